This design comes from an exercise in tuning for small area on the open sky130 flow, not from production work. In this exercise RTL edits were held to simulation tests only and were not proved equivalent to the original. The runs stand in the order in which they began. Some may have run side by side, so a run need not build on the results above it, and the first need not be the original design. Some runs may be left out. An edit can pass the tests and still lose a function that they never use. No activity file was given, so power comes from the tool's default toggle rates.

==> flow/design.v <==
`default_nettype none
package oq_stats_pkg;
  localparam int data_width = 32;
  localparam int addr_width = 8;
  typedef logic [data_width-1:0] word_t;
  typedef logic [addr_width-1:0] reg_addr_t;
  localparam reg_addr_t ctrl_addr  = 8'd0;    
  localparam reg_addr_t ipd_addr   = 8'd1;
  localparam reg_addr_t stats_base = 8'd16;   
  localparam reg_addr_t rcv_base   = 8'd64;   
  localparam int        stats_per_queue = 8;
  typedef struct packed {
    logic  stored;
    logic  removed;
    logic  dropped;
    word_t bytes_removed;   
  } q_event_t;
  typedef struct packed {
    word_t pkt_stored;
    word_t bytes_stored;
    word_t pkt_removed;
    word_t bytes_removed;
    word_t pkt_dropped;
    word_t bytes_dropped;
    word_t pkt_in_queue;
    word_t bytes_in_queue;
  } q_stats_t;
endpackage
`default_nettype wire
`default_nettype none
module usec_timer #(
  parameter int usec_div = 125
) (
  input  wire                 axi_aclk,
  input  wire                 axi_resetn,
  output logic [31:0]         usec_time
);
  localparam int               div_w    = (usec_div > 1) ? $clog2(usec_div) : 1;
  localparam logic [div_w-1:0] div_last = div_w'(usec_div - 1);
  logic [div_w-1:0] div_cnt;
  logic             tick;
  always_ff @(posedge axi_aclk) begin
    if (!axi_resetn) begin
      div_cnt <= '0;
      tick    <= 1'b0;
    end else if (div_cnt == div_last) begin
      div_cnt <= '0;
      tick    <= 1'b1;
    end else begin
      div_cnt <= div_cnt + 1'b1;
      tick    <= 1'b0;
    end
  end
  wire [32:0] c;
  wire [31:0] nxt;
  assign c[0] = tick;
  for (genvar i = 0; i < 32; i++) begin : g_inc
    assign nxt[i]  = usec_time[i] ^ c[i];
    assign c[i+1]  = usec_time[i] & c[i];
  end
  always_ff @(posedge axi_aclk) begin
    if (!axi_resetn) begin
      usec_time <= '0;
    end else begin
      usec_time <= nxt;   
    end
  end
endmodule
`default_nettype wire
`default_nettype none
module acc32 #(
  parameter int CH = 16
) (
  input  wire              axi_aclk,
  input  wire              z,
  input  wire [31:0]       b,
  input  wire              ci,
  output logic [31:0]      s_q,      
  output wire  [31:0]      c_vec,    
  output wire  [31:0]      s_g,      
  output wire  [31:0]      c_g       
);
  logic [31:0] pc_q;    
  wire  [32:0] c;
  wire  [31:0] sum;
  assign s_g = s_q & {32{~z}};
  assign c_g = c_vec & {32{~z}};
  for (genvar i = 0; i < 32; i++) begin : g_bit
    wire cin;
    if (i == 0) begin : g_c0
      assign cin = ci;
    end else if (i % CH == 0) begin : g_cp
      assign cin = c_g[i];
    end else begin : g_cr
      assign cin = c[i];
    end
    assign sum[i] = s_g[i] ^ b[i] ^ cin;
    assign c[i+1] = (s_g[i] & b[i]) | (cin & (s_g[i] ^ b[i]));
    if (i > 0 && i % CH == 0) begin : g_pc
      always_ff @(posedge axi_aclk) pc_q[i] <= c[i];
      assign c_vec[i] = pc_q[i];
    end else begin : g_npc
      assign c_vec[i] = 1'b0;
    end
  end
  always_ff @(posedge axi_aclk) s_q <= sum;
endmodule
module queue_stats #(
  parameter int CHP = 16,   
  parameter int CHB = 11    
) (
  input  wire              axi_aclk,
  input  wire              z,
  input  wire              cnt_en,          
  input  wire [34:0]       q_event,
  input  wire [31:0]       bytes_stored,
  input  wire [31:0]       bytes_dropped,
  output wire [6*32-1:0]   f_s,             
  output wire [6*32-1:0]   f_c,
  output logic [31:0]      rp_s,            
  output logic [31:0]      rp_c,
  output logic             s_prev,          
  output logic             r_prev           
);
  wire st = q_event[34] & cnt_en;
  wire rm = q_event[33] & cnt_en;
  wire dr = q_event[32] & cnt_en;
  wire [31:0] br_g, br_cg;
  wire [31:0] unused_g [6];
  wire [31:0] unused_cg [6];
  acc32 #(.CH(CHP)) u_ps (.axi_aclk(axi_aclk), .z(z), .b(32'd0), .ci(st),
    .s_q(f_s[0*32 +: 32]), .c_vec(f_c[0*32 +: 32]), .s_g(unused_g[0]), .c_g(unused_cg[0]));
  acc32 #(.CH(CHB)) u_bs (.axi_aclk(axi_aclk), .z(z), .b(bytes_stored & {32{st}}), .ci(1'b0),
    .s_q(f_s[1*32 +: 32]), .c_vec(f_c[1*32 +: 32]), .s_g(unused_g[1]), .c_g(unused_cg[1]));
  acc32 #(.CH(CHP)) u_pr (.axi_aclk(axi_aclk), .z(z), .b(32'd0), .ci(rm),
    .s_q(f_s[2*32 +: 32]), .c_vec(f_c[2*32 +: 32]), .s_g(unused_g[2]), .c_g(unused_cg[2]));
  acc32 #(.CH(CHB)) u_br (.axi_aclk(axi_aclk), .z(z), .b(q_event[31:0] & {32{rm}}), .ci(1'b0),
    .s_q(f_s[3*32 +: 32]), .c_vec(f_c[3*32 +: 32]), .s_g(br_g), .c_g(br_cg));
  acc32 #(.CH(CHP)) u_pd (.axi_aclk(axi_aclk), .z(z), .b(32'd0), .ci(dr),
    .s_q(f_s[4*32 +: 32]), .c_vec(f_c[4*32 +: 32]), .s_g(unused_g[4]), .c_g(unused_cg[4]));
  acc32 #(.CH(CHB)) u_bd (.axi_aclk(axi_aclk), .z(z), .b(bytes_dropped & {32{dr}}), .ci(1'b0),
    .s_q(f_s[5*32 +: 32]), .c_vec(f_c[5*32 +: 32]), .s_g(unused_g[5]), .c_g(unused_cg[5]));
  assign unused_g[3]  = br_g;
  assign unused_cg[3] = br_cg;
  always_ff @(posedge axi_aclk) begin
    rp_s   <= br_g;
    rp_c   <= br_cg;
    s_prev <= st;
    r_prev <= rm;
  end
endmodule
`default_nettype wire
`default_nettype none
module rcv_time_log #(
  parameter int num_rcv_time = 8
) (
  input  wire                                      axi_aclk,
  input  wire                                      axi_resetn,
  input  wire                                      pkt_stored,
  input  wire [31:0]                               usec_time,
  output logic [num_rcv_time*32-1:0]               entries
);
  localparam int               idx_w    = (num_rcv_time > 1) ? $clog2(num_rcv_time) : 1;
  localparam logic [idx_w-1:0] idx_last = idx_w'(num_rcv_time - 1);
  logic [idx_w-1:0] wr_idx;   
  always_ff @(posedge axi_aclk) begin
    if (!axi_resetn) begin
      wr_idx <= '0;
    end else if (pkt_stored) begin
      wr_idx <= (wr_idx == idx_last) ? '0 : wr_idx + 1'b1;
    end
  end
  always_ff @(posedge axi_aclk) begin
    if (!axi_resetn) begin
      entries <= '0;
    end else if (pkt_stored) begin
      entries[wr_idx*32 +: 32] <= usec_time;
    end
  end
endmodule
`default_nettype wire
`default_nettype none
module stats_regs #(
  parameter int num_queues   = 5,
  parameter int num_rcv_time = 8
) (
  input  wire                                         axi_aclk,
  input  wire                                         axi_resetn,
  input  wire [7:0]                                   reg_addr,
  input  wire                                         reg_wr,
  input  wire                                         reg_rd,
  input  wire [31:0]                                  reg_wdata,
  output logic [31:0]                                 reg_rdata,
  output logic                                        reg_rd_ack,
  output logic                                        clear_cntrs,
  output logic [31:0]                                 ipd_value,
  input  wire                                         z,        
  input  wire                                         dz,       
  input  wire [num_queues*6*32-1:0]                   f_s,      
  input  wire [num_queues*6*32-1:0]                   f_c,      
  input  wire [num_queues*32-1:0]                     rp_s,
  input  wire [num_queues*32-1:0]                     rp_c,
  input  wire [num_queues-1:0]                        s_prev,
  input  wire [num_queues-1:0]                        r_prev,
  input  wire [31:0]                                  a_prev,
  input  wire [num_rcv_time*32-1:0]                   rcv_entries
);
  always_ff @(posedge axi_aclk) begin
    if (!axi_resetn) begin
      clear_cntrs <= 1'b0;
      ipd_value   <= '0;
    end else if (reg_wr) begin
      if (reg_addr == oq_stats_pkg::ctrl_addr) begin
        clear_cntrs <= reg_wdata[0];
      end
      if (reg_addr == oq_stats_pkg::ipd_addr) begin
        ipd_value <= reg_wdata;
      end
    end
  end
  wire [2:0] k    = reg_addr[2:0];
  wire [2:0] q    = reg_addr[5:3] - 3'd2;
  wire       in_q = (k[2:1] == 2'b11);               
  wire [2:0] f    = in_q ? {2'b00, k[0]} : k;        
  logic [31:0] m1_s, m1_c, m2_s, m2_c, op3;
  logic        sp, rpv;
  always_comb begin
    m1_s = '0; m1_c = '0; m2_s = '0; m2_c = '0; sp = 1'b0; rpv = 1'b0;
    for (int i = 0; i < num_queues; i++) begin
      if (q == 3'(i)) begin
        for (int j = 0; j < 6; j++) begin
          if (f == 3'(j)) begin
            m1_s = f_s[(i*6+j)*32 +: 32];
            m1_c = f_c[(i*6+j)*32 +: 32];
          end
        end
        if (k[0]) begin
          m2_s = rp_s[i*32 +: 32];
          m2_c = rp_c[i*32 +: 32];
        end else begin
          m2_s = f_s[(i*6+2)*32 +: 32];
          m2_c = f_c[(i*6+2)*32 +: 32];
        end
        sp  = s_prev[i];
        rpv = r_prev[i];
      end
    end
    if (k[0]) op3 = sp ? a_prev : 32'd0;
    else      op3 = {{31{rpv & ~sp}}, sp ^ rpv};
  end
  wire [31:0] v1 = m1_s + m1_c;
  wire [31:0] v2 = m2_s + m2_c + op3;
  wire [31:0] stats_word = ((in_q ? dz : z) ? 32'd0 : (in_q ? v1 - v2 : v1));
  logic [31:0] rd_word;
  always_comb begin
    rd_word = '0;
    if (reg_addr == oq_stats_pkg::ctrl_addr) begin
      rd_word[0] = clear_cntrs;
    end else if (reg_addr == oq_stats_pkg::ipd_addr) begin
      rd_word = ipd_value;
    end else if (reg_addr >= 8'd16 && reg_addr < 8'd56) begin
      rd_word = stats_word;
    end else if (reg_addr >= 8'd64 && reg_addr < 8'd72) begin
      rd_word = rcv_entries[reg_addr[2:0]*32 +: 32];
    end
  end
  always_ff @(posedge axi_aclk) begin
    if (!axi_resetn) begin
      reg_rd_ack <= 1'b0;
    end else begin
      reg_rd_ack <= reg_rd;   
    end
  end
  always_ff @(posedge axi_aclk) begin
    reg_rdata <= rd_word;
  end
endmodule
`default_nettype wire
`default_nettype none
module oq_stats_top #(
  parameter int num_queues   = 5,     
  parameter int usec_div     = 125,   
  parameter int watch_queue  = 3,
  parameter int num_rcv_time = 8,
  parameter int chunk_pkt    = 16,    
  parameter int chunk_bytes  = 11     
) (
  input  wire                         axi_aclk,
  input  wire                         axi_resetn,
  input  wire [num_queues*35-1:0]     q_events,
  input  wire [31:0]                  bytes_stored,
  input  wire [31:0]                  bytes_dropped,
  input  wire [7:0]                   reg_addr,
  input  wire                         reg_wr,
  input  wire                         reg_rd,
  input  wire [31:0]                  reg_wdata,
  output wire [31:0]                  reg_rdata,
  output wire                         reg_rd_ack,
  output wire [31:0]                  ipd_value
);
  wire [31:0]                 usec_time;
  wire                        clear_cntrs;
  wire [num_rcv_time*32-1:0]  rcv_entries;
  wire [num_queues*6*32-1:0]  f_s, f_c;
  wire [num_queues*32-1:0]    rp_s, rp_c;
  wire [num_queues-1:0]       s_prev, r_prev;
  logic        z, dz;
  logic [31:0] a_prev;   
  always_ff @(posedge axi_aclk) begin
    z      <= !axi_resetn || clear_cntrs;
    dz     <= !axi_resetn;
    a_prev <= bytes_stored;
  end
  usec_timer #(
    .usec_div (usec_div)
  ) u_usec_timer (
    .axi_aclk   (axi_aclk),
    .axi_resetn (axi_resetn),
    .usec_time  (usec_time)
  );
  for (genvar q = 0; q < num_queues; q++) begin : g_queue
    queue_stats #(
      .CHP (chunk_pkt),
      .CHB (chunk_bytes)
    ) u_queue_stats (
      .axi_aclk      (axi_aclk),
      .z             (z),
      .cnt_en        (!clear_cntrs),
      .q_event       (q_events[q*35 +: 35]),
      .bytes_stored  (bytes_stored),
      .bytes_dropped (bytes_dropped),
      .f_s           (f_s[q*192 +: 192]),
      .f_c           (f_c[q*192 +: 192]),
      .rp_s          (rp_s[q*32 +: 32]),
      .rp_c          (rp_c[q*32 +: 32]),
      .s_prev        (s_prev[q]),
      .r_prev        (r_prev[q])
    );
  end
  rcv_time_log #(
    .num_rcv_time (num_rcv_time)
  ) u_rcv_time_log (
    .axi_aclk   (axi_aclk),
    .axi_resetn (axi_resetn),
    .pkt_stored (q_events[watch_queue*35 + 34]),
    .usec_time  (usec_time),
    .entries    (rcv_entries)
  );
  stats_regs #(
    .num_queues   (num_queues),
    .num_rcv_time (num_rcv_time)
  ) u_stats_regs (
    .axi_aclk    (axi_aclk),
    .axi_resetn  (axi_resetn),
    .reg_addr    (reg_addr),
    .reg_wr      (reg_wr),
    .reg_rd      (reg_rd),
    .reg_wdata   (reg_wdata),
    .reg_rdata   (reg_rdata),
    .reg_rd_ack  (reg_rd_ack),
    .clear_cntrs (clear_cntrs),
    .ipd_value   (ipd_value),
    .z           (z),
    .dz          (dz),
    .f_s         (f_s),
    .f_c         (f_c),
    .rp_s        (rp_s),
    .rp_c        (rp_c),
    .s_prev      (s_prev),
    .r_prev      (r_prev),
    .a_prev      (a_prev),
    .rcv_entries (rcv_entries)
  );
endmodule
`default_nettype wire
==> flow/run.sh <==
#!/bin/bash
# synth_recipe.tcl (not shown) runs the flow's synth.tcl, then flattens the netlist and writes it again
# the make line also repeats each setting of config.mk as NAME=value (left out here)
make -C /OpenROAD-flow-scripts/flow DESIGN_CONFIG=/design/flow/config.mk WORK_HOME=/design/flow/orfs CLKGATE_MAP_FILE= SYNTH_SCRIPT=/design/flow/synth_recipe.tcl finish
==> flow/config.mk <==
export PLATFORM = sky130hd
export DESIGN_NAME = oq_stats_top
export DESIGN_NICKNAME = oq_stats_top
export VERILOG_FILES = /design/flow/design.v
export SDC_FILE = /design/flow/constraint.sdc
export NUM_CORES = 4
export LEC_CHECK = 0
export CAP_MARGIN = 20
export CORE_MARGIN = 2
export CORE_UTILIZATION = 40
export SLEW_MARGIN = 20
==> flow/constraint.sdc <==
create_clock -name core_clock -period 8.0 [get_ports {axi_aclk}]
set_input_delay 1.6000 -clock core_clock [delete_from_list [all_inputs] [get_ports {axi_aclk}]]
set_output_delay 1.6000 -clock core_clock [all_outputs]
set_load 0.01 [all_outputs]
==> notes.md, run 1 <==
Final Critical Period=7650 ps; Primary FF master, synth=dfxtp_1; layout cell share with drive strength beyond 1=12.2%; top fanout value on the critical path=7; largest net degree at the start of global routing=135; initial antenna violation count=22; Hold-fix buffers, CTS=0; critical path class=in -> reg; # clock sinks=around 1600; final worst path period share=95.6%; yosys warns=7; Total GRT Usage=30.2%; final hold slack=between 400 and 500 ps; hold crit path type=reg -> reg; worst reg2reg endpoint=u_usec_timer.usec_time[31]; fmax=between 0.1 and 0.15 GHz; Setup Viol. Count Final=0; cts bufs inserted=approximately 170; Synth Register Bits=between 1500 and 2000; worst reg-to-reg setup slack=~900 ps; vias in the first global route=62882; post-synthesis cell count=about 7700; final hold violations=0; crit path to=u_stats_regs.reg_rdata[28]; Worst R2R Start=u_usec_timer.tick; CTS H-tree depth=4; Worst setup SP type=input port; Antenna Violating Nets Remaining=0; Mean Syn Cell Area=~11 µm²; Remaining DRCs=0; relative slew slack=22.0%; WL final=around 320 mm; CTS max path bufs=3; Die Ht=approximately 460 µm; status=complete, no violations; TritonCTS clock tree=built; syn_nets=slightly above 9000; number of synthesized flops with an enable pin=0; Slowest-stage cell, CP=clkdlybuf4s50_1; # rows=between 150 and 200; R2R depth=33; IO Pins=roughly 350; area delta synth->final=17.4%; post-DP HPWL=~240 mm; Final nets=about 9400; clock latency on the worst-skew pair=around 860 ps; Post-Syn Area=between 80000 and 90000 µm²; GR Overflow Total=0; TritonRoute pass-1 iters=8; clock skew=between 40 and 50 ps; Critical Path Most Common Cell=buf_4; max cap viols=0; WL/cell=just under 30 µm; Slew @ Worst Pin=approximately 1200 ps; Worst setup startpoint=reg_addr[4]; max-slew violations=0; Buffers on Ports=roughly 350; first-pass GRT wire length=~460 mm; min-delay src=g_queue[4].u_queue_stats.u_br.s_q[0]; FFs w/ async S/R, synth=0%; via-per-instance ratio=5.64; Worst Path Required=slightly below 9000 ps; CTS Root Cell=clkbuf_16; Crit. End Element=register; Die Area=~210000 µm²; Leakage=about 0.043 µW; # fillers=around 19000; CP peak stage delay=roughly 510 ps; drt first-iter violations=approximately 6700; Die Wd=approximately 460 µm; Netlist cell types=86; setup TNS=0 ps; CTS clk-pin slew, worst paths=60 ps; GPL Wtd Cong=1.02; VDD IR-drop max=~0.25 mV; pwr/cell area=between 200 and 250 nW/µm²; CP Data Arrival Time=between 8000 and 9000 ps; Starting Density=between 40% and 50%; post-synthesis sequential area ratio=around two fifths; Core Region=204000 µm²; via count=slightly above 60000
## state kept, by name, indices dropped and copies added (netlist names), 160 cells and up
register / cells
g_queue.u_queue_stats.u_bd.s_q: 160
g_queue.u_queue_stats.u_pr.s_q: 160
g_queue.u_queue_stats.u_pd.s_q: 160
g_queue.u_queue_stats.u_br.s_q: 160
u_rcv_time_log.entries: 256
g_queue.u_queue_stats.u_bs.s_q: 160
g_queue.u_queue_stats.u_ps.s_q: 160
g_queue.u_queue_stats.rp_s: 160
## layout make-up
class | count | area [µm²] | share of cell area [%]
Multi-Input combinational cell | 5280 | 47200 | 49.0
Sequential cell | 1584 | 31700 | 32.9
Timing Repair Buffer | 732 | 6760 | 7.02
Clock buffer | 251 | 5030 | 5.23
Tap cell | 2688 | 3360 | 3.49
Inverter | 318 | 1200 | 1.25
Clock inverter | 69 | 1000 | 1.04
Antenna cell | 18 | 45.0 | 0.0468
## cell usage after synthesis (84+ instances only)
master    instances  area share, %
ha_1            589            9.0
nor2_1          426            1.9
mux4_2          185            5.1
nand2_1         299            1.4
clkbuf_1        362            1.7
a22oi_1         288            2.6
mux2i_1         262            3.2
o22ai_1          84           0.64
a21oi_1         243            1.5
o21ai_0         137           0.84
fa_1            484             12
and2_1          437            3.3
inv_1           316            1.4
dfxtp_1        1584             39
nor2b_1         944            7.2
nand2b_1        151            1.2
## worst min path at each step
stage,to,slack [ps],cells past startpoint
after CTS,g_queue[4].u_queue_stats.rp_s[0],470,1
after global routing,g_queue[4].u_queue_stats.rp_s[0],500,1
after global placement,u_rcv_time_log.entries[114],460,2
final,g_queue[4].u_queue_stats.rp_s[0],470,1
after detailed placement,u_usec_timer.div_cnt[0],470,1
after floorplan,u_usec_timer.div_cnt[0],440,1
## layer usage
| metal | GRT usage (%) | vias to the layer above | routed length, µm |
|---|---|---|---|
| li1 | - | 27142 | - |
| met3 | 4.76 | 760 | 23300 |
| met2 | 47.4 | 2892 | 143000 |
| met4 | 20.0 | 10 | 25500 |
| met5 | 0 | - | 67 |
| met1 | 38.5 | 30932 | 126000 |
## kinds of logic (layout without fill, tap and decap cells)
family / after synthesis / in the layout / share of synthesized area, %
AOI/OAI and AO/OA: 1140 / 1140 / 9.58
xor gates and xnor gates: 99 / 99 / 1.09
adders and majority gates: 1073 / 1073 / 20.8
buffers and inverters: 833 / 1370 / 4.18
DFF: 1584 / 1584 / 38.7
muxes: 509 / 509 / 9.13
other: 0 / 18 / 0
and+or+nand+nor: 2459 / 2459 / 16.6
## power by group
group / internal [µW] / switching (µW)
Clock: 4950 / 3560
Sequential: 8840 / 675
Combinational: 2060 / 2630
Total: 15800 / 6870
## stage by stage
step	setup WS (ps)	std cells	power [µW]	util, %	area (µm²)
after detailed placement	-656	10599	14200	44.1	90100
after floorplan	13.1	7697	12100	-	82000
final	351	10940	22700	47.2	96300
after global placement	-625	10598	14200	44.1	90100
after CTS	179	10919	22800	47.1	96200
after global routing	-53.0	10923	23600	47.1	96200
## critical path: cells and delay by family
family / cells / cell delay, ps
AOI/OAI and AO/OA: 11 / 2350
buffers and inverters: 8 / 1720
adders and majority gates: 4 / 1450
and+or+nand+nor: 5 / 990
xor gates and xnor gates: 2 / 250
## placed cells by master, fill, tap and decap left out, types with 23 or more instances in the layout
cell and count:
nor2_1 424, clkdlybuf4s50_1 342, o21ai_0 137, o22a_1 23
a21oi_1 243, a21o_1 39, mux2_2 62, mux2i_1 262
xor2_1 26, o221ai_1 34, fa_1 484, clkbuf_8 39
o22ai_1 83, a221o_1 39, clkbuf_1 38, clkbuf_16 174
a22oi_1 288, nand3_1 44, inv_1 314, a211oi_1 48
buf_4 355, mux4_2 185, and2_1 435, and3_1 46
nor2b_1 925, buf_12 29, a31oi_1 28, nand2b_1 149
ha_1 589, o211ai_1 23, dfxtp_1 1582, nor3_1 32
xnor2_1 67, nand2_1 293, clkinv_2 26
## repair_timing
action	4_1_cts	5_1_grt
gates resized for setup	0	7
setup endpoints to repair	0	4
setup buffers	0	1
==> inputs of run 2 (changes only) <==
--- a/flow/design.v
+++ b/flow/design.v
@@ -71,3 +71,3 @@
 module acc32 #(
-  parameter int CH = 16
+  parameter int CH = 11
 ) (
@@ -76,7 +76,4 @@
   input  wire [31:0]       b,
-  input  wire              ci,
   output logic [31:0]      s_q,      
-  output wire  [31:0]      c_vec,    
-  output wire  [31:0]      s_g,      
-  output wire  [31:0]      c_g       
+  output wire  [31:0]      c_vec     
 );
@@ -85,10 +82,10 @@
   wire  [31:0] sum;
-  assign s_g = s_q & {32{~z}};
-  assign c_g = c_vec & {32{~z}};
+  wire  [31:0] s_g = s_q & {32{~z}};
   for (genvar i = 0; i < 32; i++) begin : g_bit
+    wire a_i = s_g[i];
     wire cin;
     if (i == 0) begin : g_c0
-      assign cin = ci;
+      assign cin = 1'b0;
     end else if (i % CH == 0) begin : g_cp
-      assign cin = c_g[i];
+      assign cin = pc_q[i] & ~z;
     end else begin : g_cr
@@ -96,4 +93,4 @@
     end
-    assign sum[i] = s_g[i] ^ b[i] ^ cin;
-    assign c[i+1] = (s_g[i] & b[i]) | (cin & (s_g[i] ^ b[i]));
+    assign sum[i] = a_i ^ b[i] ^ cin;
+    assign c[i+1] = (a_i & b[i]) | (cin & (a_i ^ b[i]));
     if (i > 0 && i % CH == 0) begin : g_pc
@@ -107,4 +104,28 @@
 endmodule
+module cnt32 (
+  input  wire              axi_aclk,
+  input  wire              z,
+  input  wire              ci,
+  output logic [31:0]      s_q
+);
+  wire [32:0] c;      
+  wire [31:0] nxt;
+  wire        zn  = ~z;
+  wire        c0z = ci & zn;
+  wire        c0n = ~ci & zn;
+  assign c[0] = ci;
+  assign c[1] = s_q[0] & c0z;
+  assign nxt[0] = (s_q[0] & zn) ? ~ci : ci;
+  for (genvar i = 1; i < 32; i++) begin : g_bit
+    wire cz = c[i] & zn;
+    wire cn = ~(c[i] | z);
+    assign nxt[i]  = s_q[i] ? cn : cz;
+    if (i < 31) begin : g_c
+      assign c[i+1] = s_q[i] & c[i];
+    end
+  end
+  assign c[32] = 1'b0;
+  always_ff @(posedge axi_aclk) s_q <= nxt;
+endmodule
 module queue_stats #(
-  parameter int CHP = 16,   
   parameter int CHB = 11    
@@ -127,22 +148,17 @@
   wire dr = q_event[32] & cnt_en;
-  wire [31:0] br_g, br_cg;
-  wire [31:0] unused_g [6];
-  wire [31:0] unused_cg [6];
-  acc32 #(.CH(CHP)) u_ps (.axi_aclk(axi_aclk), .z(z), .b(32'd0), .ci(st),
-    .s_q(f_s[0*32 +: 32]), .c_vec(f_c[0*32 +: 32]), .s_g(unused_g[0]), .c_g(unused_cg[0]));
-  acc32 #(.CH(CHB)) u_bs (.axi_aclk(axi_aclk), .z(z), .b(bytes_stored & {32{st}}), .ci(1'b0),
-    .s_q(f_s[1*32 +: 32]), .c_vec(f_c[1*32 +: 32]), .s_g(unused_g[1]), .c_g(unused_cg[1]));
-  acc32 #(.CH(CHP)) u_pr (.axi_aclk(axi_aclk), .z(z), .b(32'd0), .ci(rm),
-    .s_q(f_s[2*32 +: 32]), .c_vec(f_c[2*32 +: 32]), .s_g(unused_g[2]), .c_g(unused_cg[2]));
-  acc32 #(.CH(CHB)) u_br (.axi_aclk(axi_aclk), .z(z), .b(q_event[31:0] & {32{rm}}), .ci(1'b0),
-    .s_q(f_s[3*32 +: 32]), .c_vec(f_c[3*32 +: 32]), .s_g(br_g), .c_g(br_cg));
-  acc32 #(.CH(CHP)) u_pd (.axi_aclk(axi_aclk), .z(z), .b(32'd0), .ci(dr),
-    .s_q(f_s[4*32 +: 32]), .c_vec(f_c[4*32 +: 32]), .s_g(unused_g[4]), .c_g(unused_cg[4]));
-  acc32 #(.CH(CHB)) u_bd (.axi_aclk(axi_aclk), .z(z), .b(bytes_dropped & {32{dr}}), .ci(1'b0),
-    .s_q(f_s[5*32 +: 32]), .c_vec(f_c[5*32 +: 32]), .s_g(unused_g[5]), .c_g(unused_cg[5]));
-  assign unused_g[3]  = br_g;
-  assign unused_cg[3] = br_cg;
+  cnt32 u_ps (.axi_aclk(axi_aclk), .z(z), .ci(st), .s_q(f_s[0*32 +: 32]));
+  acc32 #(.CH(CHB)) u_bs (.axi_aclk(axi_aclk), .z(z), .b(bytes_stored & {32{st}}),
+    .s_q(f_s[1*32 +: 32]), .c_vec(f_c[1*32 +: 32]));
+  cnt32 u_pr (.axi_aclk(axi_aclk), .z(z), .ci(rm), .s_q(f_s[2*32 +: 32]));
+  acc32 #(.CH(CHB)) u_br (.axi_aclk(axi_aclk), .z(z), .b(q_event[31:0] & {32{rm}}),
+    .s_q(f_s[3*32 +: 32]), .c_vec(f_c[3*32 +: 32]));
+  cnt32 u_pd (.axi_aclk(axi_aclk), .z(z), .ci(dr), .s_q(f_s[4*32 +: 32]));
+  acc32 #(.CH(CHB)) u_bd (.axi_aclk(axi_aclk), .z(z), .b(bytes_dropped & {32{dr}}),
+    .s_q(f_s[5*32 +: 32]), .c_vec(f_c[5*32 +: 32]));
+  assign f_c[0*32 +: 32] = '0;
+  assign f_c[2*32 +: 32] = '0;
+  assign f_c[4*32 +: 32] = '0;
   always_ff @(posedge axi_aclk) begin
-    rp_s   <= br_g;
-    rp_c   <= br_cg;
+    rp_s   <= f_s[3*32 +: 32];
+    rp_c   <= f_c[3*32 +: 32];
     s_prev <= st;
@@ -198,2 +214,3 @@
   input  wire                                         dz,       
+  input  wire                                         rz,       
   input  wire [num_queues*6*32-1:0]                   f_s,      
@@ -220,6 +237,10 @@
   end
-  wire [2:0] k    = reg_addr[2:0];
-  wire [2:0] q    = reg_addr[5:3] - 3'd2;
-  wire       in_q = (k[2:1] == 2'b11);               
-  wire [2:0] f    = in_q ? {2'b00, k[0]} : k;        
+  wire [2:0] k     = reg_addr[2:0];
+  wire       in_q  = (k[2:1] == 2'b11);               
+  wire [2:0] f     = in_q ? {2'b00, k[0]} : k;        
+  wire       hit_s = (reg_addr[7:6] == 2'b00) && (reg_addr[5:4] != 2'b00) &&
+                     (reg_addr[5:3] != 3'b111);       
+  wire       en1   = hit_s && !(in_q ? dz : z);
+  wire       en2   = hit_s && in_q && !dz;
+  wire       hit_l = (reg_addr[7:3] == 5'b01000);     
   logic [31:0] m1_s, m1_c, m2_s, m2_c, op3;
@@ -229,20 +250,25 @@
     for (int i = 0; i < num_queues; i++) begin
-      if (q == 3'(i)) begin
-        for (int j = 0; j < 6; j++) begin
-          if (f == 3'(j)) begin
-            m1_s = f_s[(i*6+j)*32 +: 32];
-            m1_c = f_c[(i*6+j)*32 +: 32];
-          end
+      for (int j = 0; j < 6; j++) begin
+        if (en1 && reg_addr[5:3] == 3'(i + 2) && f == 3'(j)) begin
+          m1_s = m1_s | f_s[(i*6+j)*32 +: 32];
+          m1_c = m1_c | f_c[(i*6+j)*32 +: 32];
         end
-        if (k[0]) begin
-          m2_s = rp_s[i*32 +: 32];
-          m2_c = rp_c[i*32 +: 32];
-        end else begin
-          m2_s = f_s[(i*6+2)*32 +: 32];
-          m2_c = f_c[(i*6+2)*32 +: 32];
+      end
+      if (en2 && reg_addr[5:3] == 3'(i + 2)) begin
+        if (!k[0]) begin
+          m2_s = m2_s | f_s[(i*6+2)*32 +: 32];
+          m2_c = m2_c | f_c[(i*6+2)*32 +: 32];
+        end else if (!rz) begin
+          m2_s = m2_s | rp_s[i*32 +: 32];
+          m2_c = m2_c | rp_c[i*32 +: 32];
         end
-        sp  = s_prev[i];
-        rpv = r_prev[i];
+        sp   = sp  | s_prev[i];
+        rpv  = rpv | r_prev[i];
       end
     end
+    for (int i = 0; i < num_rcv_time; i++) begin
+      if (hit_l && k == 3'(i)) m1_s = m1_s | rcv_entries[i*32 +: 32];
+    end
+    if (reg_addr == oq_stats_pkg::ctrl_addr) m1_s[0] = m1_s[0] | clear_cntrs;
+    if (reg_addr == oq_stats_pkg::ipd_addr)  m1_s = m1_s | ipd_value;
     if (k[0]) op3 = sp ? a_prev : 32'd0;
@@ -250,18 +276,3 @@
   end
-  wire [31:0] v1 = m1_s + m1_c;
-  wire [31:0] v2 = m2_s + m2_c + op3;
-  wire [31:0] stats_word = ((in_q ? dz : z) ? 32'd0 : (in_q ? v1 - v2 : v1));
-  logic [31:0] rd_word;
-  always_comb begin
-    rd_word = '0;
-    if (reg_addr == oq_stats_pkg::ctrl_addr) begin
-      rd_word[0] = clear_cntrs;
-    end else if (reg_addr == oq_stats_pkg::ipd_addr) begin
-      rd_word = ipd_value;
-    end else if (reg_addr >= 8'd16 && reg_addr < 8'd56) begin
-      rd_word = stats_word;
-    end else if (reg_addr >= 8'd64 && reg_addr < 8'd72) begin
-      rd_word = rcv_entries[reg_addr[2:0]*32 +: 32];
-    end
-  end
+  wire [31:0] rd_word = m1_s + m1_c - m2_s - m2_c - op3;
   always_ff @(posedge axi_aclk) begin
@@ -284,3 +295,2 @@
   parameter int num_rcv_time = 8,
-  parameter int chunk_pkt    = 16,    
   parameter int chunk_bytes  = 11     
@@ -306,3 +316,3 @@
   wire [num_queues-1:0]       s_prev, r_prev;
-  logic        z, dz;
+  logic        z, dz, rz;
   logic [31:0] a_prev;   
@@ -311,2 +321,3 @@
     dz     <= !axi_resetn;
+    rz     <= z;
     a_prev <= bytes_stored;
@@ -322,3 +333,2 @@
     queue_stats #(
-      .CHP (chunk_pkt),
       .CHB (chunk_bytes)
@@ -364,2 +374,3 @@
     .dz          (dz),
+    .rz          (rz),
     .f_s         (f_s),
--- a/flow/config.mk
+++ b/flow/config.mk
@@ -9,3 +9,3 @@
 export CORE_MARGIN = 2
-export CORE_UTILIZATION = 40
+export CORE_UTILIZATION = 55
 export SLEW_MARGIN = 20
==> run 2 against run 1 <==
Against the previous run: still clean; clock power fell by 2%; fmax fell by 2.5%; count of clock-buffer cells in the layout down 17; setup slack worse by 200 ps; die area decreased by 32%; first-iteration DRC count rose by 63%; sequential share of layout area increased by 1.7 points; total power fell by 4.7%; synthesized area shrank 6.8%; critical endpoint is now u_stats_regs.reg_rdata[29].
==> notes.md, run 2 <==
status=complete, no violations; Final Critical Period=7850 ps (+199 ps); WL/cell=33.7 µm (+16%); pwr/cell area=239 nW/µm² (+1.2%); TritonRoute pass-1 iters=9 (+1); relative slew slack=21.2% (-0.82 points); Sequential Power Share=49.6% (+7.7 points); max cap viols=0 (unchanged); Post-synth top cells=dfxtp_1, nor2_1, nor2b_1; ranking of synthesized cells by area=dfxtp_1, fa_1, a22oi_1; largest net degree at the start of global routing=201 (+49%); area delta synth->final=18.6%; cts bufs inserted=168 (-3.4%); Die Ht=377 µm (-17%); commonest non-fill, non-tap cell in the layout=dfxtp_1; hold crit path type=reg -> reg; leading area contributor after synthesis=dfxtp_1; via count=67112 (+8.7%); syn_nets=8762 (-3.2%); FFs w/ async S/R, synth=0% (unchanged); final worst path period share=98.1% (+2.5 points); final hold violations=0 (unchanged); multi-input combinational cell area=42200 µm² (-11%); Die Wd=377 µm (-17%); via-per-instance ratio=6.49 (+15%); clock latency on the worst-skew pair=830 ps (-30 ps); VDD IR-drop max=0.201 mV (-20%); Biggest register=u_rcv_time_log.entries; post-synthesis cell count=7849 (+2.0%); Mean Syn Cell Area=9.74 µm² (-8.6%); fmax=0.127 GHz (-2.5%); first-pass GRT wire length=479 mm (+4.9%); CTS clk-pin slew, worst paths=60 ps (about the same); Primary FF master, synth=dfxtp_1; clock network fraction of total power=38.6% (+1.1 points); most frequent cells in the layout=dfxtp_1, nor2_1, fa_1; P_sw=6620 µW (-3.6%); Comb pwr share=11.8% (-8.8 points); Worst Path Required=8690 ps (-30 ps); clock skew=23.9 ps (-24.7 ps); share of the synthesized area in the top cell type=41.1% (+2.4 points); top fanout value on the critical path=7 (unchanged); Leakage=0.0366 µW (-14%); Netlist cell types=68 (-21%); GR Overflow Total=0 (unchanged); Worst setup SP type=input port; Power Internal=15000 µW (-5.2%); critical path class=in -> reg; drt first-iter violations=10945 (+63%); initial antenna violation count=66 (+200%); post-DP HPWL=274 mm (+14%); sw frac=30.6% (+0.37 points); Hold-fix buffers, CTS=0 (unchanged); yosys warns=7 (unchanged); Cells after DPL=9980 (-5.8%); CTS H-tree depth=4 (unchanged); max-slew violations=0 (unchanged); number of synthesized flops with an enable pin=0 (unchanged); RSZ-0062 raised after global routing=no; Buffers on Ports=347 (unchanged); most numerous cell in the Yosys netlist=dfxtp_1; Core Region=138000 µm² (-33%); Final nets=9271 (-1.9%); # rows=136 (-18%); # fillers=10993 (-41%); # clock sinks=1570 (-0.88%); IO Pins=348 (unchanged); Sequential cell area=31400 µm² (-0.88%); CP Data Arrival Time=8540 ps (+170 ps); TritonCTS clock tree=built; vias in the first global route=62552 (-0.52%); Antenna Violating Nets Remaining=0 (unchanged); Total GRT Usage=48.3% (+18 points); Starting Density=55.6% (+15 points); Remaining DRCs=0 (unchanged); Slew @ Worst Pin=1180 ps (+12.3 ps); GPL Wtd Cong=1.08 (+5.5%); Die Area=142000 µm² (-32%); WL final=349 mm (+9.5%); CTS max path bufs=3 (unchanged); Post-Syn Area=76500 µm² (-6.8%); Synth Register Bits=1570 (-0.88%); Crit. End Element=register; Setup Viol. Count Final=0 (unchanged); Finished Layout Cells=10334 (-5.5%); total power draw=21600 µW (-4.7%); CTS Root Cell=clkbuf_16; number of flip-flops in the largest register=256 (unchanged); post-synthesis sequential area ratio=41.1% (+2.4 points); layout cell share with drive strength beyond 1=10.4% (-1.8 points)
## run 2: cell types whose count changed in the layout (fill, tap and decap cells not counted), sizes merged, moves of 94 or more
| cell | change |
|---|---|
| a21oi | -94 |
| a221oi | +198 |
| a22o | +162 |
| a22oi | +194 |
| ha | -443 |
| mux2i | -227 |
| mux4 | -185 |
| nand2 | +180 |
| nand4 | +160 |
| nor2 | +421 |
| nor2b | -452 |
| xnor2 | +207 |
| xor2 | +216 |
## run 2: cell type report
class | count | area share [%]
antenna | 45 | 0.124
clock buffer | 234 | 5.38
clock inverter | 73 | 1.11
inverter | 350 | 1.46
multi-input combinational | 5450 | 46.5
sequential | 1570 | 34.7
tap | 1794 | 2.48
timing repair buffer | 818 | 8.28
## run 2: metrics by stage
stage	setup slack (ps)	cell area (µm²)	TNS [ps]	hold WS [ps]	util, %
global placement	-367	84700	-1720	434	61.5
floorplan	477	76500	0	343	-
CTS	533	90600	0	435	65.8
finish	152	90700	0	443	65.9
detailed placement	-334	84700	-1860	429	61.5
global route	28.7	90600	0	446	65.8
## run 2: what timing repair did
action | in CTS | in global routing
hold endpoints to repair | 0 | 0
setup buffers | 0 | 0
gates resized for setup | 0 | 1
setup endpoints to repair | 0 | 1
## run 2: power by group through the flow
stage	sequential (µW)	clock (µW)	combinational, µW
final	10700	8350	2550
after global routing	10700	8660	2800
after CTS	10500	8330	2520
after detailed placement	10600	0	2480
after global placement	10600	0	2360
after floorplan	9500	0	1510
## run 2: logic make-up after synthesis
group | after synthesis | share of synthesized area [%]
AOI/OAI and AO/OA | 1254 | 12.5
xor gates and xnor gates | 522 | 5.98
adders and majority gates | 630 | 15.1
buffers and inverters | 829 | 4.16
DFF | 1570 | 41.1
muxes | 38 | 0.502
and+or+nand+nor | 3006 | 20.7
## run 2: worst max-delay path: stages
cell,delay [ps]
clkdlybuf4s50_1,480
buf_4,230
nor2b_1,160
nand2_1,480
buf_4,300
nor3_2,80
buf_12,140
buf_4,140
a22o_1,230
a221oi_1,240
nand4_1,330
nor3_1,940
buf_4,270
fa_1,380
inv_1,60
ha_1,230
ha_1,310
o21ai_0,250
buf_4,170
a21oi_1,60
a21oi_1,160
buf_4,160
o211ai_1,110
nand2_1,160
a31oi_1,160
a211oi_1,340
o21ai_0,160
xor2_1,160
## run 2: final timing paths
kind,startpoint,depth (start not counted),to,slack (ps)
worst max register to register,u_stats_regs.clear_cntrs,17,g_queue[1].u_queue_stats.u_bs.s_q[21],1070
worst max-delay path,reg_addr[4],28,u_stats_regs.reg_rdata[29],150
worst min-delay path,g_queue[4].u_queue_stats.u_br.s_q[28],0,g_queue[4].u_queue_stats.rp_s[28],440
worst min register to register,g_queue[4].u_queue_stats.u_br.s_q[28],0,g_queue[4].u_queue_stats.rp_s[28],440
## run 2: routing by layer
layer	up-vias	share of wire, %	GRT usage, %	wire, µm
met5	-	0.26	0.926	895
met4	78	5.2	21.1	18100
met3	854	18	27.5	62600
met2	4962	38	61.9	131000
met1	33394	39	64.8	136000
li1	27824	-	-	-
==> inputs of run 3 (changes only) <==
--- a/flow/config.mk
+++ b/flow/config.mk
@@ -10,2 +10,4 @@
 export CORE_UTILIZATION = 55
+export CTS_BUF_LIST = sky130_fd_sc_hd__clkbuf_4
+export CTS_CLUSTER_SIZE = 20
 export SLEW_MARGIN = 20
==> run 3 against run 2 <==
Against the previous run: flip-flop and latch count did not move; largest cell class unchanged; setup slack better by 510 ps; critical endpoint unchanged; core utilization down 0.65 points; fmax is 7.0% higher; global-route usage rose by 0.075 points; final area is 0.98% lower; still clean; cell count grew 3.8%; hold slack got worse by 56 ps; first-iteration DRC count up 1.7%; combinational power about the same; total power is 6.2% lower.
==> notes.md, run 3 <==
# clock sinks=1570 (unchanged); total power draw=20300 µW (-6.2%); Starting Density=55.6% (unchanged); clock skew=99.0 ps (+75.1 ps); ranking of synthesized cells by area=dfxtp_1, fa_1, a22oi_1; Die Wd=377 µm (unchanged); cts bufs inserted=423 (+150%); fmax=0.136 GHz (+7.0%); Remaining DRCs=0 (unchanged); Finished Layout Cells=10722 (+3.8%); post-DP HPWL=274 mm (unchanged); WL final=350 mm (+0.27%); worst reg2reg endpoint=g_queue[1].u_queue_stats.u_bs.s_q[21]; Buffers on Ports=347 (unchanged); Die Ht=377 µm (unchanged); CTS clk-pin slew, worst paths=70 ps (about the same); Mean Syn Cell Area=9.74 µm² (unchanged); max cap viols=0 (unchanged); CTS max path bufs=4 (+1); Worst R2R Start=u_stats_regs.clear_cntrs; FFs w/ async S/R, synth=0% (unchanged); layout cell share with drive strength beyond 1=13.8% (+3.5 points); Antenna Violating Nets Remaining=0 (unchanged); Leakage=0.0367 µW (+0.31%); TritonRoute pass-1 iters=9 (unchanged); Hold-fix buffers, CTS=0 (unchanged); relative slew slack=17.2% (-4.0 points); share of the synthesized area in the top cell type=41.1% (unchanged); clock latency on the worst-skew pair=1380 ps (+550 ps); critical path class=in -> reg; # rows=136 (unchanged); sw frac=32.5% (+1.9 points); Netlist cell types=68 (unchanged); clock network fraction of total power=34.6% (-4.0 points); first-pass GRT wire length=481 mm (+0.38%); leading area contributor after synthesis=dfxtp_1; yosys warns=7 (unchanged); commonest non-fill, non-tap cell in the layout=dfxtp_1; GPL Wtd Cong=1.08 (unchanged); number of flip-flops in the largest register=256 (unchanged); Final nets=9526 (+2.8%); CTS Root Cell=clkbuf_4; Setup Viol. Count Final=0 (unchanged); area delta synth->final=17.4%; Cells after DPL=9980 (unchanged); syn_nets=8762 (unchanged); VDD IR-drop max=0.147 mV (-27%); # resized after CTS=0 (unchanged); most numerous cell in the Yosys netlist=dfxtp_1; initial antenna violation count=58 (-12%); Core Region=138000 µm² (unchanged); Final Critical Period=7330 ps (-515 ps); P_sw=6600 µW (-0.37%); pwr/cell area=226 nW/µm² (-5.3%); most frequent cells in the layout=dfxtp_1, nor2_1, clkbuf_4; R2R depth=17 (unchanged); IO Pins=348 (unchanged); worst reg-to-reg setup slack=1060 ps (about the same); Total GRT Usage=48.3% (+0.075 points); number of synthesized flops with an enable pin=0 (unchanged); Comb pwr share=12.5% (+0.7 points); Post-synth top cells=dfxtp_1, nor2_1, nor2b_1; final hold violations=0 (unchanged); Slew @ Worst Pin=1230 ps (+50.0 ps); crit path to=u_stats_regs.reg_rdata[29]; via-per-instance ratio=6.40 (-1.4%); TritonCTS clock tree=built; Primary FF master, synth=dfxtp_1; Critical Path Most Common Cell=buf_4; post-synthesis cell count=7849 (unchanged); Crit. End Element=register; CP Data Arrival Time=8560 ps (+20 ps); Power Internal=13700 µW (-8.8%); Biggest register=u_rcv_time_log.entries; largest net degree at the start of global routing=201 (unchanged); final worst path period share=91.7% (-6.4 points); via count=68670 (+2.3%); WL/cell=32.6 µm (-3.4%); Worst setup startpoint=reg_addr[1]; max-slew violations=0 (unchanged); Die Area=142000 µm² (unchanged); CTS H-tree depth=5 (+1); hold crit path type=reg -> reg; # fillers=11287 (+2.7%); Worst setup SP type=input port; GR Overflow Total=0 (unchanged); Slowest-stage cell, CP=fa_1; core occupancy in the finished layout=65.2% (-0.65 points); Post-CTS Setup Inserts=0 (unchanged); Post-Syn Area=76500 µm² (unchanged); final hold slack=387 ps (-56.4 ps); RSZ-0062 raised after global routing=no; Sequential Power Share=52.9% (+3.3 points); CP peak stage delay=600 ps (-340 ps); Worst Path Required=9230 ps (+540 ps); status=complete, no violations; drt first-iter violations=11134 (+1.7%); top fanout value on the critical path=9 (+2); Synth Register Bits=1570 (unchanged); vias in the first global route=64138 (+2.5%); post-synthesis sequential area ratio=41.1% (unchanged)
==> run 3: cell counts after synthesis <==
Identical to the previous run, type by type.
==> run 3: cells by family after synthesis <==
logic type	count (synthesis)	share of synthesized area (%)
AO/OA/AOI/OAI	1254	12.5
adder cells (fa/ha/maj)	630	15.1
buffers and inverters	829	4.16
AND/OR/NAND/NOR	3006	20.7
XOR/XNOR	522	5.98
multiplexers	38	0.502
flip-flops	1570	41.1
==> run 3: power by group through the flow <==
stage	sequential, µW	clock, µW	combinational (µW)
after detailed placement	10600	0	2480
final	10700	7020	2550
after CTS	10500	7020	2510
after global routing	10700	7440	2790
after global placement	10600	0	2360
after floorplan	9500	0	1510
==> run 3: routing by layer <==
| layer | GRT usage, % | routed length (µm) | share of wire (%) | up-vias |
|---|---|---|---|---|
| li1 | - | - | - | 28518 |
| met1 | 65.3 | 137000 | 39 | 33836 |
| met2 | 62.3 | 132000 | 38 | 5418 |
| met3 | 27.0 | 62800 | 18 | 850 |
| met4 | 20.9 | 17100 | 4.9 | 48 |
| met5 | 0 | 714 | 0.20 | - |
==> run 3: worst min path at each step <==
stage                                                      from                                end  slack (ps)  cells past startpoint
after floorplan            g_queue[0].u_queue_stats.u_br.s_q[0]   g_queue[0].u_queue_stats.rp_s[0]         340                      0
after global routing       g_queue[2].u_queue_stats.u_br.s_q[5]   g_queue[2].u_queue_stats.rp_s[5]         370                      0
after CTS                  g_queue[2].u_queue_stats.u_br.s_q[5]   g_queue[2].u_queue_stats.rp_s[5]         380                      0
after detailed placement  g_queue[4].u_queue_stats.u_br.s_q[28]  g_queue[4].u_queue_stats.rp_s[28]         430                      0
final                      g_queue[2].u_queue_stats.u_br.s_q[5]   g_queue[2].u_queue_stats.rp_s[5]         390                      0
after global placement     g_queue[2].u_queue_stats.u_br.s_q[7]   g_queue[2].u_queue_stats.rp_s[7]         430                      0
==> run 3: worst max-delay path: cells and delay by family <==
kind,cells,cell delay (ps)
AOI/OAI and AO/OA,9,2300
adders and majority gates,3,1280
buffers and inverters,7,1630
xor gates and xnor gates,1,160
and+or+nand+nor,7,1560
==> run 3: through the flow <==
step	instance area, µm²	setup TNS (ps)	setup WS [ps]
after global routing	89700	0	499
after floorplan	76500	0	477
after CTS	89700	0	1070
final	89800	0	666
after detailed placement	84700	-1860	-334
after global placement	84700	-1720	-367
==> run 3: layout make-up <==
cell class / count / area (µm²) / share of cell area, %
Clock buffer: 607 / 4560 / 5.07
Antenna cell: 52 / 130 / 0.145
Multi-Input combinational cell: 5450 / 42200 / 47.0
Inverter: 350 / 1320 / 1.47
Clock inverter: 81 / 424 / 0.472
Sequential cell: 1570 / 31400 / 35.0
Tap cell: 1794 / 2240 / 2.50
Timing Repair Buffer: 818 / 7510 / 8.36
==> inputs of run 4 (changes only) <==
==> flow/flow/run.sh (new file) <==
#!/bin/bash
# Standard layout (bash standard.sh, unchanged synthesis, floorplan, power grid and
# routing) with these choices passed through the environment:
#  - the port buffers are buf_1 cells (the standard flow picks a delay buffer);
#  - CTS uses clkbuf_4/clkbuf_8 and inserts no dummy loads.
# The full output of the run goes to standard.log in the work folder; ORFS keeps
# each step's own log under orfs/logs/.
set -euo pipefail
export BUFFER_PORTS_ARGS="-buffer_cell sky130_fd_sc_hd__buf_1"
export CTS_ARGS="-sink_clustering_enable -repair_clock_nets -dont_use_dummy_load -buf_list {sky130_fd_sc_hd__clkbuf_4 sky130_fd_sc_hd__clkbuf_8}"
bash standard.sh > standard.log 2>&1
==> flow/standard.sh (new file) <==
#!/bin/bash
# synth_recipe.tcl (not shown) runs the flow's synth.tcl, then flattens the netlist and writes it again
# the make line also repeats each setting of config.mk as NAME=value (left out here)
make -C /OpenROAD-flow-scripts/flow DESIGN_CONFIG=/design/flow/config.mk WORK_HOME=/design/flow/orfs CLKGATE_MAP_FILE= SYNTH_SCRIPT=/design/flow/synth_recipe.tcl "${@:-finish}"
--- a/flow/config.mk
+++ b/flow/config.mk
@@ -10,4 +10,3 @@
 export CORE_UTILIZATION = 55
-export CTS_BUF_LIST = sky130_fd_sc_hd__clkbuf_4
-export CTS_CLUSTER_SIZE = 20
+export SETUP_SLACK_MARGIN = 0.15
 export SLEW_MARGIN = 20
removed: flow/run.sh
==> run 4 against run 3 <==
Against the previous run: still clean; hold slack better by 23 ps; final area down 4.6%; clock skew down 15 ps; largest cell class unchanged; critical path depth down 2; count of clock-buffer cells in the layout down 320; synthesized cell count unchanged; setup slack worse by 250 ps; first-iteration DRC count down 5.2%; core utilization down 3.0 points.
==> notes.md, run 4 <==
RSZ-0062 raised after global routing=no; CP Data Arrival Time=8440 ps (-120 ps); clock skew=83.9 ps (-15.1 ps); post-synthesis sequential area ratio=41.1% (unchanged); multi-input combinational cell area=42200 µm² (about the same); min-delay src=g_queue[4].u_queue_stats.u_br.s_q[27]; CTS max path bufs=4 (unchanged); Post-Syn Area=76500 µm² (unchanged); TritonRoute pass-1 iters=9 (unchanged); cell area after layout=85700 µm² (-4.6%); R2R depth=22 (+5); final worst path period share=94.8% (+3.1 points); most frequent cells in the layout=dfxtp_1, nor2_1, fa_1; hold crit path type=reg -> reg; Remaining DRCs=0 (unchanged); layout cell share with drive strength beyond 1=9.28% (-4.5 points); post-synthesis cell count=7849 (unchanged); Crit. End Element=register; VDD IR-drop max=0.180 mV (+22%); Final Critical Period=7580 ps (+250 ps); max-slew violations=0 (unchanged); number of synthesized flops with an enable pin=0 (unchanged); share of the synthesized area in the top cell type=41.1% (unchanged); WL/cell=33.9 µm (+3.9%); Total GRT Usage=47.8% (-0.57 points); CTS clk-pin slew, worst paths=60 ps (about the same); Leakage=0.0342 µW (-6.6%); ranking of synthesized cells by area=dfxtp_1, fa_1, a22oi_1; # fillers=11673 (+3.4%); WL final=345 mm (-1.3%); setup TNS=0 ps (unchanged); cts bufs inserted=287 (-32%); area delta synth->final=12.0%; leading area contributor after synthesis=dfxtp_1; vias in the first global route=61257 (-4.5%); post-DP HPWL=273 mm (-0.46%); commonest non-fill, non-tap cell in the layout=dfxtp_1; Worst R2R Start=z; first-pass GRT wire length=473 mm (-1.7%); # clock sinks=1570 (unchanged); final hold violations=0 (unchanged); Worst Path Required=8860 ps (-370 ps); Slew @ Worst Pin=1210 ps (-22.0 ps); Netlist cell types=68 (unchanged); Biggest register=u_rcv_time_log.entries; largest net degree at the start of global routing=129 (-36%); Antenna Violating Nets Remaining=0 (unchanged); pwr/cell area=226 nW/µm² (+0.10%); TritonCTS clock tree=built; Die Ht=377 µm (unchanged); initial antenna violation count=63 (+8.6%); Mean Syn Cell Area=9.74 µm² (unchanged); via count=66388 (-3.3%); critical path class=in -> reg; Die Wd=377 µm (unchanged); Synth Register Bits=1570 (unchanged); fmax=0.132 GHz (-3.3%); drt first-iter violations=10560 (-5.2%); relative slew slack=18.9% (+1.7 points); IO Pins=348 (unchanged); total power draw=19400 µW (-4.5%); CTS Root Cell=clkbuf_8; worst reg2reg endpoint=u_stats_regs.reg_rdata[30]; Post-synth top cells=dfxtp_1, nor2_1, nor2b_1; via-per-instance ratio=6.51 (+1.7%); GPL Wtd Cong=1.12 (+3.8%); Setup Viol. Count Final=0 (unchanged); Min-Delay Endpoint=g_queue[4].u_queue_stats.rp_s[27]; worst reg-to-reg setup slack=720 ps (-340 ps); Worst setup SP type=input port; final hold slack=410 ps (+23.2 ps); Worst Hold Depth=0 (unchanged); syn_nets=8762 (unchanged); Primary FF master, synth=dfxtp_1; GR Overflow Total=0 (unchanged); clock latency on the worst-skew pair=1020 ps (-360 ps); Core Region=138000 µm² (unchanged); status=complete, no violations; Buffers on Ports=347 (unchanged); most numerous cell in the Yosys netlist=dfxtp_1; FFs w/ async S/R, synth=0% (unchanged); number of flip-flops in the largest register=256 (unchanged); Final nets=9273 (-2.7%); # rows=136 (unchanged); yosys warns=7 (unchanged); Placement Cell Area=81600 µm² (-3.6%); max cap viols=0 (unchanged); Sequential cell area=31400 µm² (unchanged); Die Area=142000 µm² (unchanged); top fanout value on the critical path=21 (+12); CTS H-tree depth=5 (unchanged); Starting Density=55.6% (unchanged)
run 4: cell counts after synthesis:
No cell type changed its count.
run 4: kinds of logic after synthesis:
logic type	count (synthesis)	synth area share [%]
flip-flops	1570	41.1
AO/OA/AOI/OAI	1254	12.5
AND/OR/NAND/NOR	3006	20.7
XOR/XNOR	522	5.98
adder cells (fa/ha/maj)	630	15.1
multiplexers	38	0.502
buffers and inverters	829	4.16
run 4: stage by stage:
step,cells,util [%],worst slack [ps]
after floorplan,7849,-,477
after global placement,9865,59.3,-374
after detailed placement,9865,59.3,-349
after CTS,10152,62.1,672
after global routing,10168,62.2,301
final,10191,62.2,416
run 4: final cells by class:
class                   count  share of cell area [%]
repair buffers            701                    5.16
well taps                1794                    2.62
multi-input cells        5450                    49.3
inverters                 350                    1.54
diodes                     39                   0.114
clock buffers             287                    4.61
flip-flops and latches   1570                    36.7
run 4: power breakdown:
group	switching [µW]	internal [µW]	leakage (µW)
Clock	3130	3170	0.00206
Sequential	1820	8950	0.0129
Combinational	1320	999	0.0193
Total	6270	13100	0.0342
run 4: critical path, stage by stage:
cell      delay (ps)
buf_1            260
nand3_1          130
o211ai_1         200
buf_4            200
or2_1            140
buf_12           220
nor3_4           100
buf_4            280
buf_4            280
a22oi_1          650
nand4_1          460
nor3_2           560
buf_4            210
fa_1             380
inv_1             70
ha_1             250
ha_1             340
and3_1           210
a32o_1           210
a41oi_1          110
o31ai_1          710
a211oi_1         190
o41ai_1          370
a21oi_1          120
xnor2_1          140
run 4: how the worst max path moves through the flow:
| stage | slack [ps] | cells past startpoint | end | start |
|---|---|---|---|---|
| after floorplan | 480 | 28 | u_stats_regs.reg_rdata[30] | reg_addr[3] |
| after global placement | -370 | 24 | u_stats_regs.reg_rdata[30] | reg_addr[2] |
| after detailed placement | -350 | 25 | u_stats_regs.reg_rdata[30] | reg_addr[4] |
| after CTS | 670 | 25 | u_stats_regs.reg_rdata[30] | reg_addr[4] |
| after global routing | 300 | 25 | u_stats_regs.reg_rdata[30] | reg_addr[6] |
| final | 420 | 25 | u_stats_regs.reg_rdata[30] | reg_addr[5] |
run 4: metal layers:
layer  global-route usage, %  vias to the layer above  share of wire [%]
li1                        -                    27628                  -
met1                    65.4                    32956                 40
met2                    61.1                     5010                 38
met3                    26.2                      744                 18
met4                    19.9                       50                4.4
met5                       0                        -               0.11
run 4: what timing repair did:
action / CTS / global route
endpoints found under the setup margin: 0 / 1
resized for setup: 0 / 1
setup buffers: 0 / 0
hold buffers: 0 / 0
==> inputs of run 5 (changes only) <==
==> flow/flow/run.sh (replaced) <==
#!/bin/bash
# Standard layout (bash standard.sh, unchanged synthesis, floorplan, power grid and
# routing) with these choices passed through the environment:
#  - the port buffers are buf_1 cells (the standard flow picks a delay buffer);
#  - CTS uses clkbuf_4, clusters of up to 8 sinks within 50 um, and inserts no dummy loads.
# The full output of the run goes to standard.log in the work folder; ORFS keeps
# each step's own log under orfs/logs/.
set -euo pipefail
export BUFFER_PORTS_ARGS="-buffer_cell sky130_fd_sc_hd__buf_1"
export CTS_ARGS="-sink_clustering_enable -repair_clock_nets -dont_use_dummy_load -sink_clustering_size 8 -sink_clustering_max_diameter 50 -buf_list sky130_fd_sc_hd__clkbuf_4"
bash standard.sh > standard.log 2>&1
==> run 5 against run 4 <==
Against the previous run: clock power shrank 36%; total power shrank 12%; fmax shrank 0.20%; flip-flop and latch count is the same; synthesized area is the same; die area is the same; non-clock buffer count is the same; via count shrank 0.59%; critical path type unchanged; largest power group unchanged.
==> notes.md, run 5 <==
status=complete, no violations; IO Pins=348 (unchanged); Biggest register=u_rcv_time_log.entries; clock latency on the worst-skew pair=1320 ps (+300 ps); Slew @ Worst Pin=1230 ps (+15.8 ps); P_sw=5900 µW (-6.0%); Netlist cell types=68 (unchanged); final worst path period share=95.0% (+0.19 points); Placement Cell Area=81600 µm² (unchanged); max-slew violations=0 (unchanged); vias in the first global route=60701 (-0.91%); number of flip-flops in the largest register=256 (unchanged); initial antenna violation count=63 (unchanged); met2 GRT Util=61.1% (about the same); Post-synth top cells=dfxtp_1, nor2_1, nor2b_1; cell area after layout=83400 µm² (-2.6%); Primary FF master, synth=dfxtp_1; Slowest-stage cell, CP=nor3_1; Starting Density=55.6% (unchanged); via-per-instance ratio=6.50 (-0.19%); Worst setup startpoint=reg_addr[6]; post-synthesis cell count=7849 (unchanged); Post-CTS Setup Inserts=0 (unchanged); R2R depth=22 (unchanged); final hold violations=0 (unchanged); Post-Syn Area=76500 µm² (unchanged); FFs w/ async S/R, synth=0% (unchanged); CP Data Arrival Time=8760 ps (+320 ps); Remaining DRCs=0 (unchanged); via count=65993 (-0.59%); GPL Wtd Cong=1.12 (unchanged); Buffers on Ports=347 (unchanged); Hold-fix buffers, CTS=0 (unchanged); ranking of synthesized cells by area=dfxtp_1, fa_1, a22oi_1; hold crit path type=reg -> reg; syn_nets=8762 (unchanged); Worst R2R Start=z; WL final=344 mm (-0.40%); Sequential Power Share=62.8% (+7.2 points); max cap viols=0 (unchanged); most numerous cell in the Yosys netlist=dfxtp_1; pwr/cell area=205 nW/µm² (-9.4%); post-synthesis sequential area ratio=41.1% (unchanged); number of synthesized flops with an enable pin=0 (unchanged); Leakage=0.0332 µW (-3.0%); layout cell share with drive strength beyond 1=8.61% (-0.68 points); largest net degree at the start of global routing=129 (unchanged); Critical Path Most Common Cell=buf_4; crit path to=u_stats_regs.reg_rdata[30]; fmax=0.132 GHz (-0.20%); top fanout value on the critical path=21 (unchanged); drt first-iter violations=10752 (+1.8%); busiest layer in global routing=met1; Final Critical Period=7600 ps (+15.1 ps); cts bufs inserted=226 (-21%); Power Internal=11200 µW (-15%); first-pass GRT wire length=470 mm (-0.50%); Die Ht=377 µm (unchanged); worst reg2reg endpoint=u_stats_regs.reg_rdata[30]; Die Wd=377 µm (unchanged); Die Area=142000 µm² (unchanged); Antenna Violating Nets Remaining=0 (unchanged); CTS Root Cell=clkbuf_4; clock skew=144 ps (+60.6 ps); CTS max path bufs=3 (-1); Total GRT Usage=47.6% (-0.20 points); VDD IR-drop max=0.160 mV (-11%); Worst Path Required=9160 ps (+300 ps); leading area contributor after synthesis=dfxtp_1; share of the synthesized area in the top cell type=41.1% (unchanged); # resized after CTS=0 (unchanged); relative slew slack=17.9% (-1.1 points); most frequent cells in the layout=dfxtp_1, nor2_1, fa_1; Mean Syn Cell Area=9.74 µm² (unchanged); # fillers=11966 (+2.5%); # rows=136 (unchanged); CP peak stage delay=820 ps (+110 ps); RSZ-0062 raised after global routing=no; GR met1 Demand/Resource=64.9% (-0.52 points); Synth Register Bits=1570 (unchanged); clock network fraction of total power=23.6% (-8.9 points); sw frac=34.5% (+2.1 points); GR Overflow Total=0 (unchanged); area delta synth->final=9.11%; post-DP HPWL=273 mm (unchanged); CTS clk-pin slew, worst paths=90 ps (+30 ps); Comb pwr share=13.6% (+1.6 points); commonest non-fill, non-tap cell in the layout=dfxtp_1; critical path class=in -> reg; setup TNS=0 ps (unchanged); TritonCTS clock tree=built; Setup Viol. Count Final=0 (unchanged); TritonRoute pass-1 iters=10 (+1); total power draw=17100 µW (-12%); Final nets=9212 (-0.66%); worst reg-to-reg setup slack=410 ps (-310 ps); Core Region=138000 µm² (unchanged); # clock sinks=1570 (unchanged); yosys warns=7 (unchanged); Worst setup SP type=input port; Crit. End Element=register; WL/cell=33.9 µm (about the same); CTS H-tree depth=4 (-1); met3 usage=26.8% (+0.54 points)
[run 5: cell types whose count changed in the layout (fill, tap and decap cells not counted)]
cell      previous run  this run
diode_2             39        59
nor3_1              60        61
nor3_2              23        22
clkbuf_8           287         0
clkbuf_4             1       227
[run 5: worst min-delay path by stage]
stage                                          start                                 to  depth (start not counted)
2_1_floorplan   g_queue[0].u_queue_stats.u_br.s_q[0]   g_queue[0].u_queue_stats.rp_s[0]                          0
3_3_place_gp   g_queue[4].u_queue_stats.u_br.s_q[27]  g_queue[4].u_queue_stats.rp_s[27]                          0
3_5_place_dp   g_queue[4].u_queue_stats.u_br.s_q[27]  g_queue[4].u_queue_stats.rp_s[27]                          0
4_1_cts                                       reg_rd            u_stats_regs.reg_rd_ack                          2
5_1_grt                                       reg_rd            u_stats_regs.reg_rd_ack                          2
6_report        g_queue[2].u_queue_stats.u_br.s_q[6]   g_queue[2].u_queue_stats.rp_s[6]                          0
[run 5: layout make-up]
cell class | instances | area, µm² | share of cell area, %
multi-input combinational | 5450 | 42200 | 50.6
timing repair buffer | 701 | 4420 | 5.29
tap | 1794 | 2240 | 2.69
clock buffer | 226 | 1700 | 2.03
antenna | 59 | 148 | 0.177
sequential | 1570 | 31400 | 37.7
inverter | 350 | 1320 | 1.58
[run 5: critical path: cells and delay by family]
kind,cells,cell delay (ps)
AOI/OAI and AO/OA,8,2610
xor gates and xnor gates,1,140
adders and majority gates,3,970
buffers and inverters,7,1520
and+or+nand+nor,6,1860
[run 5: kinds of logic after synthesis]
group | synth area share, %
and+or+nand+nor | 20.7
DFF | 41.1
AOI/OAI and AO/OA | 12.5
buffers and inverters | 4.16
adders and majority gates | 15.1
xor gates and xnor gates | 5.98
muxes | 0.502
[run 5: metrics by stage]
step                      setup slack, ps  instances  hold WS (ps)  utilization, %
after global routing                  437      10114           420            60.5
final                                 401      10150           427            60.6
after floorplan                       477       7849           343               -
after global placement               -374       9865           416            59.3
after detailed placement             -349       9865           417            59.3
after CTS                             817      10091           388            60.5
[run 5: metal layers]
metal	vias up	share of wire, %	routed length [µm]
li1	27616	-	-
met2	5020	38	131000
met4	46	3.9	13400
met5	-	0.19	666
met3	657	18	62500
met1	32654	40	137000
[run 5: power by group through the flow]
stage               clock network [µW]  registers, µW  logic (µW)
CTS                               4040          10500        2300
global placement                     0          10700        2160
finish                            4040          10700        2330
global route                      4340          10700        2570
floorplan                            0           9500        1510
detailed placement                   0          10600        2280
==> inputs of run 6 (changes only) <==
==> flow/flow/run.sh (replaced) <==
#!/bin/bash
# Standard layout (bash standard.sh, unchanged synthesis, floorplan, power grid and
# routing) with these choices passed through the environment:
#  - the port buffers are buf_1 cells (the standard flow picks a delay buffer);
#  - CTS uses clkbuf_4, clusters of up to 6 sinks within 45 um, and inserts no dummy loads.
# The full output of the run goes to standard.log in the work folder; ORFS keeps
# each step's own log under orfs/logs/.
set -euo pipefail
export BUFFER_PORTS_ARGS="-buffer_cell sky130_fd_sc_hd__buf_1"
export CTS_ARGS="-sink_clustering_enable -repair_clock_nets -dont_use_dummy_load -sink_clustering_size 6 -sink_clustering_max_diameter 45 -buf_list sky130_fd_sc_hd__clkbuf_4"
bash standard.sh > standard.log 2>&1
==> run 6 against run 5 <==
Against the previous run: total power increased by 4.6%; global-route usage increased by 0.27 points; sequential power about the same; critical endpoint unchanged; synthesized cell count unchanged; count of clock-buffer cells in the layout increased by 95; sequential share of layout area decreased by 0.30 points; cell count increased by 0.75%; still clean; synthesized area unchanged; largest power group unchanged; die area unchanged; non-clock buffer count unchanged; clock power increased by 19%.
==> notes.md, run 6 <==
status=complete, no violations; final hold slack=420 ps (-7.41 ps); Total GRT Usage=47.8% (+0.27 points); cts bufs inserted=321 (+42%); # clock sinks=1570 (unchanged); clock latency on the worst-skew pair=1310 ps (about the same); vias in the first global route=61703 (+1.7%); CP Data Arrival Time=8840 ps (+80 ps); total power draw=17900 µW (+4.6%); syn_nets=8762 (unchanged); worst reg-to-reg setup slack=320 ps (-90 ps); post-synthesis cell count=7849 (unchanged); Primary FF master, synth=dfxtp_1; Die Area=142000 µm² (unchanged); max cap viols=0 (unchanged); Final nets=9307 (+1.0%); number of flip-flops in the largest register=256 (unchanged); Synth Register Bits=1570 (unchanged); Post-synth top cells=dfxtp_1, nor2_1, nor2b_1; Crit. End Element=register; critical path class=in -> reg; drt first-iter violations=10845 (+0.86%); crit-path cells=buf_1, nand2_1, mux2_2, or2_1, buf_12, nor3_4, buf_4, buf_4, a22oi_1, nand4_1, nor3_1, buf_4, fa_1, inv_1, ha_1, ha_1, and3_1, a32o_1, a41oi_1, o31ai_1, a211oi_1, o41ai_1, a21oi_1, xnor2_1; area delta synth->final=9.99%; IO Pins=348 (unchanged); CTS max path bufs=4 (+1); commonest non-fill, non-tap cell in the layout=dfxtp_1; Final Critical Period=7700 ps (+98.2 ps); pwr/cell area=213 nW/µm² (+3.8%); final hold violations=0 (unchanged); clock skew=111 ps (-33.3 ps); Buffers on Ports=347 (unchanged); ranking of synthesized cells by area=dfxtp_1, fa_1, a22oi_1; Critical Path Most Common Cell=buf_4; CTS H-tree depth=5 (+1); TritonCTS clock tree=built; Post-CTS Setup Inserts=0 (unchanged); first-pass GRT wire length=474 mm (+0.73%); # resized after CTS=0 (unchanged); # fillers=11896 (-0.58%); CP peak stage delay=840 ps (+20 ps); worst reg2reg endpoint=u_stats_regs.reg_rdata[30]; Worst Path Required=9140 ps (-20 ps); yosys warns=7 (unchanged); max-slew violations=0 (unchanged); CTS Root Cell=clkbuf_4; Crit path max-delay family=compound AO/OA/AOI/OAI gates; top fanout value on the critical path=21 (unchanged); most frequent cells in the layout=dfxtp_1, nor2_1, fa_1; Slew @ Worst Pin=1250 ps (+19.2 ps); RSZ-0062 raised after global routing=no; share of the synthesized area in the top cell type=41.1% (unchanged); fmax=0.130 GHz (-1.3%); leading area contributor after synthesis=dfxtp_1; Hold-fix buffers, CTS=0 (unchanged); CTS clk-pin slew, worst paths=70 ps (-20 ps); Worst setup SP type=input port; Starting Density=55.6% (unchanged); final worst path period share=96.2% (+1.2 points); relative slew slack=16.6% (-1.3 points); most numerous cell in the Yosys netlist=dfxtp_1; via-per-instance ratio=6.50 (about the same); # rows=136 (unchanged); Min-Delay Endpoint=g_queue[3].u_queue_stats.rp_s[19]; Worst R2R Start=z; Leakage=0.0337 µW (+1.3%); VDD IR-drop max=0.153 mV (-4.3%); Core Region=138000 µm² (unchanged); GR Overflow Total=0 (unchanged); TritonRoute pass-1 iters=9 (-1); min-delay src=g_queue[3].u_queue_stats.u_br.s_q[19]; WL final=346 mm (+0.50%); layout cell share with drive strength beyond 1=9.64% (+1.0 points); post-DP HPWL=273 mm (unchanged); Die Wd=377 µm (unchanged); Setup Viol. Count Final=0 (unchanged); number of synthesized flops with an enable pin=0 (unchanged); Netlist cell types=68 (unchanged); R2R depth=22 (unchanged); Slowest-stage cell, CP=nor3_1; Biggest register=u_rcv_time_log.entries; largest net degree at the start of global routing=129 (unchanged); Antenna Violating Nets Remaining=0 (unchanged); Worst Hold Depth=0 (unchanged); initial antenna violation count=57 (-9.5%); via count=66500 (+0.77%); FFs w/ async S/R, synth=0% (unchanged); Die Ht=377 µm (unchanged); crit path buf inv count=6 (-1); post-synthesis sequential area ratio=41.1% (unchanged); hold crit path type=reg -> reg; Remaining DRCs=0 (unchanged); GPL Wtd Cong=1.12 (unchanged); WL/cell=33.8 µm (-0.24%); Post-Syn Area=76500 µm² (unchanged); Mean Syn Cell Area=9.74 µm² (unchanged)
run 6: cell types whose count changed in the layout (fill, tap and decap cells not counted), sizes merged:
| cell | previous run | this run |
|---|---|---|
| clkbuf | 228 | 323 |
| diode | 59 | 40 |
run 6: stage by stage:
step / setup TNS [ps] / instance area [µm²] / util (%) / cells / setup WS (ps)
after floorplan: 0 / 76500 / - / 7849 / 477
after global placement: -983 / 81600 / 59.3 / 9865 / -374
after detailed placement: -921 / 81600 / 59.3 / 9865 / -349
after CTS: 0 / 84000 / 61.0 / 10186 / 839
after global routing: 0 / 84100 / 61.1 / 10208 / 402
final: 0 / 84100 / 61.1 / 10226 / 303
run 6: worst max path at each step:
stage                            startpoint                         end  cells after the start
after floorplan                 reg_addr[3]  u_stats_regs.reg_rdata[30]                     28
after global placement          reg_addr[2]  u_stats_regs.reg_rdata[30]                     24
after detailed placement        reg_addr[4]  u_stats_regs.reg_rdata[30]                     25
after CTS                 u_usec_timer.tick  u_usec_timer.usec_time[30]                     32
after global routing                      z  u_stats_regs.reg_rdata[30]                     22
final                           reg_addr[2]  u_stats_regs.reg_rdata[30]                     24
run 6: cell families after synthesis:
logic type | Yosys count | synth area share (%)
muxes | 38 | 0.502
adders and majority gates | 630 | 15.1
and+or+nand+nor | 3006 | 20.7
AOI/OAI and AO/OA | 1254 | 12.5
buffers and inverters | 829 | 4.16
DFF | 1570 | 41.1
xor gates and xnor gates | 522 | 5.98
run 6: final cells by class:
cell class                      count  area [µm²]  share of cell area (%)
Inverter                          350        1320                    1.57
Clock buffer                      321        2410                    2.87
Timing Repair Buffer              701        4420                    5.25
Sequential cell                  1570       31400                    37.4
Multi-Input combinational cell   5450       42200                    50.2
Antenna cell                       40         100                   0.119
Tap cell                         1794        2240                    2.67
run 6: report_power, final:
| part | internal [µW] | switching, µW |
|---|---|---|
| logic | 999 | 1330 |
| registers | 8930 | 1820 |
| clock network | 1840 | 2980 |
| total | 11800 | 6120 |
run 6: layer usage:
| layer | vias up | share of wire (%) | track usage (%) |
|---|---|---|---|
| li1 | 27773 | - | - |
| met1 | 32858 | 40 | 65.5 |
| met2 | 5047 | 38 | 61.5 |
| met3 | 766 | 18 | 26.3 |
| met4 | 56 | 4.4 | 19.4 |
| met5 | - | 0.16 | 0 |

[re-timing with driven ports]
Ports are ideal in the flow. The routed layouts listed here were re-timed in OpenROAD.
Step 1 (the two cells are an assumption about what drives the block):
set clk [get_ports {axi_aclk}]
set_driving_cell -lib_cell sky130_fd_sc_hd__clkbuf_16 $clk
set_driving_cell -lib_cell sky130_fd_sc_hd__buf_2 [delete_from_list [all_inputs] $clk]
Step 2 times the ports against the registers' clock, not the clock port: input delays grow and output delays shrink by t, the midpoint of the rising clock arrivals with the driver on.
Slacks: no drivers / after step 1 / after step 2; pairs: no drivers / after step 1.
| run | shift t [ns] | setup WS [ns] | clock arrival spread, ns |
|---|---|---|---|
| run 1 | 0.932 | 0.351 / 0.422 / -0.510 | 0.058 / 0.058 |
| run 2 | 0.899 | 0.152 / 0.212 / -0.688 | 0.028 / 0.027 |
| run 3 | 1.418 | 0.666 / 0.726 / -0.692 | 0.102 / 0.102 |
| run 4 | 1.062 | 0.416 / 0.446 / -0.616 | 0.097 / 0.096 |
| run 5 | 1.325 | 0.401 / 0.405 / -0.917 | 0.147 / 0.147 |
| run 6 | 1.341 | 0.303 / 0.313 / -1.028 | 0.115 / 0.115 |
With both steps, setup timing fails in every run listed, where it was met with ideal ports. The setup slack of run 3, which loses most, moves by +0.060 ns with the drivers and by -1.358 ns with both steps.
